Context: an optimization exercise on an open-source flow, tuned for small area. The choices shown serve that exercise and are no tape-out recipe.
RTL that was checked went through simulation tests only; none was proved equivalent to the original.
The runs stand in the order in which they began. Some may have run side by side, so a run need not build on the results above it, and the first need not be the original design.
Not every run is shown, and edits may drop behaviour that the tests do not exercise.
No functional check of the RTL was part of runs 3 to 5.

==> design/flow/design.v <==
`default_nettype none
package cpu_pkg;
    typedef struct packed {
        logic [1:0] x;
        logic [2:0] y;
        logic [2:0] z;
    } opcode_fields_t;
    typedef struct packed {
        logic [1:0] prefix;
        logic [1:0] cc_group;    
        logic       cc_sense;    
        logic [2:0] low;
    } opcode_cond_t;
    typedef union packed {
        opcode_fields_t f;
        opcode_cond_t   c;
    } opcode_u;
    localparam logic [1:0] OP_X_RETCC = 2'd3;
    localparam logic [2:0] OP_Z_RETCC = 3'd0;
    localparam int FLAG_Z  = 0;
    localparam int FLAG_C  = 1;
    localparam int FLAG_PV = 2;
    localparam int FLAG_S  = 3;
    localparam logic [1:0] CC_GROUP_Z  = 2'd0;
    localparam logic [1:0] CC_GROUP_C  = 2'd1;
    localparam logic [1:0] CC_GROUP_PV = 2'd2;
    localparam logic [1:0] CC_GROUP_S  = 2'd3;
    localparam logic [15:0] SP_RESET    = 16'h0100;
    localparam logic [15:0] PC_RESET    = 16'h0000;
    localparam int          STACK_DEPTH = 256;
    localparam int          STACK_AW    = $clog2(STACK_DEPTH);
endpackage
`default_nettype wire
`default_nettype none
package seq_pkg;
    localparam int XPT_W = 4;
    localparam logic [XPT_W-1:0] XPT_IDLE  = 4'd0;
    localparam logic [XPT_W-1:0] XPT_FIRST = 4'd4;    
    localparam logic [XPT_W-1:0] XPT_LOW_ADDR  = 4'd5;
    localparam logic [XPT_W-1:0] XPT_LOW_READ  = 4'd6;
    localparam logic [XPT_W-1:0] XPT_LOW_WRITE = 4'd7;
    localparam logic [XPT_W-1:0] XPT_HIGH_ADDR  = 4'd8;
    localparam logic [XPT_W-1:0] XPT_HIGH_READ  = 4'd9;
    localparam logic [XPT_W-1:0] XPT_HIGH_WRITE = 4'd10;
    localparam logic [XPT_W-1:0] XPT_LAST = XPT_HIGH_WRITE;
endpackage
`default_nettype wire
`timescale 1ns/1ps
`default_nettype none
import cpu_pkg::*;
module opcode_latch (
    input  wire          clk,
    input  wire          rst_n,
    input  wire          op_strobe,
    input  wire    [7:0] opcode,
    input  wire    [3:0] flags,
    input  wire          reset_xpt,
    output logic         start,
    output logic         busy,
    output logic   [7:0] held_op,
    output logic   [3:0] held_flags
);
    cpu_pkg::opcode_u op_in;
    logic    is_retcc;
    logic    accept;
    assign op_in = opcode;
    assign is_retcc = (op_in.f.x == OP_X_RETCC) && (op_in.f.z == OP_Z_RETCC);
    assign accept   = op_strobe && !busy && is_retcc;
    always_ff @(posedge clk or negedge rst_n) begin
        if (!rst_n) begin
            start <= 1'b0;
            busy  <= 1'b0;
        end else begin
            start <= accept;
            if (accept) begin
                busy <= 1'b1;
            end else if (reset_xpt) begin
                busy <= 1'b0;  
            end
        end
    end
    always_ff @(posedge clk) begin
        if (accept) begin
            held_op    <= op_in;
            held_flags <= flags;
        end
    end
endmodule
`default_nettype wire
`timescale 1ns/1ps
`default_nettype none
import seq_pkg::*;
module step_sequencer (
    input  wire              clk,
    input  wire              rst_n,
    input  wire              start,
    input  wire              reset_xpt,
    output logic [XPT_W-1:0] xpt,
    output logic             active
);
    logic [XPT_W-1:0] xpt_next;
    logic             active_next;
    always_comb begin
        xpt_next    = xpt;
        active_next = active;
        if (reset_xpt) begin
            xpt_next    = XPT_IDLE;   
            active_next = 1'b0;
        end else if (start) begin
            xpt_next    = XPT_FIRST;
            active_next = 1'b1;
        end else if (active) begin
            xpt_next = xpt + 1'b1;
        end
    end
    always_ff @(posedge clk or negedge rst_n) begin
        if (!rst_n) begin
            xpt    <= XPT_IDLE;
            active <= 1'b0;
        end else begin
            xpt    <= xpt_next;
            active <= active_next;
        end
    end
endmodule
`default_nettype wire
`timescale 1ns/1ps
`default_nettype none
import cpu_pkg::*;
import seq_pkg::*;
module ret_cc_decoder (
    input  wire              active,
    input  wire  [XPT_W-1:0] xpt,
    input  wire        [7:0] held_op_bits,
    input  wire        [3:0] held_flags,
    output logic             reset_xpt,
    output logic             select_sp,
    output logic       [2:0] read_phase,
    output logic             inc_sp,
    output logic             write_pc_low,
    output logic             write_pc_high
);
    logic [XPT_LAST:XPT_FIRST] step;     
    logic                      flag_zc;
    logic                      flag_pvs;
    logic                      flag_sel;
    logic                      cc_true;
    logic                      cancel;
    cpu_pkg::opcode_u                   held_op;
    assign held_op = held_op_bits;
    always_comb begin
        for (int i = XPT_FIRST; i <= XPT_LAST; i++) begin
            step[i] = active && (xpt == XPT_W'(i));
        end
    end
    assign flag_zc = (held_op.c.cc_group[0] == CC_GROUP_C[0]) ?
                     held_flags[FLAG_C] : held_flags[FLAG_Z];
    assign flag_pvs = (held_op.c.cc_group[0] == CC_GROUP_S[0]) ?
                      held_flags[FLAG_S] : held_flags[FLAG_PV];
    assign flag_sel = (held_op.c.cc_group[1] == CC_GROUP_Z[1]) ? flag_zc : flag_pvs;
    assign cc_true = (flag_sel == held_op.c.cc_sense);
    assign cancel  = step[XPT_FIRST] && !cc_true;
    assign reset_xpt = cancel || step[XPT_LAST];    
    assign select_sp = |step[XPT_LAST:XPT_LOW_ADDR];    
    assign read_phase[0] = step[XPT_LOW_ADDR]  || step[XPT_HIGH_ADDR];   
    assign read_phase[1] = step[XPT_LOW_READ]  || step[XPT_HIGH_READ];   
    assign read_phase[2] = step[XPT_LOW_WRITE] || step[XPT_HIGH_WRITE];  
    assign inc_sp = read_phase[2];
    assign write_pc_low  = step[XPT_LOW_WRITE];
    assign write_pc_high = step[XPT_HIGH_WRITE];
endmodule
`default_nettype wire
`timescale 1ns/1ps
`default_nettype none
import cpu_pkg::*;
module pc_sp_unit (
    input  wire         clk,
    input  wire         rst_n,
    input  wire         push_strobe,
    input  wire  [15:0] push_data,
    input  wire         busy,
    input  wire         select_sp,
    input  wire   [2:0] read_phase,
    input  wire         inc_sp,
    input  wire         write_pc_low,
    input  wire         write_pc_high,
    input  wire         reset_xpt,
    output logic [15:0] pc,
    output logic [15:0] sp,
    output logic        done,
    output logic        taken
);
    logic [7:0]          stack_ram [STACK_DEPTH];
    logic [STACK_AW-1:0] rd_addr;
    logic [7:0]          rd_data;
    logic                push_ok;
    logic [STACK_AW-1:0] push_hi_addr;
    logic [STACK_AW-1:0] push_lo_addr;
    assign push_ok      = push_strobe && !busy;
    assign push_hi_addr = sp[STACK_AW-1:0] - STACK_AW'(1);
    assign push_lo_addr = sp[STACK_AW-1:0] - STACK_AW'(2);
    always_ff @(posedge clk) begin
        if (push_ok) begin
            stack_ram[push_hi_addr] <= push_data[15:8];
            stack_ram[push_lo_addr] <= push_data[7:0];
        end
        if (select_sp && read_phase[0]) begin
            rd_addr <= sp[STACK_AW-1:0];     
        end
        if (read_phase[1]) begin
            rd_data <= stack_ram[rd_addr];
        end
    end
    always_ff @(posedge clk or negedge rst_n) begin
        if (!rst_n) begin
            sp <= SP_RESET;
            pc <= PC_RESET;
        end else begin
            if (push_ok) begin
                sp <= sp - 16'd2;
            end else if (inc_sp) begin
                sp <= sp + 16'd1;
            end
            if (write_pc_low) begin
                pc[7:0] <= rd_data;
            end
            if (write_pc_high) begin
                pc[15:8] <= rd_data;
            end
        end
    end
    always_ff @(posedge clk or negedge rst_n) begin
        if (!rst_n) begin
            done  <= 1'b0;
            taken <= 1'b0;
        end else begin
            done  <= reset_xpt;
            taken <= reset_xpt && write_pc_high;
        end
    end
endmodule
`default_nettype wire
`timescale 1ns/1ps
`default_nettype none
import cpu_pkg::*;
import seq_pkg::*;
module ret_core (
    input  wire         clk,
    input  wire         rst_n,
    input  wire         op_strobe,
    input  wire   [7:0] opcode,
    input  wire   [3:0] flags,
    input  wire         push_strobe,
    input  wire  [15:0] push_data,
    output logic [15:0] pc,
    output logic [15:0] sp,
    output logic        busy,
    output logic        done,
    output logic        taken
);
    logic             start;
    logic       [7:0] held_op;
    logic       [3:0] held_flags;
    logic [XPT_W-1:0] xpt;
    logic             active;
    logic             reset_xpt;
    logic             select_sp;
    logic       [2:0] read_phase;
    logic             inc_sp;
    logic             write_pc_low;
    logic             write_pc_high;
    opcode_latch opcode_latch_inst (
        .clk        (clk),
        .rst_n      (rst_n),
        .op_strobe  (op_strobe),
        .opcode     (opcode),
        .flags      (flags),
        .reset_xpt  (reset_xpt),
        .start      (start),
        .busy       (busy),
        .held_op    (held_op),
        .held_flags (held_flags)
    );
    step_sequencer step_sequencer_inst (
        .clk       (clk),
        .rst_n     (rst_n),
        .start     (start),
        .reset_xpt (reset_xpt),
        .xpt       (xpt),
        .active    (active)
    );
    ret_cc_decoder ret_cc_decoder_inst (
        .active        (active),
        .xpt           (xpt),
        .held_op_bits  (held_op),
        .held_flags    (held_flags),
        .reset_xpt     (reset_xpt),
        .select_sp     (select_sp),
        .read_phase    (read_phase),
        .inc_sp        (inc_sp),
        .write_pc_low  (write_pc_low),
        .write_pc_high (write_pc_high)
    );
    pc_sp_unit pc_sp_unit_inst (
        .clk           (clk),
        .rst_n         (rst_n),
        .push_strobe   (push_strobe),
        .push_data     (push_data),
        .busy          (busy),
        .select_sp     (select_sp),
        .read_phase    (read_phase),
        .inc_sp        (inc_sp),
        .write_pc_low  (write_pc_low),
        .write_pc_high (write_pc_high),
        .reset_xpt     (reset_xpt),
        .pc            (pc),
        .sp            (sp),
        .done          (done),
        .taken         (taken)
    );
endmodule
`default_nettype wire
==> design/flow/run.sh <==
#!/bin/bash
# synth_recipe.tcl (not shown) runs the flow's synth.tcl, then flattens the netlist and writes it again
# the make line also repeats each setting of config.mk as NAME=value (left out here)
make -C /OpenROAD-flow-scripts/flow DESIGN_CONFIG=/design/flow/config.mk WORK_HOME=/design/flow/orfs CLKGATE_MAP_FILE= SYNTH_SCRIPT=/design/flow/synth_recipe.tcl finish
==> design/flow/config.mk <==
export PLATFORM = sky130hd
export DESIGN_NAME = ret_core
export DESIGN_NICKNAME = ret_core
export VERILOG_FILES = /design/flow/design.v
export SDC_FILE = /design/flow/constraint.sdc
export NUM_CORES = 4
export LEC_CHECK = 0
export CAP_MARGIN = 20
export CORE_MARGIN = 2
export CORE_UTILIZATION = 40
export SLEW_MARGIN = 20
==> design/flow/constraint.sdc <==
create_clock -name core_clock -period 5.0 [get_ports {clk}]
set_input_delay 1.0000 -clock core_clock [delete_from_list [all_inputs] [get_ports {clk}]]
set_output_delay 1.0000 -clock core_clock [all_outputs]
set_load 0.01 [all_outputs]
==> reports/results.ini, run 1 <==
[outcome]
status = finished clean

[synthesis]
syn-cell-area_mm2 = 0.110
yosys_warnings = 4
ys_ff_latch = 2112
synth_async_sr_flop_share_pct = 1.94
synth-edff-count = 2071
netlist.area_leader.share_pct = 56.5
yosys_most_used_dff = edfxtp_1
ys_types = 75
synth_nets = 6980
synth.area.top_cells = edfxtp_1 (57%), mux2_2 (20%), mux4_2 (9.2%)
synth_area_per_cell_um2 = 15.9
yosysSeqAreaShare_pct = 57.5
syn_inst = 6935
yosysTopAreaCell = edfxtp_1

[cts]
path_clk_slew_ns = 0.06
cts_buffers = 230
cts-htree-levels = 4
clock_latency_ns = 0.90
post_cts_buffers = 0
tritoncts = built
root_buffer = clkbuf_16
clock-sinks = 2112
clockBufferDepth = 3
cts_resized = 0
cts_hold_buf = 0

[floorplanning]
die_area_mm2 = 0.279
initial_core_util_pct = 40.2
fp.dieW_um = 528
rows = 192
core_mm2 = 0.274
ios = 67
die_y_um = 528

[cells_and_area]
areaGrowthSynthToFinish_pct = 12.5
nets = 6987
drive_gt1_share_pct = 48.8

[timing]
finalClockSkew_ns = 0.0487
hold_viol_final = 0
setup_viol = 0
drv_slew = 0
fmax_ghz = 0.217
grt_setup_unrepaired = no
post-route-min-period_ns = 4.60
post-route-period-util_pct = 92.1
max_slew.worst_pin.slew_ns = 1.30
setup_tns_ns = 0
maxSlewHeadroom_pct = 13.4

[drt]
via_count = 68700
first_pass_iters = 5
ant_nets = 0
vias_per_cell = 6.40
wl_per_cell_um = 35.2
drc_errors = 0
drtIter0Drc = 9559
wirelength_um = 379000

[run]
maxCapViolations = 0

[worst_setup_path]
worstPathRequired_ns = 5.74
path_class = reg2reg
crit_arrival_ns = 5.35
crit_fanout = 24
end_kind = flop
critPathLaunchType = flop

[global_route]
grt_first_pass_wirelength_um = 533000
grt_pass1_vias = 67700
track_usage_pct = 26.6
grt_antenna_before_repair = 25
overflow = 0
grt_max_degree = 127

[placed_design]
gp_congestion = 0.934
port_buffers = 66
hpwl_um = 239000

[min_path]
hp-class = in2async

==> per-layer routing <==
layer,vias to the layer above,track usage [%],routed length (um)
met3,718,5.78,38400
met5,-,0,107
met2,4098,40.9,173000
met1,36200,36.3,150000
li1,27700,-,-
met4,16,11.3,17400
==> final cells by class <==
| type | count | area, um2 |
|---|---|---|
| sequential | 2112 | 63200 |
| inverter | 12 | 45.0 |
| timing repair buffer | 536 | 4830 |
| multi-input combinational | 4050 | 43800 |
| tap | 3589 | 4490 |
| clock buffer | 295 | 6110 |
| fill | 23700 | 150000 |
| antenna | 15 | 37.5 |
| clock inverter | 135 | 1160 |
==> stage by stage <==
stage | std cells | hold WS, ns | area [um2] | utilization, % | setup slack, ns
2_1_floorplan | 6935 | 0.436 | 110000 | - | 1.57
3_3_place_gp | 10300 | 0.463 | 116000 | 42.5 | 0.602
3_5_place_dp | 10300 | 0.463 | 116000 | 42.5 | 0.469
4_1_cts | 10700 | 0.210 | 124000 | 45.2 | 0.723
5_1_grt | 10700 | 0.271 | 124000 | 45.2 | 0.491
6_report | 10700 | 0.238 | 124000 | 45.2 | 0.396
==> Yosys cell counts, types with 59 or more instances <==
master	n
a21oi_1	89
a22oi_1	146
buf_2	80
clkbuf_1	608
edfxtp_1	2071
mux2_1	123
mux2_2	1945
mux2i_1	126
mux4_2	451
nand2_1	148
nand2_2	97
nor2_1	77
nor2_4	59
o21ai_0	170
o22ai_1	148
==> flip-flops by register name, indices dropped and copies added, names as in the netlist <==
| signal | cells |
|---|---|
| pc_sp_unit_inst.taken | 1 |
| opcode_latch_inst.busy | 1 |
| pc_sp_unit_inst.sp | 16 |
| pc_sp_unit_inst.done | 1 |
| pc_sp_unit_inst.pc | 16 |
| pc_sp_unit_inst.rd_addr | 8 |
| pc_sp_unit_inst.stack_ram | 2048 |
| step_sequencer_inst.xpt | 4 |
| opcode_latch_inst.start | 1 |
| opcode_latch_inst.held_op | 3 |
| opcode_latch_inst.held_flags | 4 |
| step_sequencer_inst.active | 1 |
| pc_sp_unit_inst.rd_data | 8 |
==> critical path, stage by stage, from the launching register on <==
cell	delay [ns]
edfxtp_1	0.98
nor2b_4	1.00
buf_4	0.49
a22oi_1	0.21
nand2_1	0.18
o21ai_0	0.23
a31oi_1	0.65
nor4b_1	0.41
buf_4	0.23
==> worst paths after layout <==
check / from / endpoint / slack [ns] / cells after the start
setup / recovery: pc_sp_unit_inst.rd_addr[2]$_DFFE_PP_ / pc_sp_unit_inst.rd_data[0]$_DFFE_PP_ / 0.40 / 8
hold / removal: rst_n / step_sequencer_inst.xpt[2]$_DFFE_PN0P_ / 0.24 / 2
setup reg to reg: pc_sp_unit_inst.rd_addr[2]$_DFFE_PP_ / pc_sp_unit_inst.rd_data[0]$_DFFE_PP_ / 0.40 / 8
hold reg to reg: pc_sp_unit_inst.rd_data[6]$_DFFE_PP_ / pc_sp_unit_inst.pc[14]$_DFFE_PN0P_ / 0.47 / 2
max in group asynchronous: rst_n / pc_sp_unit_inst.sp[0]$_DFFE_PN0P_ / 4.29 / 2
min in group core_clock: pc_sp_unit_inst.rd_data[6]$_DFFE_PP_ / pc_sp_unit_inst.pc[14]$_DFFE_PN0P_ / 0.47 / 2
==> cell usage in the layout, fill, tap and decap left out, types with 40 or more instances in the layout <==
cell type	n
a21oi_1	89
mux2_2	1945
o22ai_1	146
o21ai_0	133
nand2_2	115
nand3_1	44
dfrtp_1	40
buf_4	420
nand2_1	130
edfxtp_1	2071
clkbuf_16	235
nor2_1	67
clkinv_1	60
a22oi_1	146
mux4_2	451
clkbuf_1	60
clkinv_2	40
mux2i_1	126
nor2_4	65
buf_12	46
mux2_1	123
clkdlybuf4s50_1	49
nor2_2	59
==> kinds of logic (layout without fill, tap and decap cells) <==
kind of cell             count (synthesis)  in the layout  share of synthesized area, %
adder cells (fa/ha/maj)                 13             13                         0.148
other                                    0             15                             0
XOR/XNOR                                38             38                         0.303
multiplexers                          2645           2645                          31.6
flip-flops                            2112           2112                          57.5
AO/OA/AOI/OAI                          698            698                          4.11
buffers and inverters                  773            978                          2.88
AND/OR/NAND/NOR                        656            656                          3.52
Power of run 1 is not shown: the default activity estimate is doubtful for this run.
==> run 2: changes to the inputs <==
==> design/flow/design.v (replaced) <==
`default_nettype none
package cpu_pkg;
    typedef struct packed {
        logic [1:0] x;
        logic [2:0] y;
        logic [2:0] z;
    } opcode_fields_t;
    typedef struct packed {
        logic [1:0] prefix;
        logic [1:0] cc_group;    
        logic       cc_sense;    
        logic [2:0] low;
    } opcode_cond_t;
    typedef union packed {
        opcode_fields_t f;
        opcode_cond_t   c;
    } opcode_u;
    localparam logic [1:0] OP_X_RETCC = 2'd3;
    localparam logic [2:0] OP_Z_RETCC = 3'd0;
    localparam int FLAG_Z  = 0;
    localparam int FLAG_C  = 1;
    localparam int FLAG_PV = 2;
    localparam int FLAG_S  = 3;
    localparam logic [1:0] CC_GROUP_Z  = 2'd0;
    localparam logic [1:0] CC_GROUP_C  = 2'd1;
    localparam logic [1:0] CC_GROUP_PV = 2'd2;
    localparam logic [1:0] CC_GROUP_S  = 2'd3;
    localparam logic [15:0] SP_RESET    = 16'h0100;
    localparam logic [15:0] PC_RESET    = 16'h0000;
    localparam int          STACK_DEPTH = 256;
    localparam int          STACK_AW    = $clog2(STACK_DEPTH);
endpackage
`default_nettype wire
`default_nettype none
package seq_pkg;
    localparam int XPT_W = 4;
    localparam logic [XPT_W-1:0] XPT_IDLE  = 4'd0;
    localparam logic [XPT_W-1:0] XPT_FIRST = 4'd4;    
    localparam logic [XPT_W-1:0] XPT_LOW_ADDR  = 4'd5;
    localparam logic [XPT_W-1:0] XPT_LOW_READ  = 4'd6;
    localparam logic [XPT_W-1:0] XPT_LOW_WRITE = 4'd7;
    localparam logic [XPT_W-1:0] XPT_HIGH_ADDR  = 4'd8;
    localparam logic [XPT_W-1:0] XPT_HIGH_READ  = 4'd9;
    localparam logic [XPT_W-1:0] XPT_HIGH_WRITE = 4'd10;
    localparam logic [XPT_W-1:0] XPT_LAST = XPT_HIGH_WRITE;
endpackage
`default_nettype wire
`timescale 1ns/1ps
`default_nettype none
module ret_core (
    input  wire         clk,
    input  wire         rst_n,
    input  wire         op_strobe,
    input  wire   [7:0] opcode,
    input  wire   [3:0] flags,
    input  wire         push_strobe,
    input  wire  [15:0] push_data,
    output logic [15:0] pc,
    output logic [15:0] sp,
    output logic        busy,
    output logic        done,
    output logic        taken
);
    localparam int NW = 128;
    logic [14:0] spw;        
    logic        t;          
    logic  [2:0] c;          
    logic        accept;
    logic        push_ok;
    logic        cc_true;
    logic        end_nt;     
    logic        ld_lo;      
    logic        ld_hi;      
    logic        fin;
    assign accept  = op_strobe && !busy && (opcode[7:6] == 2'b11) && (opcode[2:0] == 3'b000);
    assign push_ok = push_strobe && !busy;
    assign cc_true = (flags[opcode[5:4]] == opcode[3]);
    assign end_nt = busy && !t && (c == 3'd1);
    assign ld_lo  = busy && (c == 3'd4);
    assign ld_hi  = busy && (c == 3'd7);
    assign fin    = end_nt || ld_hi;
    always_ff @(posedge clk or negedge rst_n) begin
        if (!rst_n) begin
            busy <= 1'b0;
            done <= 1'b0;
        end else begin
            done <= fin;
            if (accept) begin
                busy <= 1'b1;
            end else if (fin) begin
                busy <= 1'b0;
            end
        end
    end
    always_ff @(posedge clk) begin
        if (busy && !end_nt) begin
            c <= c + 3'd1;
        end else begin
            c <= 3'd0;
        end
        if (accept) begin
            t <= cc_true;
        end
    end
    assign taken = done && t;
    logic [15:0] rd_word;
    always_ff @(posedge clk or negedge rst_n) begin
        if (!rst_n) begin
            spw <= 15'h0080;
            pc  <= 16'h0000;
        end else begin
            if (push_ok) begin
                spw <= spw - 15'd1;
            end else if (ld_hi) begin
                spw <= spw + 15'd1;
            end
            if (ld_lo) begin
                pc[7:0] <= rd_word[7:0];
            end
            if (ld_hi) begin
                pc[15:8] <= rd_word[15:8];
            end
        end
    end
    assign sp = {spw, busy && c[2] && (c[1] || c[0])};
    logic [NW-1:0]    rsel;
    logic [NW-1:0]    wsel;
    logic [NW*16-1:0] mem;
    always_comb begin
        for (int i = 0; i < NW; i++) begin
            rsel[i] = (spw[6:0] == 7'(i));
        end
        for (int i = 0; i < NW; i++) begin
            wsel[i] = push_ok && rsel[(i + 1) % NW];
        end
    end
    always_ff @(posedge clk) begin
        for (int i = 0; i < NW; i++) begin
            if (wsel[i]) begin
                mem[i*16 +: 16] <= push_data;
            end
        end
    end
    always_comb begin
        rd_word = '0;
        for (int i = 0; i < NW; i++) begin
            rd_word = rd_word | (mem[i*16 +: 16] & {16{rsel[i]}});
        end
    end
endmodule
`default_nettype wire
==> reports/results.ini, run 2 <==
[synthesis]
syn-cell-area_mm2 = 0.0776  ; was 0.110 mm2
syn_inst = 4441  ; was 6,935
yosys_most_used_dff = edfxtp_1  ; unchanged
ys_top_cells_by_count = edfxtp_1 (2,049), a22oi_1 (830), nand2_1 (182)  ; was edfxtp_1 (2,071), mux2_2 (1,945), clkbuf_1 (608)
synth_most_common_cell = edfxtp_1  ; unchanged
ys_ff_latch = 2085  ; was 2,112
synth_async_sr_flop_share_pct = 1.58  ; was 1.94%
yosysTopAreaCell = edfxtp_1  ; unchanged
synth_nets = 4491  ; was 6,980
netlist.area_leader.share_pct = 79.3  ; was 56.5%
yosys_warnings = 1  ; was 4
synth-edff-count = 2049  ; was 2,071
yosysSeqAreaShare_pct = 80.5  ; was 57.5%
synth.area.top_cells = edfxtp_1 (79%), a22oi_1 (8.0%), nor3_1 (1.1%)  ; was edfxtp_1 (57%), mux2_2 (20%), mux4_2 (9.2%)
ys_types = 82  ; was 75
synth_area_per_cell_um2 = 17.5  ; was 15.9 um2

[cts]
path_clk_slew_ns = 0.07  ; was 0.06 ns
post_cts_buffers = 0  ; unchanged
root_buffer = clkbuf_16  ; unchanged
clockBufferDepth = 3  ; unchanged
cts_buffers = 216  ; was 230
tritoncts = built  ; unchanged
clock_latency_ns = 0.92  ; was 0.90 ns
cts_hold_buf = 0  ; unchanged
cts-htree-levels = 4  ; unchanged
cts_resized = 0  ; unchanged
clock-sinks = 2085  ; was 2,112

[floorplanning]
initial_core_util_pct = 40.3  ; was 40.2%
die_area_mm2 = 0.197  ; was 0.279 mm2
fp.dieW_um = 444  ; was 528 um
core_mm2 = 0.193  ; was 0.274 mm2
rows = 161  ; was 192
die_y_um = 444  ; was 528 um
ios = 67  ; unchanged

[placed_design]
port_buffers = 66  ; unchanged
gp_congestion = 1.07  ; was 0.934
hpwl_um = 306000  ; was 239,000 um
place_ws_ns = 0.571  ; was 0.469 ns

[worst_setup_path]
path_class = reg2reg  ; unchanged
crit_fanout = 31  ; was 24
crit_arrival_ns = 5.56  ; was 5.35 ns
end_kind = flop  ; unchanged
worstPathRequired_ns = 5.79  ; was 5.74 ns
critPathLaunchType = flop  ; unchanged

[cells_and_area]
nets = 5142  ; was 6,987
top_register = mem  ; was pc_sp_unit_inst.stack_ram
utilization_pct = 48.7  ; was 45.2%
areaGrowthSynthToFinish_pct = 20.8  ; was 12.5%
reg_top3 = mem: 2048 flops, pc: 16 flops, spw: 15 flops  ; was pc_sp_unit_inst.stack_ram: 2048 flops, pc_sp_unit_inst.pc: 16 flops, pc_sp_unit_inst.sp: 16 flops
n_fill_cell = 16200  ; was 23,700
largest_register_ff_count = 2048  ; unchanged
drive_gt1_share_pct = 22.8  ; was 48.8%
layout.cells.most_common = edfxtp_1  ; unchanged
final_cell_mix = edfxtp_1 (2,049), a22oi_1 (830), buf_4 (574)  ; was edfxtp_1 (2,071), mux2_2 (1,945), mux4_2 (451)

[timing]
hold_ws_ns = 0.280  ; was 0.238 ns
setup_viol = 0  ; unchanged
finalClockSkew_ns = 0.0349  ; was 0.0487 ns
max_slew.worst_pin.slew_ns = 1.40  ; was 1.30 ns
hold_viol_final = 0  ; unchanged
post-route-period-util_pct = 95.4  ; was 92.1%
grt_setup_unrepaired = no  ; unchanged
maxSlewHeadroom_pct = 6.09  ; was 13.4%
drv_slew = 0  ; unchanged
post-route-min-period_ns = 4.77  ; was 4.60 ns
final.setup.worst_slack_ns = 0.232  ; was 0.396 ns
fmax_ghz = 0.210  ; was 0.217 GHz

[global_route]
grt_max_degree = 129  ; was 127
grt_pass1_vias = 50800  ; was 67,700
grt_antenna_before_repair = 58  ; was 25
grt_first_pass_wirelength_um = 571000  ; was 533,000 um
track_usage_pct = 45.8  ; was 26.6%
overflow = 0  ; unchanged

[drt]
ant_nets = 0  ; unchanged
via_count = 58500  ; was 68,700
drc_errors = 0  ; unchanged
wirelength_um = 459000  ; was 379,000 um
vias_per_cell = 7.46  ; was 6.40
wl_per_cell_um = 58.5  ; was 35.2 um
drtIter0Drc = 14100  ; was 9,559
first_pass_iters = 8  ; was 5

[run]
maxCapViolations = 0  ; unchanged

[outcome]
status = finished clean  ; unchanged

[min_path]
hp-class = in2async  ; unchanged

-- run 2: changes by cell type after synthesis, sizes merged, moves of 28 or more --
cell / before / now
nand2: 245 / 182
a22o: 16 / 65
mux2i: 126 / 10
nand4: 6 / 79
clkbuf: 608 / 130
mux2: 2068 / 9
o21ai: 170 / 36
mux4: 451 / 1
a221oi: 8 / 38
a22oi: 146 / 832
o22ai: 148 / 96
nor3: 42 / 168
nor4: 23 / 51
-- run 2: final timing paths --
kind                                           from                  end  slack, ns  cells past startpoint
worst max-delay path             spw[3]$_DFFE_PN0P_   pc[14]$_DFFE_PN0P_       0.23                      9
worst min-delay path                          rst_n  spw[10]$_DFFE_PN0P_       0.28                      2
worst max register to register   spw[3]$_DFFE_PN0P_   pc[14]$_DFFE_PN0P_       0.23                      9
worst min register to register  spw[14]$_DFFE_PN0P_  spw[14]$_DFFE_PN0P_       0.48                      1
max in group asynchronous                     rst_n    pc[6]$_DFFE_PN0P_       4.07                      2
min in group core_clock               push_data[11]  mem[1403]$_DFFE_PP_       0.33                      1
-- run 2: area by class of cell --
class | instances | area, um2 | share of cell area (%)
sequential | 2085 | 62400 | 66.6
multi-input combinational | 2087 | 15000 | 16.0
timing repair buffer | 695 | 6130 | 6.54
clock buffer | 268 | 5690 | 6.07
tap | 2526 | 3160 | 3.37
clock inverter | 135 | 1180 | 1.26
antenna | 45 | 113 | 0.120
inverter | 7 | 26.3 | 0.0280
-- run 2: stage by stage --
step	instance area (um2)	TNS (ns)	instances
detailed placement	86700	0	7397
global route	93600	0	7804
CTS	93600	0	7800
global placement	86400	-0.167	7381
floorplan	77600	0	4441
finish	93700	0	7848
-- run 2: critical path: stages (launching register included) --
cell     delay [ns]
dfrtp_2        0.82
or4b_1         0.96
nor2_1         0.16
buf_4          0.27
a22oi_1        0.77
nand4_1        0.17
nor2_1         0.59
nand4_1        0.33
buf_4          0.25
o32a_1         0.27
-- run 2: routing by layer --
metal,global-route usage (%),share of wire [%]
met1,56.5,33
met2,61.3,39
met3,24.0,18
met4,32.1,9.1
met5,0.488,0.079
-- run 2: logic make-up (layout without fill, tap and decap cells) --
kind of cell | count (synthesis) | count (layout) | synth area share [%]
DFF | 2085 | 2085 | 80.5
other | 0 | 45 | 0
AOI/OAI and AO/OA | 1265 | 1265 | 12.1
and+or+nand+nor | 772 | 772 | 5.12
buffers and inverters | 269 | 1105 | 1.64
adders and majority gates | 18 | 18 | 0.300
muxes | 20 | 20 | 0.289
xor gates and xnor gates | 12 | 12 | 0.135
Power of run 2 is not shown: the default activity estimate is doubtful for this run.
==> run 3: changes to the inputs <==
--- a/design/flow/design.v
+++ b/design/flow/design.v
@@ -127,3 +127,23 @@
     logic [NW-1:0]    wsel;
+    logic [NW-1:0]    keep;
     logic [NW*16-1:0] mem;
+    logic       busy_n;
+    logic [6:0] spw_n;
+    always_ff @(posedge clk or negedge rst_n) begin
+        if (!rst_n) begin
+            busy_n <= 1'b1;
+            spw_n  <= ~7'h00;
+        end else begin
+            if (accept) begin
+                busy_n <= 1'b0;
+            end else if (fin) begin
+                busy_n <= 1'b1;
+            end
+            if (push_strobe && busy_n) begin
+                spw_n <= spw_n + 7'd1;
+            end else if (ld_hi) begin
+                spw_n <= spw_n - 7'd1;
+            end
+        end
+    end
     always_comb begin
@@ -134,2 +154,3 @@
             wsel[i] = push_ok && rsel[(i + 1) % NW];
+            keep[i] = !(push_strobe && busy_n && (spw_n == ~7'((i + 1) % NW)));
         end
@@ -138,5 +159,3 @@
         for (int i = 0; i < NW; i++) begin
-            if (wsel[i]) begin
-                mem[i*16 +: 16] <= push_data;
-            end
+            mem[i*16 +: 16] <= (mem[i*16 +: 16] & {16{keep[i]}}) | (push_data & {16{wsel[i]}});
         end
@@ -144,5 +163,5 @@
     always_comb begin
-        rd_word = '0;
+        rd_word = '1;
         for (int i = 0; i < NW; i++) begin
-            rd_word = rd_word | (mem[i*16 +: 16] & {16{rsel[i]}});
+            rd_word = rd_word & (mem[i*16 +: 16] | {16{!rsel[i]}});
         end
--- a/design/flow/config.mk
+++ b/design/flow/config.mk
@@ -9,3 +9,7 @@
 export CORE_MARGIN = 2
-export CORE_UTILIZATION = 40
+export CORE_UTILIZATION = 60
+export CTS_BUF_LIST = sky130_fd_sc_hd__clkbuf_4
+export CTS_CLUSTER_DIAMETER = 80
+export CTS_CLUSTER_SIZE = 24
+export GPL_TIMING_DRIVEN = 0
 export SLEW_MARGIN = 20
==> reports/results.ini, run 3 <==
[cts]
root_buffer = clkbuf_4  ; was clkbuf_16
clock-sinks = 2093  ; was 2,085
clockBufferDepth = 3  ; unchanged
post_cts_buffers = 0  ; unchanged
cts-htree-levels = 3  ; was 4
cts_buffers = 101  ; was 216

[placed_design]
hpwl_um = 428000  ; was 306,000 um
place_area_mm2 = 0.0808  ; was 0.0867 mm2
gp_congestion = 1.55  ; was 1.07
port_buffers = 50  ; was 66
place_ws_ns = -0.314  ; was 0.571 ns

[outcome]
stop_stage = global routing (5_1_grt)
error = [ERROR GRT-0116] Global routing finished with congestion. Check the congestion regions in the DRC Viewer.
status = stopped before the end  ; was finished clean

[synthesis]
synth.area.top_cells = dfxtp_1 (53%), a22o_1 (23%), o22ai_1 (7.5%)  ; was edfxtp_1 (79%), a22oi_1 (8.0%), nor3_1 (1.1%)
ys_types = 90  ; was 82
synth_async_sr_flop_share_pct = 1.96  ; was 1.58%
yosys_most_used_dff = dfxtp_1  ; was edfxtp_1
synth_area_per_cell_um2 = 10.6  ; was 17.5 um2
synth-edff-count = 1  ; was 2,049
yosysSeqAreaShare_pct = 54.5  ; was 80.5%
ys_top_cells_by_count = a22o_1 (2,063), dfxtp_1 (2,051), o22ai_1 (930)  ; was edfxtp_1 (2,049), a22oi_1 (830), nand2_1 (182)
yosys_warnings = 1  ; unchanged
synth_nets = 7333  ; was 4,491
yosysTopAreaCell = dfxtp_1  ; was edfxtp_1
synth_most_common_cell = a22o_1  ; was edfxtp_1
ys_ff_latch = 2093  ; was 2,085
syn_inst = 7278  ; was 4,441
netlist.area_leader.share_pct = 53.1  ; was 79.3%
syn-cell-area_mm2 = 0.0773  ; was 0.0776 mm2

[global_route]
track_usage_pct = 95.8
grt_pass1_vias = 90300
overflow = 4467
grt_max_degree = 30
grt_first_pass_wirelength_um = 877000

[floorplanning]
fp.dieW_um = 363  ; was 444 um
die_y_um = 363  ; was 444 um
ios = 67  ; unchanged
initial_core_util_pct = 60.6  ; was 40.3%
rows = 131  ; was 161

## run 3: routing by layer
metal / global-route usage (%) / overflow
met2: 101 / 1545
met4: 93.2 / 870
met1: 95.2 / 1007
met3: 92.5 / 921
met5: 83.8 / 124
## run 3: logic make-up after synthesis
kind of cell,synth area share [%]
adders and majority gates,0.382
buffers and inverters,4.27
xor gates and xnor gates,0.204
DFF,54.5
AOI/OAI and AO/OA,34.1
muxes,0.307
and+or+nand+nor,6.24
## run 3: worst min-delay path by stage
stage	endpoint
global placement	mem[799]$_DFF_P_
detailed placement	mem[463]$_DFF_P_
floorplan	mem[799]$_DFF_P_
CTS	pc[6]$_DFFE_PN0P_
## run 3: what timing repair did
action	4_1_cts
gates cloned	0
setup endpoints to repair	1
hold buffers	1
endpoints found under the hold margin	12
gates resized for setup	2
## run 3: through the flow
| step | utilization, % | setup TNS (ns) | instances |
|---|---|---|---|
| 4_1_cts | 64.1 | 0 | 9160 |
| 3_5_place_dp | 63.3 | -0.314 | 9024 |
| 3_3_place_gp | 62.6 | -60.29 | 8990 |
| 2_1_floorplan | - | 0 | 7278 |
==> run 4: changes to the inputs <==
--- a/design/flow/config.mk
+++ b/design/flow/config.mk
@@ -9,3 +9,3 @@
 export CORE_MARGIN = 2
-export CORE_UTILIZATION = 60
+export CORE_UTILIZATION = 45
 export CTS_BUF_LIST = sky130_fd_sc_hd__clkbuf_4
==> reports/results.ini, run 4 <==
[placed_design]
place_area_mm2 = 0.0826  ; was 0.0808 mm2
hpwl_um = 500000  ; was 428,000 um
port_buffers = 50  ; unchanged
place_inst = 9640  ; was 9,024
gp_congestion = 1.37  ; was 1.55
place_ws_ns = -0.110  ; was -0.314 ns

[synthesis]
syn-cell-area_mm2 = 0.0773  ; unchanged
yosys_most_used_dff = dfxtp_1  ; unchanged
synth-edff-count = 1  ; unchanged
yosys.area_share.adder_pct = 0.382  ; unchanged
yosys_warnings = 1  ; unchanged
synth.area.top_cells = dfxtp_1 (53%), a22o_1 (23%), o22ai_1 (7.5%)  ; unchanged
synthMuxAreaShare_pct = 0.307  ; unchanged
synth_comb_area_leader = compound AO/OA/AOI/OAI gates  ; unchanged
synthSimpleGateAreaFrac_pct = 6.24  ; unchanged
synth_compound_area_share_pct = 34.1  ; unchanged
yosysTopAreaCell = dfxtp_1  ; unchanged
ys_top_cells_by_count = a22o_1 (2,063), dfxtp_1 (2,051), o22ai_1 (930)  ; unchanged
synth_area_per_cell_um2 = 10.6  ; unchanged
syn_inst = 7278  ; unchanged
synth_most_common_cell = a22o_1  ; unchanged
synth_xor_area_share_pct = 0.204  ; unchanged
yosysSeqAreaShare_pct = 54.5  ; unchanged
synth_async_sr_flop_share_pct = 1.96  ; unchanged
synth_nets = 7333  ; unchanged
ys_ff_latch = 2093  ; unchanged
netlist.area_leader.share_pct = 53.1  ; unchanged
ys_types = 90  ; unchanged

[global_route]
grt_antenna_before_repair = 152
grt_max_degree = 27
overflow = 2
track_usage_pct = 79.4

[cts]
cts_buffers = 117  ; was 101
cts-htree-levels = 3  ; unchanged
root_buffer = clkbuf_4  ; unchanged
clock-sinks = 2093  ; unchanged
post_cts_buffers = 0  ; unchanged
clockBufferDepth = 3  ; unchanged

[floorplanning]
fp.dieW_um = 419  ; was 363 um
rows = 152  ; was 131
initial_core_util_pct = 45.2  ; was 60.6%
die_y_um = 419  ; was 363 um
ios = 67  ; unchanged

[timing]
grt-worst-endpoint = pc[0]$_DFFE_PN0P_/D
worst_endpoint_kind = register input

[outcome]
error = [ERROR GRT-0232] Routing congestion too high. Check the congestion heatmap in the GUI.  ; was [ERROR GRT-0116] Global routing finished with congestion. Check the congestion regions in the DRC Viewer.
stop_stage = global routing (5_1_grt)  ; unchanged
status = stopped before the end  ; unchanged

==> run 4: cell counts after synthesis <==
No cell type changed its count.
==> run 4: how the worst max path moves through the flow <==
stage	startpoint	to	slack, ns	depth (start not counted)
3_5_place_dp	spw[3]$_DFFE_PN0P_	pc[9]$_DFFE_PN0P_	-0.11	10
3_3_place_gp	push_strobe	mem[1579]$_DFF_P_	-1.78	8
4_1_cts	spw[5]$_DFFE_PN0P_	pc[10]$_DFFE_PN0P_	0.08	10
2_1_floorplan	push_strobe	spw[14]$_DFFE_PN0P_	1.88	11
==> run 4: cells by family after synthesis <==
kind of cell / after synthesis
compound gates: 3367
flops: 2093
simple gates: 985
buf+inv: 771
fa+ha+maj: 23
mux: 21
xor+xnor: 18
==> run 4: per-layer routing <==
layer,global-route usage (%),overflow
met1,80.8,0
met2,87.3,1
met3,73.3,0
met4,72.4,1
met5,61.8,0
==> run 4: timing repair <==
item	in CTS
cloned	0
hold buffers	1
setup endpoints to repair	4
gates resized for setup	3
endpoints found under the hold margin	33
==> run 4: per-stage QoR <==
step	utilization, %	hold slack, ns
CTS	49.4	0.0180
detailed placement	48.3	0.450
global placement	47.1	0.451
floorplan	-	0.434
==> run 5: changes to the inputs <==
--- a/design/flow/config.mk
+++ b/design/flow/config.mk
@@ -9,3 +9,3 @@
 export CORE_MARGIN = 2
-export CORE_UTILIZATION = 45
+export CORE_UTILIZATION = 52
 export CTS_BUF_LIST = sky130_fd_sc_hd__clkbuf_4
==> reports/results.ini, run 5 <==
[placed_design]
port_buffers = 50  ; unchanged
gp_congestion = 1.55  ; was 1.37
place_area_mm2 = 0.0816  ; was 0.0826 mm2
hpwl_um = 459000  ; was 500,000 um

[synthesis]
synth_most_common_cell = a22o_1  ; unchanged
ys_top_cells_by_count = a22o_1 (2,063), dfxtp_1 (2,051), o22ai_1 (930)  ; unchanged
synth_area_per_cell_um2 = 10.6  ; unchanged
syn-cell-area_mm2 = 0.0773  ; unchanged
syn_inst = 7278  ; unchanged
synth.area.top_cells = dfxtp_1 (53%), a22o_1 (23%), o22ai_1 (7.5%)  ; unchanged
ys_ff_latch = 2093  ; unchanged
netlist.area_leader.share_pct = 53.1  ; unchanged
synth-edff-count = 1  ; unchanged
yosys_warnings = 1  ; unchanged
yosysSeqAreaShare_pct = 54.5  ; unchanged
yosys_most_used_dff = dfxtp_1  ; unchanged
ys_types = 90  ; unchanged
yosysTopAreaCell = dfxtp_1  ; unchanged
synth_nets = 7333  ; unchanged
synth_async_sr_flop_share_pct = 1.96  ; unchanged

[cts]
clockBufferDepth = 3  ; unchanged
root_buffer = clkbuf_4  ; unchanged
post_cts_buffers = 0  ; unchanged
cts_buffers = 108  ; was 117
clock-sinks = 2093  ; unchanged
cts-htree-levels = 3  ; unchanged

[floorplanning]
rows = 141  ; was 152
initial_core_util_pct = 52.4  ; was 45.2%
fp.dieW_um = 390  ; was 419 um
ios = 67  ; unchanged
die_y_um = 390  ; was 419 um

[global_route]
grt_pass1_vias = 89300
grt_first_pass_wirelength_um = 922000
track_usage_pct = 88.3
overflow = 1307
grt_max_degree = 29

[outcome]
error = [ERROR GRT-0116] Global routing finished with congestion. Check the congestion regions in the DRC Viewer.  ; was [ERROR GRT-0232] Routing congestion too high. Check the congestion heatmap in the GUI.
status = stopped before the end  ; unchanged
stop_stage = global routing (5_1_grt)  ; unchanged

[run 5: through the flow]
step	worst slack, ns	instances
2_1_floorplan	1.88	7278
3_3_place_gp	-1.62	9258
3_5_place_dp	-0.397	9306
4_1_cts	0.0665	9474
[run 5: metal layers]
metal | global-route usage [%] | overflow
met5 | 73.0 | 44
met4 | 83.0 | 336
met3 | 83.2 | 271
met2 | 94.7 | 435
met1 | 89.4 | 221
[run 5: worst max-delay path by stage]
| stage | from | slack (ns) | end | cells past startpoint |
|---|---|---|---|---|
| after floorplan | push_strobe | 1.88 | spw[14]$_DFFE_PN0P_ | 11 |
| after global placement | spw[1]$_DFFE_PN0P_ | -1.62 | pc[7]$_DFFE_PN0P_ | 10 |
| after CTS | spw[3]$_DFFE_PN0P_ | 0.07 | pc[10]$_DFFE_PN0P_ | 10 |
| after detailed placement | spw[2]$_DFFE_PN0P_ | -0.40 | pc[7]$_DFFE_PN0P_ | 11 |
[run 5: what timing repair did]
| action | in CTS |
|---|---|
| resized for setup | 4 |
| setup endpoints to repair | 2 |
| hold endpoints to repair | 13 |
| pin swaps | 0 |
| hold buffers | 1 |
[run 5: logic make-up after synthesis]
| family | after synthesis | synth area share [%] |
|---|---|---|
| xor+xnor | 18 | 0.204 |
| fa+ha+maj | 23 | 0.382 |
| buf+inv | 771 | 4.27 |
| simple gates | 985 | 6.24 |
| mux | 21 | 0.307 |
| flops | 2093 | 54.5 |
| compound gates | 3367 | 34.1 |
==> run 6: changes to the inputs <==
--- a/design/flow/design.v
+++ b/design/flow/design.v
@@ -127,23 +127,3 @@
     logic [NW-1:0]    wsel;
-    logic [NW-1:0]    keep;
     logic [NW*16-1:0] mem;
-    logic       busy_n;
-    logic [6:0] spw_n;
-    always_ff @(posedge clk or negedge rst_n) begin
-        if (!rst_n) begin
-            busy_n <= 1'b1;
-            spw_n  <= ~7'h00;
-        end else begin
-            if (accept) begin
-                busy_n <= 1'b0;
-            end else if (fin) begin
-                busy_n <= 1'b1;
-            end
-            if (push_strobe && busy_n) begin
-                spw_n <= spw_n + 7'd1;
-            end else if (ld_hi) begin
-                spw_n <= spw_n - 7'd1;
-            end
-        end
-    end
     always_comb begin
@@ -154,3 +134,2 @@
             wsel[i] = push_ok && rsel[(i + 1) % NW];
-            keep[i] = !(push_strobe && busy_n && (spw_n == ~7'((i + 1) % NW)));
         end
@@ -159,3 +138,5 @@
         for (int i = 0; i < NW; i++) begin
-            mem[i*16 +: 16] <= (mem[i*16 +: 16] & {16{keep[i]}}) | (push_data & {16{wsel[i]}});
+            if (wsel[i]) begin
+                mem[i*16 +: 16] <= push_data;
+            end
         end
==> design/flow/flow/run.sh (new file) <==
#!/bin/bash
# Layout flow: the standard flow (standard.sh), unchanged except for the
# clock tree: clkbuf_4 leaf buffers on clusters of at most 10 sinks within
# 40 um, and no dummy loads. The clock still reaches every register through
# buffers from the clock port.
set -euo pipefail
export CTS_ARGS="-sink_clustering_enable -repair_clock_nets -sink_clustering_size 10 -sink_clustering_max_diameter 40 -buf_list sky130_fd_sc_hd__clkbuf_4 -dont_use_dummy_load"
bash standard.sh > standard.log 2>&1
==> design/flow/standard.sh (new file) <==
#!/bin/bash
# synth_recipe.tcl (not shown) runs the flow's synth.tcl, then flattens the netlist and writes it again
# the make line also repeats each setting of config.mk as NAME=value (left out here)
make -C /OpenROAD-flow-scripts/flow DESIGN_CONFIG=/design/flow/config.mk WORK_HOME=/design/flow/orfs CLKGATE_MAP_FILE= SYNTH_SCRIPT=/design/flow/synth_recipe.tcl "${@:-finish}"
==> design/flow/config.mk (replaced) <==
export PLATFORM = sky130hd
export DESIGN_NAME = ret_core
export DESIGN_NICKNAME = ret_core
export VERILOG_FILES = /design/flow/design.v
export SDC_FILE = /design/flow/constraint.sdc
export NUM_CORES = 4
export LEC_CHECK = 0
export CAP_MARGIN = 20
export CORE_MARGIN = 2
export CORE_UTILIZATION = 40
export SLEW_MARGIN = 20
removed: design/flow/run.sh
==> reports/results.ini, run 6 <==
[floorplanning]
die_y_um = 442  ; was 390 um
die_area_mm2 = 0.196
ios = 67  ; unchanged
core_mm2 = 0.191
rows = 160  ; was 141
fp.dieW_um = 442  ; was 390 um
initial_core_util_pct = 40.3  ; was 52.4%

[synthesis]
yosys_warnings = 1  ; unchanged
ys_top_cells_by_count = edfxtp_1 (2,049), o22ai_1 (924), nor2_1 (298)  ; was a22o_1 (2,063), dfxtp_1 (2,051), o22ai_1 (930)
ys_ff_latch = 2085  ; was 2,093
synth_async_sr_flop_share_pct = 1.58  ; was 1.96%
netlist.area_leader.share_pct = 80.0  ; was 53.1%
synth_nets = 4543  ; was 7,333
yosys_most_used_dff = edfxtp_1  ; was dfxtp_1
yosysSeqAreaShare_pct = 81.2  ; was 54.5%
syn-cell-area_mm2 = 0.0769  ; was 0.0773 mm2
syn_inst = 4493  ; was 7,278
yosysTopAreaCell = edfxtp_1  ; was dfxtp_1
synth-edff-count = 2049  ; was 1
synth_most_common_cell = edfxtp_1  ; was a22o_1
ys_types = 87  ; was 90
synth.area.top_cells = edfxtp_1 (80%), o22ai_1 (7.5%), nor2_1 (1.5%)  ; was dfxtp_1 (53%), a22o_1 (23%), o22ai_1 (7.5%)
synth_area_per_cell_um2 = 17.1  ; was 10.6 um2

[drt]
ant_nets = 0
wirelength_um = 417000
drtIter0Drc = 13700
drc_errors = 0
first_pass_iters = 9
via_count = 58200
vias_per_cell = 7.60
wl_per_cell_um = 54.5

[global_route]
grt_pass1_vias = 51100
grt_first_pass_wirelength_um = 526000
overflow = 0
track_usage_pct = 41.6
grt_max_degree = 129
grt_antenna_before_repair = 48

[timing]
hold_ws_ns = 0.144
maxSlewHeadroom_pct = 5.78
setup_viol = 1
finalClockSkew_ns = 0.144
max_slew.worst_pin.slew_ns = 1.40
post-route-period-util_pct = 102
post-route-min-period_ns = 5.08
hold_viol_final = 0
drv_slew = 0
fmax_ghz = 0.197
grt_setup_unrepaired = no
final.setup.worst_slack_ns = -0.0809

[worst_setup_path]
max_stage_delay_ns = 1.19
path_class = reg2reg
worstPathCellList = buf_4 -> or3b_2 -> buf_12 -> o22ai_1 -> o21ai_0 -> o2111ai_1 -> nor3_1 -> a32o_1
crit_arrival_ns = 6.38
crit_fanout = 24
worstPathRequired_ns = 6.30
critPathLaunchType = flop
cpMaxStageDelayCell = nor3_1
end_kind = flop

[cts]
clock_latency_ns = 1.46
tritoncts = built
cts_buffers = 314  ; was 108
root_buffer = clkbuf_4  ; unchanged
path_clk_slew_ns = 0.11
cts_resized = 0  ; was 4
clockBufferDepth = 4  ; was 3
clock-sinks = 2085  ; was 2,093
cts-htree-levels = 5  ; was 3

[placed_design]
gp_congestion = 1.13  ; was 1.55
hpwl_um = 269000  ; was 459,000 um
port_buffers = 66  ; was 50

[cells_and_area]
final_cell_mix = edfxtp_1 (2,049), o22ai_1 (924), buf_4 (439)
areaGrowthSynthToFinish_pct = 12.8
largest_register_ff_count = 2048
top_register = mem
drive_gt1_share_pct = 20.5
multiInputGateArea_mm2 = 0.0137
reg_top3 = mem: 2048 flops, pc: 16 flops, spw: 15 flops
utilization_pct = 45.5
layout.cells.most_common = edfxtp_1
n_fill_cell = 16600
seqCellArea_mm2 = 0.0624
nets = 5152

[outcome]
status = finished with violations  ; was stopped before the end
so.violations = setup timing

[run]
maxCapViolations = 0

[min_path]
hp-class = in2reg

==> run 6: final timing paths <==
kind | startpoint | to | slack (ns) | cells after the start
worst min register to register | spw[7]$_DFFE_PN1P_ | spw[7]$_DFFE_PN1P_ | 0.50 | 2
worst max-delay path | spw[5]$_DFFE_PN0P_ | pc[7]$_DFFE_PN0P_ | -0.08 | 8
min in group asynchronous | rst_n | spw[8]$_DFFE_PN0P_ | 0.27 | 3
worst max register to register | spw[5]$_DFFE_PN0P_ | pc[7]$_DFFE_PN0P_ | -0.08 | 8
worst min-delay path | push_data[0] | mem[224]$_DFFE_PP_ | 0.14 | 1
max in group asynchronous | rst_n | spw[1]$_DFFE_PN0P_ | 3.97 | 3
==> run 6: final cells by class <==
| cell class | count | area share, % |
|---|---|---|
| sequential | 2085 | 72.0 |
| multi-input combinational | 2145 | 15.8 |
| timing repair buffer | 549 | 5.70 |
| tap | 2511 | 3.62 |
| clock buffer | 314 | 2.72 |
| antenna | 46 | 0.133 |
| inverter | 7 | 0.0303 |
==> run 6: cell families after synthesis <==
logic type / after synthesis / share of synthesized area (%)
mux: 19 / 0.295
xor+xnor: 12 / 0.137
compound gates: 1303 / 10.8
simple gates: 793 / 5.32
flops: 2085 / 81.2
buf+inv: 263 / 1.91
fa+ha+maj: 18 / 0.303
==> run 6: through the flow <==
stage                     setup slack [ns]  TNS, ns  instances  area [um2]
final                              -0.0809  -0.0809       7657       86700
after global routing                 0.265        0       7619       86600
after CTS                            0.405        0       7610       86500
after detailed placement             0.526        0       7294       84200
after global placement               0.577        0       7291       84100
after floorplan                       1.84        0       4493       76900
==> run 6: worst max-delay path: cells and delay by family, from the launching register on <==
kind            cells  cell delay [ns]
flops               1             0.60
compound gates      4             1.55
simple gates        2             1.94
buf+inv             2             0.76
==> run 6: layer usage <==
layer / GRT usage, % / routed length (um)
met1: 50.0 / 133000
met2: 55.4 / 162000
met3: 22.2 / 79100
met4: 32.3 / 42800
met5: 0.0488 / 309
==> run 6: repair_timing <==
item / 4_1_cts / 5_1_grt
setup buffers: 0 / 0
endpoints found under the hold margin: 36 / 0
hold buffers: 2 / 0
endpoints found under the setup margin: 0 / 0
Power of run 6 is not shown: the default activity estimate is doubtful for this run.
==> run 7: changes to the inputs <==
--- a/design/flow/config.mk
+++ b/design/flow/config.mk
@@ -9,3 +9,3 @@
 export CORE_MARGIN = 2
-export CORE_UTILIZATION = 40
+export CORE_UTILIZATION = 55
 export SLEW_MARGIN = 20
==> reports/results.ini, run 7 <==
[placed_design]
hpwl_um = 258000  ; was 269,000 um
gp_congestion = 1.13  ; about the same
port_buffers = 66  ; unchanged

[floorplanning]
die_y_um = 378  ; was 442 um
core_mm2 = 0.139  ; was 0.191 mm2
ios = 67  ; unchanged
die_area_mm2 = 0.143  ; was 0.196 mm2
initial_core_util_pct = 55.2  ; was 40.3%
rows = 137  ; was 160
fp.dieW_um = 378  ; was 442 um

[timing]
setup_tns_ns = 0  ; was -0.0809 ns
finalClockSkew_ns = 0.135  ; was 0.144 ns
post-route-min-period_ns = 4.83  ; was 5.08 ns
max_slew.worst_pin.slew_ns = 1.31  ; was 1.40 ns
grt_setup_unrepaired = no  ; unchanged
maxSlewHeadroom_pct = 12.0  ; was 5.78%
fmax_ghz = 0.207  ; was 0.197 GHz
hold_viol_final = 0  ; unchanged
drv_slew = 0  ; unchanged
setup_viol = 0  ; was 1
post-route-period-util_pct = 96.7  ; was 102%

[synthesis]
syn_inst = 4493  ; unchanged
ys_top_cells_by_count = edfxtp_1 (2,049), o22ai_1 (924), nor2_1 (298)  ; unchanged
synth_nets = 4543  ; unchanged
syn-cell-area_mm2 = 0.0769  ; unchanged
yosysTopAreaCell = edfxtp_1  ; unchanged
yosys_most_used_dff = edfxtp_1  ; unchanged
synth-edff-count = 2049  ; unchanged
yosys_warnings = 1  ; unchanged
synth.area.top_cells = edfxtp_1 (80%), o22ai_1 (7.5%), nor2_1 (1.5%)  ; unchanged
synth_area_per_cell_um2 = 17.1  ; unchanged
ys_types = 87  ; unchanged
netlist.area_leader.share_pct = 80.0  ; unchanged
synth_async_sr_flop_share_pct = 1.58  ; unchanged
yosysSeqAreaShare_pct = 81.2  ; unchanged
ys_ff_latch = 2085  ; unchanged
synth_most_common_cell = edfxtp_1  ; unchanged

[cts]
clock_latency_ns = 1.41  ; was 1.46 ns
clockBufferDepth = 4  ; unchanged
post_cts_buffers = 0  ; unchanged
clock-sinks = 2085  ; unchanged
cts_buffers = 289  ; was 314
path_clk_slew_ns = 0.11  ; about the same
cts_hold_buf = 1  ; was 2
cts-htree-levels = 5  ; unchanged
root_buffer = clkbuf_4  ; unchanged
tritoncts = built  ; unchanged
cts_resized = 0  ; unchanged

[worst_setup_path]
worstPathRequired_ns = 6.32  ; was 6.30 ns
end_kind = flop  ; unchanged
crit_path_start = spw[0]$_DFFE_PN0P_  ; was spw[5]$_DFFE_PN0P_
path_class = reg2reg  ; unchanged
crit_fanout = 22  ; was 24
critPathLaunchType = flop  ; unchanged
crit_arrival_ns = 6.16  ; was 6.38 ns
r2r_start = spw[0]$_DFFE_PN0P_  ; was spw[5]$_DFFE_PN0P_

[cells_and_area]
drive_gt1_share_pct = 19.8  ; was 20.5%
nets = 5112  ; was 5,152
largest_register_ff_count = 2048  ; unchanged
reg_top3 = mem: 2048 flops, pc: 16 flops, spw: 15 flops  ; unchanged
layout.cells.most_common = edfxtp_1  ; unchanged
top_register = mem  ; unchanged
final_cell_mix = edfxtp_1 (2,049), o22ai_1 (923), buf_4 (434)  ; was edfxtp_1 (2,049), o22ai_1 (924), buf_4 (439)
areaGrowthSynthToFinish_pct = 11.2  ; was 12.8%

[drt]
wirelength_um = 400000  ; was 417,000 um
vias_per_cell = 8.29  ; was 7.60
routed.top_layer = met5  ; unchanged
first_pass_iters = 7  ; was 9
wl_met3_um = 76600  ; was 79,100 um
drc_errors = 0  ; unchanged
drtIter0Drc = 13900  ; was 13,700
wl_per_cell_um = 57.2  ; was 54.5 um
via_count = 57900  ; was 58,200
met1_length_um = 122000  ; was 133,000 um
wl_met2_um = 155000  ; was 162,000 um
ant_nets = 0  ; unchanged

[min_path]
hp-class = in2reg  ; unchanged
hold_start = push_data[8]  ; was push_data[0]

[global_route]
grt_max_degree = 129  ; unchanged
grt_pass1_vias = 50700  ; was 51,100
grt_antenna_before_repair = 51  ; was 48
grt_first_pass_wirelength_um = 506000  ; was 526,000 um
overflow = 0  ; unchanged
track_usage_pct = 56.1  ; was 41.6%

[run]
maxCapViolations = 0  ; unchanged

[outcome]
status = finished clean  ; was finished with violations

==> run 7: cell families (layout without fill, tap and decap cells) <==
| family | after synthesis | in the layout | share of synthesized area, % |
|---|---|---|---|
| xor gates and xnor gates | 12 | 12 | 0.137 |
| adders and majority gates | 18 | 18 | 0.303 |
| AOI/OAI and AO/OA | 1303 | 1303 | 10.8 |
| DFF | 2085 | 2085 | 81.2 |
| muxes | 19 | 19 | 0.295 |
| and+or+nand+nor | 793 | 793 | 5.32 |
| other | 0 | 52 | 0 |
| buffers and inverters | 263 | 830 | 1.91 |
==> run 7: critical path, cell delays in order (launching register included) <==
cell     delay, ns
dfrtp_2       0.73
and4b_1       0.65
nand2_2       0.46
buf_4         0.30
o22ai_1       0.12
nor4_1        1.00
nand4_1       0.86
nor4_1        0.42
a32o_1        0.21
==> run 7: worst paths after layout <==
check / slack (ns) / depth (start not counted) / to
max: 0.17 / 8 / pc[5]$_DFFE_PN0P_
max in group asynchronous: 4.08 / 3 / spw[3]$_DFFE_PN0P_
min: 0.17 / 1 / mem[136]$_DFFE_PP_
max reg2reg: 0.17 / 8 / pc[5]$_DFFE_PN0P_
min reg2reg: 0.52 / 2 / spw[7]$_DFFE_PN1P_
min in group asynchronous: 0.28 / 3 / spw[0]$_DFFE_PN0P_
==> run 7: routing by layer <==
metal  GRT usage (%)  up-vias
met1            65.6    28600
met2            73.1     7347
li1                -    19800
met3            32.6     2172
met5            1.78        -
met4            48.1       34
==> run 7: per-stage QoR <==
| stage | utilization (%) | hold slack [ns] | instance area, um2 | setup slack (ns) | instances |
|---|---|---|---|---|---|
| after global placement | 59.7 | 0.496 | 83100 | 0.800 | 6641 |
| after CTS | 61.3 | 0.126 | 85300 | 0.704 | 6932 |
| after global routing | 61.3 | 0.160 | 85300 | 0.424 | 6946 |
| after detailed placement | 59.7 | 0.497 | 83100 | 0.770 | 6642 |
| after floorplan | - | 0.491 | 76900 | 1.84 | 4493 |
| final | 61.4 | 0.173 | 85400 | 0.167 | 6988 |
==> run 7: final cells by class <==
class	instances	area, um2
Tap cell	1876	2350
Sequential cell	2085	62400
Clock buffer	289	2170
Fill cell	10500	53700
Inverter	7	26.3
Multi-Input combinational cell	2145	13600
Antenna cell	52	130
Timing Repair Buffer	534	4710
Power of run 7 is not shown: the default activity estimate is doubtful for this run.
==> run 8: changes to the inputs <==
--- a/design/flow/flow/run.sh
+++ b/design/flow/flow/run.sh
@@ -4,5 +4,7 @@
 # 40 um, and no dummy loads. The clock still reaches every register through
-# buffers from the clock port.
+# buffers from the clock port. After global routing, gates on paths with
+# positive slack are downsized (ORFS RECOVER_POWER).
 set -euo pipefail
 export CTS_ARGS="-sink_clustering_enable -repair_clock_nets -sink_clustering_size 10 -sink_clustering_max_diameter 40 -buf_list sky130_fd_sc_hd__clkbuf_4 -dont_use_dummy_load"
+export RECOVER_POWER=100
 bash standard.sh > standard.log 2>&1
--- a/design/flow/config.mk
+++ b/design/flow/config.mk
@@ -10,2 +10,3 @@
 export CORE_UTILIZATION = 55
+export SETUP_SLACK_MARGIN = 0.2
 export SLEW_MARGIN = 20
==> reports/results.ini, run 8 <==
[synthesis]
synth_area_per_cell_um2 = 17.1  ; unchanged
netlist.area_leader.share_pct = 80.0  ; unchanged
syn-cell-area_mm2 = 0.0769  ; unchanged
ys_types = 87  ; unchanged
synthMuxAreaShare_pct = 0.295  ; unchanged
synth-edff-count = 2049  ; unchanged
yosys_warnings = 1  ; unchanged
synthSimpleGateAreaFrac_pct = 5.32  ; unchanged
synth_most_common_cell = edfxtp_1  ; unchanged
synth_xor_area_share_pct = 0.137  ; unchanged
synth.area.top_cells = edfxtp_1 (80%), o22ai_1 (7.5%), nor2_1 (1.5%)  ; unchanged
ys_top_cells_by_count = edfxtp_1 (2,049), o22ai_1 (924), nor2_1 (298)  ; unchanged
syn_inst = 4493  ; unchanged
synth_compound_area_share_pct = 10.8  ; unchanged
yosysTopAreaCell = edfxtp_1  ; unchanged
yosysSeqAreaShare_pct = 81.2  ; unchanged
yosys_most_used_dff = edfxtp_1  ; unchanged
ys_ff_latch = 2085  ; unchanged
synth_async_sr_flop_share_pct = 1.58  ; unchanged
synth_comb_area_leader = compound AO/OA/AOI/OAI gates  ; unchanged
yosys.area_share.adder_pct = 0.303  ; unchanged
synth_nets = 4543  ; unchanged

[timing]
fmax_ghz = 0.188  ; was 0.207 GHz
hold_viol_final = 0  ; unchanged
max_slew.worst_pin.slew_ns = 4.92  ; was 1.31 ns
post-route-min-period_ns = 5.32  ; was 4.83 ns
post-route-period-util_pct = 106  ; was 96.7%
finalClockSkew_ns = 0.135  ; about the same
hold_ws_ns = 0.428  ; was 0.173 ns
final.setup.worst_slack_ns = -0.324  ; was 0.167 ns
drv_slew = 2089  ; was 0
grt_setup_unrepaired = no  ; unchanged
setup_viol = 49  ; was 0
maxSlewHeadroom_pct = -228  ; was 12.0%

[drt]
drtIter0Drc = 13100  ; was 13,900
drc_errors = 0  ; unchanged
wirelength_um = 399000  ; was 400,000 um
first_pass_iters = 6  ; was 7
via_count = 57800  ; was 57,900
wl_per_cell_um = 57.2  ; about the same
vias_per_cell = 8.28  ; was 8.29
ant_nets = 0  ; unchanged

[cells_and_area]
layout.cells.most_common = edfxtp_1  ; unchanged
nets = 5112  ; unchanged
finalNonFillerCells = 6982  ; was 6,988
drive_gt1_share_pct = 15.5  ; was 19.8%
areaGrowthSynthToFinish_pct = 9.48  ; was 11.2%
final_cell_mix = edfxtp_1 (2,049), o22ai_1 (923), clkbuf_4 (292)  ; was edfxtp_1 (2,049), o22ai_1 (923), buf_4 (434)
largest_register_ff_count = 2048  ; unchanged
utilization_pct = 60.5  ; was 61.4%
reg_top3 = mem: 2048 flops, pc: 16 flops, spw: 15 flops  ; unchanged
top_register = mem  ; unchanged

[floorplanning]
ios = 67  ; unchanged
die_area_mm2 = 0.143  ; unchanged
initial_core_util_pct = 55.2  ; unchanged
rows = 137  ; unchanged
fp.dieW_um = 378  ; unchanged
core_mm2 = 0.139  ; unchanged
die_y_um = 378  ; unchanged

[outcome]
status = finished with violations  ; was finished clean
so.violations = capacitance limit, slew limit, setup timing

[worst_setup_path]
critPathTopFamily = simple AND/OR/NAND/NOR gates  ; unchanged
max_stage_delay_ns = 1.28  ; was 1.00 ns
end_kind = flop  ; unchanged
path_class = reg2reg  ; unchanged
crit_arrival_ns = 6.33  ; was 6.16 ns
worstPathCellList = and3b_1 -> nand2_1 -> nor2_1 -> buf_4  ; was and4b_1 -> nand2_2 -> buf_4 -> o22ai_1 -> nor4_1 -> nand4_1 -> nor4_1 -> a32o_1
crit_fanout = 21  ; was 22
critPathLaunchType = flop  ; unchanged
worstPathRequired_ns = 6.00  ; was 6.32 ns
crit_buf_inv = 1  ; unchanged
cpMaxStageDelayCell = nor2_1  ; was nor4_1

[global_route]
overflow = 0  ; unchanged
grt_first_pass_wirelength_um = 506000  ; unchanged
grt_antenna_before_repair = 52  ; was 51
grt_pass1_vias = 50700  ; unchanged
track_usage_pct = 56.1  ; unchanged
grt_max_degree = 129  ; unchanged

[cts]
clock-sinks = 2085  ; unchanged
clock_latency_ns = 1.41  ; about the same
cts_buffers = 289  ; unchanged
cts_hold_buf = 1  ; unchanged
root_buffer = clkbuf_4  ; unchanged
post_cts_buffers = 0  ; unchanged
path_clk_slew_ns = 0.09  ; was 0.11 ns
tritoncts = built  ; unchanged
cts-htree-levels = 5  ; unchanged
clockBufferDepth = 4  ; unchanged
cts_resized = 0  ; unchanged

[run]
maxCapViolations = 59  ; was 0

[placed_design]
hpwl_um = 258000  ; unchanged
place_ws_ns = 0.770  ; unchanged
gp_congestion = 1.13  ; unchanged
port_buffers = 66  ; unchanged
place_inst = 6642  ; unchanged

[min_path]
hp-class = in2reg  ; unchanged

## run 8: cell counts after synthesis
No cell type changed its count.
## run 8: path summary, 6_finish.rpt
check                                          from                   to  slack (ns)  depth (start not counted)
worst min register to register  spw[14]$_DFFE_PN0P_  spw[14]$_DFFE_PN0P_        0.51                          1
worst max register to register   spw[6]$_DFFE_PN0P_  mem[1751]$_DFFE_PP_       -0.32                          4
max in group asynchronous                     rst_n   spw[4]$_DFFE_PN0P_        1.67                          3
min in group asynchronous                     rst_n   spw[0]$_DFFE_PN0P_        1.26                          3
worst max-delay path             spw[6]$_DFFE_PN0P_  mem[1751]$_DFFE_PP_       -0.32                          4
worst min-delay path                      opcode[3]          t$_DFFE_PP_        0.43                          2
## run 8: kinds of logic (layout without fill, tap and decap cells)
family          after synthesis  in the layout
xor+xnor                     12             12
simple gates                793            793
buf+inv                     263            830
flops                      2085           2085
mux                          19             19
compound gates             1303           1303
other cells                   0             46
fa+ha+maj                    18             18
## run 8: metal layers
metal  part of all wire (%)  vias to the layer above  GRT usage [%]
met5                   0.13                        -           1.78
met1                     30                    28500           65.6
met2                     39                     7369           73.1
met4                     12                       44           48.1
li1                       -                    19700              -
met3                     19                     2129           32.6
## run 8: final cells by class
cell class | count | area (um2)
diodes | 46 | 115
inverters | 7 | 26.3
multi-input cells | 2145 | 13200
repair buffers | 534 | 3830
clock buffers | 289 | 2170
flip-flops and latches | 2085 | 62400
well taps | 1876 | 2350
fillers | 10800 | 55000
## run 8: stage by stage
step           TNS [ns]  cell area [um2]
5_1_grt               0            84100
4_1_cts               0            85300
6_report          -6.16            84200
2_1_floorplan         0            76900
3_3_place_gp          0            83100
3_5_place_dp          0            83100
Power of run 8 is not shown: the default activity estimate is doubtful for this run.
==> run 9: changes to the inputs <==
--- a/design/flow/config.mk
+++ b/design/flow/config.mk
@@ -10,3 +10,2 @@
 export CORE_UTILIZATION = 55
-export SETUP_SLACK_MARGIN = 0.2
 export SLEW_MARGIN = 20
==> reports/results.ini, run 9 <==
[worst_setup_path]
r2r_cells = 4  ; unchanged
critPathLaunchType = flop  ; unchanged
path_class = reg2reg  ; unchanged
cp-endpoint = mem[1751]$_DFFE_PP_  ; unchanged
cpMaxStageDelayCell = nor2_1  ; unchanged
critPathTopFamily = simple AND/OR/NAND/NOR gates  ; unchanged
r2r-end = mem[1751]$_DFFE_PP_  ; unchanged
cp.depth = 4  ; unchanged
worstPathRequired_ns = 6.00  ; about the same
worstPathCellList = and3b_1 -> nand2_1 -> nor2_1 -> buf_4  ; unchanged
max_stage_delay_ns = 1.28  ; about the same
ff2ff_setup_slack_ns = -0.32  ; about the same
crit_buf_inv = 1  ; unchanged
end_kind = flop  ; unchanged
r2r_start = spw[6]$_DFFE_PN0P_  ; unchanged
crit_fanout = 21  ; unchanged
crit_path_start = spw[6]$_DFFE_PN0P_  ; unchanged
crit_arrival_ns = 6.33  ; about the same

[global_route]
grt_first_pass_wirelength_um = 506000  ; unchanged
grt_antenna_before_repair = 52  ; unchanged
grt_pass1_vias = 50700  ; unchanged
grt_max_degree = 129  ; unchanged
track_usage_pct = 56.1  ; unchanged
overflow = 0  ; unchanged

[synthesis]
ys_ff_latch = 2085  ; unchanged
synth-edff-count = 2049  ; unchanged
yosysTopAreaCell = edfxtp_1  ; unchanged
synth_area_per_cell_um2 = 17.1  ; unchanged
synth_most_common_cell = edfxtp_1  ; unchanged
syn-cell-area_mm2 = 0.0769  ; unchanged
synth.area.top_cells = edfxtp_1 (80%), o22ai_1 (7.5%), nor2_1 (1.5%)  ; unchanged
synth_nets = 4543  ; unchanged
yosys_most_used_dff = edfxtp_1  ; unchanged
ys_top_cells_by_count = edfxtp_1 (2,049), o22ai_1 (924), nor2_1 (298)  ; unchanged
ys_types = 87  ; unchanged
yosysSeqAreaShare_pct = 81.2  ; unchanged
yosys_warnings = 1  ; unchanged
syn_inst = 4493  ; unchanged
netlist.area_leader.share_pct = 80.0  ; unchanged
synth_async_sr_flop_share_pct = 1.58  ; unchanged

[cells_and_area]
layout.cells.most_common = edfxtp_1  ; unchanged
nets = 5112  ; unchanged
n_fill_cell = 10800  ; unchanged
top_register = mem  ; unchanged
areaGrowthSynthToFinish_pct = 9.48  ; unchanged
largest_register_ff_count = 2048  ; unchanged
final_cell_mix = edfxtp_1 (2,049), o22ai_1 (923), clkbuf_4 (292)  ; unchanged
reg_top3 = mem: 2048 flops, pc: 16 flops, spw: 15 flops  ; unchanged
finalInstanceArea_mm2 = 0.0842  ; unchanged
drive_gt1_share_pct = 15.5  ; unchanged

[timing]
hold_ws_ns = 0.428  ; unchanged
final.setup.worst_slack_ns = -0.324  ; unchanged
max_slew.worst_pin.slew_ns = 4.92  ; unchanged
fmax_ghz = 0.188  ; unchanged
post-route-period-util_pct = 106  ; unchanged
setup_viol = 49  ; unchanged
drv_slew = 2089  ; unchanged
grt_setup_unrepaired = no  ; unchanged
maxSlewHeadroom_pct = -228  ; unchanged
post-route-min-period_ns = 5.32  ; unchanged
hold_viol_final = 0  ; unchanged
finalClockSkew_ns = 0.135  ; unchanged

[drt]
via_count = 57800  ; unchanged
wl_per_cell_um = 57.2  ; unchanged
drtIter0Drc = 13100  ; unchanged
first_pass_iters = 6  ; unchanged
wirelength_um = 399000  ; unchanged
drc_errors = 0  ; unchanged
vias_per_cell = 8.28  ; unchanged
ant_nets = 0  ; unchanged

[floorplanning]
fp.dieW_um = 378  ; unchanged
rows = 137  ; unchanged
die_y_um = 378  ; unchanged
ios = 67  ; unchanged
core_mm2 = 0.139  ; unchanged
initial_core_util_pct = 55.2  ; unchanged
die_area_mm2 = 0.143  ; unchanged

[placed_design]
gp_congestion = 1.13  ; unchanged
port_buffers = 66  ; unchanged
place_ws_ns = 0.770  ; unchanged
hpwl_um = 258000  ; unchanged
place_area_mm2 = 0.0831  ; unchanged

[cts]
tritoncts = built  ; unchanged
clock_latency_ns = 1.41  ; about the same
cts_buffers = 289  ; unchanged
cts_resized = 0  ; unchanged
cts-htree-levels = 5  ; unchanged
root_buffer = clkbuf_4  ; unchanged
clock-sinks = 2085  ; unchanged
clockBufferDepth = 4  ; unchanged
path_clk_slew_ns = 0.09  ; about the same

[min_path]
hp-class = in2reg  ; unchanged

[outcome]
so.violations = capacitance limit, slew limit, setup timing  ; unchanged
status = finished with violations  ; unchanged

[run]
maxCapViolations = 59  ; unchanged

[run 9: cell counts after synthesis]
Identical to the previous run, type by type.
[run 9: cell type report]
class / instances / area (um2) / area share, %
Antenna cell: 46 / 115 / 0.137
Clock buffer: 289 / 2170 / 2.58
Inverter: 7 / 26.3 / 0.0312
Multi-Input combinational cell: 2145 / 13200 / 15.7
Sequential cell: 2085 / 62400 / 74.2
Tap cell: 1876 / 2350 / 2.79
Timing Repair Buffer: 534 / 3830 / 4.55
[run 9: worst register-to-register path, delay by kind of cell (launching register included)]
| kind | cells | cell delay [ns] |
|---|---|---|
| buffers and inverters | 1 | 0.47 |
| AND/OR/NAND/NOR | 3 | 3.69 |
| flip-flops | 1 | 0.81 |
[run 9: logic make-up after synthesis]
| family | after synthesis | synth area share, % |
|---|---|---|
| mux | 19 | 0.295 |
| xor+xnor | 12 | 0.137 |
| compound gates | 1303 | 10.8 |
| buf+inv | 263 | 1.91 |
| fa+ha+maj | 18 | 0.303 |
| flops | 2085 | 81.2 |
| simple gates | 793 | 5.32 |
[run 9: per-layer routing]
metal / part of all wire [%] / global-route usage [%] / up-vias
met4: 12 / 48.1 / 44
li1: - / - / 19700
met5: 0.13 / 1.78 / -
met1: 30 / 65.6 / 28500
met3: 19 / 32.6 / 2129
met2: 39 / 73.1 / 7369
[run 9: timing repair]
| action | 4_1_cts | 5_1_grt |
|---|---|---|
| endpoints found under the hold margin | 32 | 0 |
| endpoints found under the setup margin | 0 | 0 |
| hold buffers | 1 | 0 |
| setup buffers | 0 | 0 |
[run 9: worst min path at each step]
stage                        startpoint  cells after the start  slack (ns)             endpoint
floorplan            spw[7]$_DFFE_PN1P_                      2        0.49   spw[7]$_DFFE_PN1P_
finish                        opcode[3]                      2        0.43          t$_DFFE_PP_
detailed placement  spw[14]$_DFFE_PN0P_                      1        0.50  spw[14]$_DFFE_PN0P_
CTS                        push_data[8]                      1        0.13   mem[136]$_DFFE_PP_
global route                  opcode[7]                      3        0.41     busy$_DFFE_PN0P_
global placement     spw[7]$_DFFE_PN1P_                      2        0.50   spw[7]$_DFFE_PN1P_
[run 9: through the flow]
step           setup TNS, ns  utilization, %  instances
2_1_floorplan              0               -       4493
3_3_place_gp               0            59.7       6641
3_5_place_dp               0            59.7       6642
4_1_cts                    0            61.3       6932
5_1_grt                    0            60.4       6945
6_report               -6.16            60.5       6982
Power of run 9 is not shown: the default activity estimate is doubtful for this run.
==> run 10: changes to the inputs <==
==> design/flow/flow/run.sh (replaced) <==
#!/bin/bash
# Layout flow: the standard flow (standard.sh), unchanged except for the
# clock tree: clkbuf_4 leaf buffers on clusters of at most 8 sinks within
# 35 um, and no dummy loads. The clock still reaches every register through
# buffers from the clock port.
set -euo pipefail
export CTS_ARGS="-sink_clustering_enable -repair_clock_nets -sink_clustering_size 8 -sink_clustering_max_diameter 35 -buf_list sky130_fd_sc_hd__clkbuf_4 -dont_use_dummy_load"
bash standard.sh > standard.log 2>&1
==> reports/results.ini, run 10 <==
[outcome]
status = finished with violations  ; unchanged
so.violations = setup timing  ; was capacitance limit, slew limit, setup timing

[cells_and_area]
finalInstanceArea_mm2 = 0.0860  ; was 0.0842 mm2
seqCellArea_mm2 = 0.0624  ; unchanged
nets = 5184  ; was 5,112
final_cell_mix = edfxtp_1 (2,049), o22ai_1 (924), buf_4 (433)  ; was edfxtp_1 (2,049), o22ai_1 (923), clkbuf_4 (292)
layout.cells.most_common = edfxtp_1  ; unchanged
largest_register_ff_count = 2048  ; unchanged
n_fill_cell = 10500  ; was 10,800
top_register = mem  ; unchanged
drive_gt1_share_pct = 20.9  ; was 15.5%
areaGrowthSynthToFinish_pct = 11.8  ; was 9.48%
reg_top3 = mem: 2048 flops, pc: 16 flops, spw: 15 flops  ; unchanged
multiInputGateArea_mm2 = 0.0136  ; was 0.0132 mm2

[floorplanning]
die_area_mm2 = 0.143  ; unchanged
core_mm2 = 0.139  ; unchanged
rows = 137  ; unchanged
fp.dieW_um = 378  ; unchanged
initial_core_util_pct = 55.2  ; unchanged
die_y_um = 378  ; unchanged
ios = 67  ; unchanged

[worst_setup_path]
path_class = reg2reg  ; unchanged
crit_arrival_ns = 6.39  ; was 6.33 ns
critPathLaunchType = flop  ; unchanged
cp_common_cell = nor4_1
worstPathRequired_ns = 6.35  ; was 6.00 ns
cpMaxStageDelayCell = nor4_1  ; was nor2_1
crit_buf_inv = 1  ; unchanged
end_kind = flop  ; unchanged
max_stage_delay_ns = 0.96  ; was 1.28 ns
crit_fanout = 22  ; was 21
critPathTopFamily = simple AND/OR/NAND/NOR gates  ; unchanged
worstPathCellList = and4b_1 -> nand2_2 -> buf_4 -> o22ai_1 -> nor4_1 -> nand4_1 -> nor4_1 -> a32o_1  ; was and3b_1 -> nand2_1 -> nor2_1 -> buf_4

[synthesis]
synth_async_sr_flop_share_pct = 1.58  ; unchanged
synth-edff-count = 2049  ; unchanged
yosysTopAreaCell = edfxtp_1  ; unchanged
syn-cell-area_mm2 = 0.0769  ; unchanged
ys_types = 87  ; unchanged
synth_most_common_cell = edfxtp_1  ; unchanged
yosysSeqAreaShare_pct = 81.2  ; unchanged
netlist.area_leader.share_pct = 80.0  ; unchanged
ys_top_cells_by_count = edfxtp_1 (2,049), o22ai_1 (924), nor2_1 (298)  ; unchanged
synth.area.top_cells = edfxtp_1 (80%), o22ai_1 (7.5%), nor2_1 (1.5%)  ; unchanged
ys_ff_latch = 2085  ; unchanged
synth_area_per_cell_um2 = 17.1  ; unchanged
yosys_most_used_dff = edfxtp_1  ; unchanged
yosys_warnings = 1  ; unchanged
syn_inst = 4493  ; unchanged
synth_nets = 4543  ; unchanged

[drt]
first_pass_iters = 9  ; was 6
wirelength_um = 400000  ; was 399,000 um
drc_errors = 0  ; unchanged
ant_nets = 0  ; unchanged
via_count = 58000  ; was 57,800
wl_per_cell_um = 56.6  ; was 57.2 um
vias_per_cell = 8.23  ; was 8.28
drtIter0Drc = 13500  ; was 13,100

[cts]
post_cts_buffers = 0  ; unchanged
path_clk_slew_ns = 0.10  ; was 0.09 ns
cts_buffers = 363  ; was 289
clock-sinks = 2085  ; unchanged
cts-htree-levels = 5  ; unchanged
clockBufferDepth = 4  ; unchanged
clock_latency_ns = 1.43  ; was 1.41 ns
root_buffer = clkbuf_4  ; unchanged
tritoncts = built  ; unchanged

[placed_design]
port_buffers = 66  ; unchanged
place_area_mm2 = 0.0831  ; unchanged
hpwl_um = 258000  ; unchanged
gp_congestion = 1.13  ; unchanged
place_ws_ns = 0.770  ; unchanged

[timing]
max_slew.worst_pin.slew_ns = 1.41  ; was 4.92 ns
post-route-min-period_ns = 5.05  ; was 5.32 ns
fmax_ghz = 0.198  ; was 0.188 GHz
hold_ws_ns = 0.163  ; was 0.428 ns
maxSlewHeadroom_pct = 6.19  ; was -228%
finalClockSkew_ns = 0.102  ; was 0.135 ns
setup_viol = 2  ; was 49
grt_setup_unrepaired = no  ; unchanged
post-route-period-util_pct = 101  ; was 106%
hold_viol_final = 0  ; unchanged
setup_tns_ns = -0.0516  ; was -6.16 ns
drv_slew = 0  ; was 2,089
final.setup.worst_slack_ns = -0.0455  ; was -0.324 ns

[global_route]
grt_antenna_before_repair = 42  ; was 52
track_usage_pct = 56.0  ; was 56.1%
grt_first_pass_wirelength_um = 505000  ; was 506,000 um
overflow = 0  ; unchanged
grt_pass1_vias = 51300  ; was 50,700
grt_max_degree = 129  ; unchanged

[min_path]
hp-class = in2reg  ; unchanged

[run]
maxCapViolations = 0  ; was 59

## run 10: final timing paths
kind                               startpoint  slack (ns)  cells after the start                  to
max reg2reg                spw[0]$_DFFE_PN0P_       -0.05                      8   pc[5]$_DFFE_PN0P_
min                              push_data[8]        0.16                      1  mem[232]$_DFFE_PP_
max                        spw[0]$_DFFE_PN0P_       -0.05                      8   pc[5]$_DFFE_PN0P_
max in group asynchronous               rst_n        4.12                      3  spw[4]$_DFFE_PN0P_
min reg2reg                spw[7]$_DFFE_PN1P_        0.51                      2  spw[7]$_DFFE_PN1P_
min in group asynchronous               rst_n        0.29                      3   pc[9]$_DFFE_PN0P_
## run 10: logic make-up after synthesis
family                     synth area share (%)
DFF                                        81.2
AOI/OAI and AO/OA                          10.8
and+or+nand+nor                            5.32
buffers and inverters                      1.91
muxes                                     0.295
adders and majority gates                 0.303
xor gates and xnor gates                  0.137
## run 10: stage by stage
step           cells  util [%]
2_1_floorplan   4493         -
3_3_place_gp    6641      59.7
3_5_place_dp    6642      59.7
4_1_cts         7006      61.7
5_1_grt         7015      61.7
6_report        7054      61.8
## run 10: final cells by class
class | instances | area share (%)
Antenna cell | 46 | 0.134
Timing Repair Buffer | 532 | 5.46
Tap cell | 1876 | 2.73
Sequential cell | 2085 | 72.6
Multi-Input combinational cell | 2145 | 15.9
Clock buffer | 363 | 3.17
Inverter | 7 | 0.0306
## run 10: timing repair
action                                 in CTS  in global routing
hold buffers                                1                  0
gates resized for setup                     0                  0
endpoints found under the hold margin      32                  0
## run 10: layer usage
metal	vias to the layer above	wire length, um	GRT usage, %
met1	28500	122000	65.4
met5	-	791	3.53
li1	19900	-	-
met3	2081	76600	31.8
met4	25	45800	48.7
met2	7465	155000	72.9
Power of run 10 is not shown: the default activity estimate is doubtful for this run.
==> run 11: changes to the inputs <==
--- a/design/flow/design.v
+++ b/design/flow/design.v
@@ -127,3 +127,23 @@
     logic [NW-1:0]    wsel;
+    logic [NW-1:0]    keep;
     logic [NW*16-1:0] mem;
+    logic       busy_n;
+    logic [6:0] spw_n;
+    always_ff @(posedge clk or negedge rst_n) begin
+        if (!rst_n) begin
+            busy_n <= 1'b1;
+            spw_n  <= ~7'h00;
+        end else begin
+            if (accept) begin
+                busy_n <= 1'b0;
+            end else if (fin) begin
+                busy_n <= 1'b1;
+            end
+            if (push_strobe && busy_n) begin
+                spw_n <= spw_n + 7'd1;
+            end else if (ld_hi) begin
+                spw_n <= spw_n - 7'd1;
+            end
+        end
+    end
     always_comb begin
@@ -134,2 +154,3 @@
             wsel[i] = push_ok && rsel[(i + 1) % NW];
+            keep[i] = !(push_strobe && busy_n && (~spw_n == 7'((i + 1) % NW)));
         end
@@ -138,5 +159,3 @@
         for (int i = 0; i < NW; i++) begin
-            if (wsel[i]) begin
-                mem[i*16 +: 16] <= push_data;
-            end
+            mem[i*16 +: 16] <= (mem[i*16 +: 16] & {16{keep[i]}}) | (push_data & {16{wsel[i]}});
         end
==> reports/results.ini, run 11 <==
[synthesis]
synth.area.top_cells = dfxtp_1 (53%), a22o_1 (24%), o22ai_1 (7.6%)  ; was edfxtp_1 (80%), o22ai_1 (7.5%), nor2_1 (1.5%)
ys_types = 79  ; was 87
synth_most_common_cell = a22o_1  ; was edfxtp_1
yosys_warnings = 1  ; unchanged
synth-edff-count = 1  ; was 2,049
netlist.area_leader.share_pct = 53.4  ; was 80.0%
synth_nets = 7295  ; was 4,543
yosysTopAreaCell = dfxtp_1  ; was edfxtp_1
synth_async_sr_flop_share_pct = 1.96  ; was 1.58%
yosys_most_used_dff = dfxtp_1  ; was edfxtp_1
ys_top_cells_by_count = a22o_1 (2,065), dfxtp_1 (2,051), o22ai_1 (935)  ; was edfxtp_1 (2,049), o22ai_1 (924), nor2_1 (298)
synth_area_per_cell_um2 = 10.6  ; was 17.1 um2
ys_ff_latch = 2093  ; was 2,085
syn-cell-area_mm2 = 0.0768  ; was 0.0769 mm2
syn_inst = 7239  ; was 4,493
yosysSeqAreaShare_pct = 54.8  ; was 81.2%

[cts]
clockBufferDepth = 4  ; unchanged
root_buffer = clkbuf_4  ; unchanged
clock-sinks = 2093  ; was 2,085
cts_buffers = 368  ; was 363
post_cts_buffers = 0  ; unchanged
cts_resized = 0  ; unchanged
cts_hold_buf = 1  ; unchanged
cts-htree-levels = 5  ; unchanged

[global_route]
grt_max_degree = 82
overflow = 23
grt_pass1_vias = 84200
grt_first_pass_wirelength_um = 788000
track_usage_pct = 81.3

[placed_design]
place_ws_ns = 0.434  ; was 0.770 ns
gp_congestion = 1.34  ; was 1.13
port_buffers = 66  ; unchanged
hpwl_um = 379000  ; was 258,000 um

[floorplanning]
ios = 67  ; unchanged
initial_core_util_pct = 55.3  ; was 55.2%
rows = 137  ; unchanged
fp.dieW_um = 378  ; about the same
die_y_um = 378  ; about the same

[outcome]
error = [ERROR GRT-0116] Global routing finished with congestion. Check the congestion regions in the DRC Viewer.
stop_stage = global routing (5_1_grt)
status = stopped before the end  ; was finished with violations

==> run 11: worst min-delay path by stage <==
stage | end | slack, ns
after CTS | spw[14]$_DFFE_PN0P_ | 0.03
after detailed placement | mem[564]$_DFF_P_ | 0.45
after global placement | mem[564]$_DFF_P_ | 0.45
after floorplan | mem[1061]$_DFF_P_ | 0.44
==> run 11: logic make-up after synthesis <==
kind of cell	count (synthesis)	synth area share, %
buffers and inverters	762	4.10
adder cells (fa/ha/maj)	24	0.410
AND/OR/NAND/NOR	1005	6.33
XOR/XNOR	18	0.205
flip-flops	2093	54.8
multiplexers	16	0.236
AO/OA/AOI/OAI	3321	33.9
==> run 11: per-layer routing <==
layer,GRT overflow,GRT usage (%)
met5,0,55.2
met4,13,75.1
met3,0,73.8
met2,9,88.8
met1,1,84.5
==> run 11: metrics by stage <==
stage / hold slack (ns) / std cells / instance area (um2) / utilization, %
CTS: 0.0325 / 9574 / 86600 / 62.3
floorplan: 0.437 / 7239 / 76800 / -
global placement: 0.452 / 9201 / 83800 / 60.3
detailed placement: 0.453 / 9205 / 83800 / 60.3
==> run 12: changes to the inputs <==
--- a/design/flow/design.v
+++ b/design/flow/design.v
@@ -127,23 +127,3 @@
     logic [NW-1:0]    wsel;
-    logic [NW-1:0]    keep;
     logic [NW*16-1:0] mem;
-    logic       busy_n;
-    logic [6:0] spw_n;
-    always_ff @(posedge clk or negedge rst_n) begin
-        if (!rst_n) begin
-            busy_n <= 1'b1;
-            spw_n  <= ~7'h00;
-        end else begin
-            if (accept) begin
-                busy_n <= 1'b0;
-            end else if (fin) begin
-                busy_n <= 1'b1;
-            end
-            if (push_strobe && busy_n) begin
-                spw_n <= spw_n + 7'd1;
-            end else if (ld_hi) begin
-                spw_n <= spw_n - 7'd1;
-            end
-        end
-    end
     always_comb begin
@@ -154,3 +134,2 @@
             wsel[i] = push_ok && rsel[(i + 1) % NW];
-            keep[i] = !(push_strobe && busy_n && (~spw_n == 7'((i + 1) % NW)));
         end
@@ -159,3 +138,5 @@
         for (int i = 0; i < NW; i++) begin
-            mem[i*16 +: 16] <= (mem[i*16 +: 16] & {16{keep[i]}}) | (push_data & {16{wsel[i]}});
+            if (wsel[i]) begin
+                mem[i*16 +: 16] <= push_data;
+            end
         end
--- a/design/flow/config.mk
+++ b/design/flow/config.mk
@@ -10,2 +10,3 @@
 export CORE_UTILIZATION = 55
+export SETUP_SLACK_MARGIN = 0.3
 export SLEW_MARGIN = 20
==> reports/results.ini, run 12 <==
[floorplanning]
initial_core_util_pct = 55.2  ; was 55.3%
die_y_um = 378  ; about the same
fp.dieW_um = 378  ; about the same
die_area_mm2 = 0.143
core_mm2 = 0.139
ios = 67  ; unchanged
rows = 137  ; unchanged

[min_path]
hold_end = mem[232]$_DFFE_PP_
hp-class = in2reg
hold_path_depth = 1
hold_start = push_data[8]

[global_route]
track_usage_pct = 56.0
grt_first_pass_wirelength_um = 505000
grt_pass1_vias = 51300
overflow = 0
grt_max_degree = 129
grt_antenna_before_repair = 42

[drt]
wl_per_cell_um = 56.6
drtIter0Drc = 13500
via_count = 58000
ant_nets = 0
vias_per_cell = 8.23
wirelength_um = 400000
drc_errors = 0
first_pass_iters = 9

[cells_and_area]
layout.cells.most_common = edfxtp_1
seqCellArea_mm2 = 0.0624
reg_top3 = mem: 2048 flops, pc: 16 flops, spw: 15 flops
finalNonFillerCells = 7054
n_fill_cell = 10500
largest_register_ff_count = 2048
areaGrowthSynthToFinish_pct = 11.8
final_cell_mix = edfxtp_1 (2,049), o22ai_1 (924), buf_4 (433)
top_register = mem
drive_gt1_share_pct = 20.9
multiInputGateArea_mm2 = 0.0136
nets = 5184

[placed_design]
port_buffers = 66  ; unchanged
gp_congestion = 1.13  ; was 1.34
hpwl_um = 258000  ; was 379,000 um
place_inst = 6642  ; was 9,205

[cts]
tritoncts = built
clock-sinks = 2085  ; was 2,093
cts_hold_buf = 1  ; unchanged
clock_latency_ns = 1.43
cts_buffers = 363  ; was 368
cts_resized = 0  ; unchanged
post_cts_buffers = 0  ; unchanged
cts-htree-levels = 5  ; unchanged
root_buffer = clkbuf_4  ; unchanged
clockBufferDepth = 4  ; unchanged
path_clk_slew_ns = 0.10

[worst_setup_path]
crit_arrival_ns = 6.39
r2r_cells = 8
crit_fanout = 22
ff2ff_setup_slack_ns = -0.05
end_kind = flop
worstPathRequired_ns = 6.35
r2r-end = pc[5]$_DFFE_PN0P_
critPathLaunchType = flop
path_class = reg2reg
r2r_start = spw[0]$_DFFE_PN0P_

[synthesis]
yosys_warnings = 1  ; unchanged
synth-edff-count = 2049  ; was 1
synth_most_common_cell = edfxtp_1  ; was a22o_1
netlist.area_leader.share_pct = 80.0  ; was 53.4%
ys_types = 87  ; was 79
yosysTopAreaCell = edfxtp_1  ; was dfxtp_1
yosys_most_used_dff = edfxtp_1  ; was dfxtp_1
syn_inst = 4493  ; was 7,239
ys_top_cells_by_count = edfxtp_1 (2,049), o22ai_1 (924), nor2_1 (298)  ; was a22o_1 (2,065), dfxtp_1 (2,051), o22ai_1 (935)
synth_async_sr_flop_share_pct = 1.58  ; was 1.96%
ys_ff_latch = 2085  ; was 2,093
synth_nets = 4543  ; was 7,295
synth.area.top_cells = edfxtp_1 (80%), o22ai_1 (7.5%), nor2_1 (1.5%)  ; was dfxtp_1 (53%), a22o_1 (24%), o22ai_1 (7.6%)
syn-cell-area_mm2 = 0.0769  ; was 0.0768 mm2
synth_area_per_cell_um2 = 17.1  ; was 10.6 um2
yosysSeqAreaShare_pct = 81.2  ; was 54.8%

[timing]
setup_tns_ns = -0.0516
finalClockSkew_ns = 0.102
setup_viol = 2
maxSlewHeadroom_pct = 6.19
max_slew.worst_pin.slew_ns = 1.41
drv_slew = 0
post-route-period-util_pct = 101
hold_viol_final = 0
post-route-min-period_ns = 5.05
final.setup.worst_slack_ns = -0.0455
grt_setup_unrepaired = no
fmax_ghz = 0.198

[run]
maxCapViolations = 0

[outcome]
status = finished with violations  ; was stopped before the end
so.violations = setup timing

## run 12: cell families (layout without fill, tap and decap cells)
group | count (synthesis) | after routing | share of synthesized area (%)
flops | 2085 | 2085 | 81.2
compound gates | 1303 | 1303 | 10.8
xor+xnor | 12 | 12 | 0.137
simple gates | 793 | 793 | 5.32
mux | 19 | 19 | 0.295
buf+inv | 263 | 902 | 1.91
other cells | 0 | 46 | 0
fa+ha+maj | 18 | 18 | 0.303
## run 12: per-layer routing
metal | GRT usage, % | wire, um
met1 | 65.4 | 122000
met2 | 72.9 | 155000
met5 | 3.53 | 791
met4 | 48.7 | 45800
met3 | 31.8 | 76600
## run 12: critical path, cell delays in order, from the launching register on
cell	delay, ns
dfrtp_2	0.72
and4b_1	0.74
nand2_2	0.50
buf_4	0.29
o22ai_1	0.11
nor4_1	0.96
nand4_1	0.93
nor4_1	0.49
a32o_1	0.22
## run 12: how the worst max path moves through the flow
stage | to | startpoint | slack, ns
after floorplan | mem[1136]$_DFFE_PP_ | spw[3]$_DFFE_PN0P_ | 1.84
after global placement | pc[7]$_DFFE_PN0P_ | spw[1]$_DFFE_PN0P_ | 0.80
after detailed placement | pc[7]$_DFFE_PN0P_ | spw[1]$_DFFE_PN0P_ | 0.77
after CTS | sp[1] | spw[0]$_DFFE_PN0P_ | 0.74
after global routing | pc[5]$_DFFE_PN0P_ | spw[0]$_DFFE_PN0P_ | 0.31
final | pc[5]$_DFFE_PN0P_ | spw[0]$_DFFE_PN0P_ | -0.05
## run 12: cell type report
class / count / area share, %
clock buffers: 363 / 3.17
inverters: 7 / 0.0306
diodes: 46 / 0.134
well taps: 1876 / 2.73
flip-flops and latches: 2085 / 72.6
repair buffers: 532 / 5.46
multi-input cells: 2145 / 15.9
## run 12: metrics by stage
| stage | instance area (um2) | utilization [%] | setup WS, ns | hold slack, ns |
|---|---|---|---|---|
| 2_1_floorplan | 76900 | - | 1.84 | 0.491 |
| 3_3_place_gp | 83100 | 59.7 | 0.800 | 0.496 |
| 3_5_place_dp | 83100 | 59.7 | 0.770 | 0.497 |
| 4_1_cts | 85800 | 61.7 | 0.742 | 0.125 |
| 5_1_grt | 85900 | 61.7 | 0.309 | 0.126 |
| 6_report | 86000 | 61.8 | -0.0455 | 0.163 |
Power of run 12 is not shown: the default activity estimate is doubtful for this run.

==> separate check: timing with driven ports <==
No port has a modelled driver above. Below, the same layouts with a new extraction and two added sets of constraints.
Step 1 (the two cells are an assumption about what drives the block):
set clk [get_ports {clk}]
set_driving_cell -lib_cell sky130_fd_sc_hd__clkbuf_16 $clk
set_driving_cell -lib_cell sky130_fd_sc_hd__buf_2 [delete_from_list [all_inputs] $clk]
Step 2, shift: input delay + t, output delay - t, t = (earliest + latest rising clock arrival at the registers) / 2. This alone moves slack from input paths to output paths.
Slacks: no drivers / after step 1 / after step 2; pairs: no drivers / after step 1.
run	t, ns	setup WS [ns]	clock arrival spread, ns	slew at the worst register clock pin (ns)	worst slew at a driven data input, ns
run 1	0.974	0.396 / 0.396 / 0.396	0.065 / 0.064	0.07 / 0.07	0.06
run 2	0.993	0.232 / 0.232 / 0.232	0.046 / 0.046	0.07 / 0.07	0.05
run 6	1.494	-0.081 / -0.081 / -0.081	0.165 / 0.166	0.12 / 0.12	0.05
run 7	1.429	0.167 / 0.167 / 0.167	0.135 / 0.135	0.12 / 0.12	0.05
run 8	1.424	-0.324 / -0.324 / -1.173	0.135 / 0.134	0.12 / 0.12	0.05
run 9	1.424	-0.324 / -0.324 / -1.173	0.135 / 0.134	0.12 / 0.12	0.05
run 10	1.462	-0.045 / -0.045 / -0.045	0.105 / 0.105	0.11 / 0.11	0.05
run 12	1.462	-0.045 / -0.045 / -0.045	0.105 / 0.105	0.11 / 0.11	0.05
